Background: an optimization exercise with open tools, aiming at small area and a short achievable clock period. Do not read the settings as production practice. Where RTL was checked, it was by simulation tests only, not by an equivalence proof against the original. Order is by start time. A run may have started before the one above it ended, and the first run may already hold edits. Not every run is shown, and edits may drop behaviour that the tests do not exercise. No functional check of the RTL was part of runs 2 to 5. Power is estimated from default activity; no workload was simulated.

[flow/run.sh]
#!/bin/bash
# synth_recipe.tcl (not shown) runs the flow's synth.tcl, then flattens the netlist and writes it again
# the make line also repeats each setting of config.mk as NAME=value (left out here)
make -C /OpenROAD-flow-scripts/flow DESIGN_CONFIG=/design/flow/config.mk WORK_HOME=/design/flow/orfs CLKGATE_MAP_FILE= SYNTH_SCRIPT=/design/flow/synth_recipe.tcl finish
[flow/constraint.sdc]
create_clock -name core_clock -period 5.5 [get_ports {clk_i}]
set_input_delay 1.1000 -clock core_clock [delete_from_list [all_inputs] [get_ports {clk_i}]]
set_output_delay 1.1000 -clock core_clock [all_outputs]
set_load 0.01 [all_outputs]
[flow/design.v]
module register_rename_unit #(
  parameter int NUM_A_REGS = 32,
  parameter int NUM_P_REGS = 64
) (
  input  logic                          clk_i,
  input  logic                          rst_i,
  input  logic                          en_free_reg0_i,
  input  logic                          en_free_reg1_i,
  input  logic [$clog2(NUM_P_REGS)-1:0] free_reg0_i,
  input  logic [$clog2(NUM_P_REGS)-1:0] free_reg1_i,
  input  logic                          en_new_dest0_i,
  input  logic                          en_new_dest1_i,
  input  logic [$clog2(NUM_A_REGS)-1:0] assign_dest0_i,
  input  logic [$clog2(NUM_A_REGS)-1:0] assign_dest1_i,
  input  logic [$clog2(NUM_A_REGS)-1:0] get_src10_i,
  input  logic [$clog2(NUM_A_REGS)-1:0] get_src11_i,
  input  logic [$clog2(NUM_A_REGS)-1:0] get_src20_i,
  input  logic [$clog2(NUM_A_REGS)-1:0] get_src21_i,
  output logic [$clog2(NUM_P_REGS)-1:0] old_dest0_o,
  output logic [$clog2(NUM_P_REGS)-1:0] old_dest1_o,
  output logic [$clog2(NUM_P_REGS)-1:0] p_dest0_o,
  output logic [$clog2(NUM_P_REGS)-1:0] p_dest1_o,
  output logic [$clog2(NUM_P_REGS)-1:0] p_src10_o,
  output logic [$clog2(NUM_P_REGS)-1:0] p_src11_o,
  output logic [$clog2(NUM_P_REGS)-1:0] p_src20_o,
  output logic [$clog2(NUM_P_REGS)-1:0] p_src21_o,
  output logic                          no_pregs_left_o
);
  localparam int AW = 5;
  localparam int PW = 6;
  logic [PW-1:0] rat_q [1:31];
  logic [PW-1:0] ev_q  [16];      
  logic [PW-1:0] od_q  [16];      
  logic [4:0]    head_q, tail_q;
  logic          first_q;         
  logic [5:0]    count_q;         
  logic          ge1_q, ge2_q;    
  logic [PW-1:0] old_dest0_q, old_dest1_q, p_dest0_q, p_dest1_q;
  logic [PW-1:0] p_src10_q, p_src11_q, p_src20_q, p_src21_q;
  function automatic logic [PW-1:0] rat_rd(input logic [AW-1:0] a);
    rat_rd = '0;
    for (int i = 1; i < 32; i++) begin
      if (a == AW'(i)) rat_rd = rat_q[i];
    end
  endfunction
  logic need0, need1, stall, alloc0, alloc1;
  logic [3:0] ev_ri, od_ri;
  logic [PW-1:0] ev_r, od_r, new0, nxt, new1;
  always_comb begin
    need0  = en_new_dest0_i && (assign_dest0_i != '0);
    need1  = en_new_dest1_i && (assign_dest1_i != '0);
    stall  = (need0 && need1) ? !ge2_q : ((need0 || need1) && !ge1_q);
    alloc0 = need0 && !stall;
    alloc1 = need1 && !stall;
    od_ri = head_q[4:1];
    ev_ri = head_q[4:1] + 4'(head_q[0]);
    ev_r  = (first_q && !(head_q == 5'd31)) ? {1'b1, ev_ri, 1'b0} : ev_q[ev_ri];
    od_r  = first_q ? {1'b1, od_ri, 1'b1} : od_q[od_ri];
    new0  = head_q[0] ? od_r : ev_r;
    nxt   = head_q[0] ? ev_r : od_r;
    new1  = alloc0 ? nxt : new0;
  end
  logic fwd11, fwd21, same01;
  logic [PW-1:0] old_dest0_d, old_dest1_d, p_dest0_d, p_dest1_d;
  logic [PW-1:0] p_src10_d, p_src11_d, p_src20_d, p_src21_d;
  always_comb begin
    fwd11  = alloc0 && (get_src11_i == assign_dest0_i);
    fwd21  = alloc0 && (get_src21_i == assign_dest0_i);
    same01 = alloc0 && (assign_dest1_i == assign_dest0_i);
    p_src10_d   = rat_rd(get_src10_i);
    p_src20_d   = rat_rd(get_src20_i);
    p_src11_d   = fwd11 ? new0 : rat_rd(get_src11_i);
    p_src21_d   = fwd21 ? new0 : rat_rd(get_src21_i);
    p_dest0_d   = alloc0 ? new0 : '0;
    p_dest1_d   = alloc1 ? new1 : '0;
    old_dest0_d = alloc0 ? rat_rd(assign_dest0_i) : '0;
    old_dest1_d = alloc1 ? (same01 ? new0 : rat_rd(assign_dest1_i)) : '0;
  end
  logic acc0, acc1, wa_v, wb_v;
  logic [PW-1:0] wa_d, ev_wd, od_wd;
  logic [3:0] ev_wi, od_wi;
  logic ev_we, od_we;
  logic [5:0] count_d;
  logic [4:0] head_d, tail_d;
  logic [5:0] head_sum;
  always_comb begin
    acc0  = en_free_reg0_i && (free_reg0_i != '0);
    acc1  = en_free_reg1_i && (free_reg1_i != '0);
    wa_v  = acc0 || acc1;
    wb_v  = acc0 && acc1;
    wa_d  = acc0 ? free_reg0_i : free_reg1_i;
    od_wi = tail_q[4:1];
    ev_wi = tail_q[4:1] + 4'(tail_q[0]);
    ev_wd = tail_q[0] ? free_reg1_i : wa_d;
    od_wd = tail_q[0] ? wa_d : free_reg1_i;
    ev_we = tail_q[0] ? wb_v : wa_v;
    od_we = tail_q[0] ? wa_v : wb_v;
    tail_d   = tail_q + 5'(acc0) + 5'(acc1);
    head_sum = {1'b0, head_q} + 6'(alloc0) + 6'(alloc1);
    head_d   = head_sum[4:0];
    count_d  = count_q - 6'(alloc0) - 6'(alloc1) + 6'(acc0) + 6'(acc1);
  end
  always_ff @(posedge clk_i or posedge rst_i) begin
    if (rst_i) begin
      for (int i = 1; i < 32; i++) rat_q[i] <= PW'(i);
    end else begin
      for (int i = 1; i < 32; i++) begin
        if (alloc1 && assign_dest1_i == AW'(i)) rat_q[i] <= new1;
        else if (alloc0 && assign_dest0_i == AW'(i)) rat_q[i] <= new0;
      end
    end
  end
  always_ff @(posedge clk_i) begin
    for (int i = 0; i < 16; i++) begin
      if (ev_we && ev_wi == 4'(i)) ev_q[i] <= ev_wd;
      if (od_we && od_wi == 4'(i)) od_q[i] <= od_wd;
    end
  end
  always_ff @(posedge clk_i or posedge rst_i) begin
    if (rst_i) begin
      head_q  <= '0;
      tail_q  <= '0;
      first_q <= 1'b1;
      count_q <= 6'd32;
      ge1_q   <= 1'b1;
      ge2_q   <= 1'b1;
    end else begin
      head_q  <= head_d;
      tail_q  <= tail_d;
      if (head_sum[5]) first_q <= 1'b0;
      count_q <= count_d;
      ge1_q   <= count_d >= 6'd1;
      ge2_q   <= count_d >= 6'd2;
    end
  end
  always_ff @(posedge clk_i or posedge rst_i) begin
    if (rst_i) begin
      old_dest0_q <= '0;
      old_dest1_q <= '0;
      p_dest0_q   <= '0;
      p_dest1_q   <= '0;
      p_src10_q   <= '0;
      p_src11_q   <= '0;
      p_src20_q   <= '0;
      p_src21_q   <= '0;
    end else begin
      old_dest0_q <= old_dest0_d;
      old_dest1_q <= old_dest1_d;
      p_dest0_q   <= p_dest0_d;
      p_dest1_q   <= p_dest1_d;
      p_src10_q   <= p_src10_d;
      p_src11_q   <= p_src11_d;
      p_src20_q   <= p_src20_d;
      p_src21_q   <= p_src21_d;
    end
  end
  assign old_dest0_o     = old_dest0_q;
  assign old_dest1_o     = old_dest1_q;
  assign p_dest0_o       = p_dest0_q;
  assign p_dest1_o       = p_dest1_q;
  assign p_src10_o       = p_src10_q;
  assign p_src11_o       = p_src11_q;
  assign p_src20_o       = p_src20_q;
  assign p_src21_o       = p_src21_q;
  assign no_pregs_left_o = !ge1_q;
endmodule
[flow/config.mk]
export PLATFORM = sky130hd
export DESIGN_NAME = register_rename_unit
export DESIGN_NICKNAME = register_rename_unit
export VERILOG_FILES = /design/flow/design.v
export SDC_FILE = /design/flow/constraint.sdc
export NUM_CORES = 4
export LEC_CHECK = 0
export CAP_MARGIN = 20
export CORE_MARGIN = 2
export CORE_UTILIZATION = 25
export SLEW_MARGIN = 20
==> reports/results.ini, run 1 <==
[power_and_ir_drop]
leakage_uw = 0.0143
vdd_drop_max_uv = 592
finalPower_uw = 24200
power.density_nw_per_um2 = 598

[critical_path]
critical_path_class = reg2reg
cp.required_ns = 6.01
critPathCapture = old_dest1_q[4]
rr_startpoint = head_q[0]
critPathArrivalTime_ns = 5.11
rr_endpoint = old_dest1_q[4]
regToRegSetupSlack_ns = 0.90
startpoint_type = flip-flop
crit_path_end_kind = flip-flop
startpoint = head_q[0]
rr_worst_depth = 12
critPathMaxFanout = 30

[clock_network]
clock_latency_ns = 0.71
cts_resized = 0
cts_buffers = 54
clkSlewWorstSetupHoldPaths_ns = 0.07
clockRootBuffer = clkbuf_16
clock_path_buffers = 3
cts_max_level = 2
cts_sinks = 445
postCtsHoldBufs = 0
cts_tree = done
postCtsSetupBuffers = 0

[synthesis]
yosys_warnings = 4
synth-seq-cells = 445
yosysSeqAreaShare_pct = 34.9
synthArstFlopShare_pct = 56.9
synth_cells = 4191
yosysTopAreaCell = edfxtp_1
synth_area_leaders = edfxtp_1 (16%), dfrtp_1 (12%), dfstp_2 (6.3%)
synth.distinct_cells = 111
synth_top_area_share_pct = 16.5
syn_nets = 4256
synth-main-ff-cell = edfxtp_1
syn-cell-area_um2 = 35000
synth_edf_count = 192
synth.avg_cell_area_um2 = 8.34

[route]
via_per_inst = 6.52
num_vias = 39800
wl_per_cell_um = 34.8
drc = 0
wirelength_mm = 213
ant_nets = 0
first_pass_iters = 9
drt_iter0_markers = 7179

[timing]
finClkSkew_ns = 0.0775
grt_setup_unrepaired = no
fin_setup_tns_ns = 0
timing.final.max_slew_violations = 0
relSlewSlack_pct = 17.4
fmax_mhz = 218
finalCritPeriodShare_pct = 83.5
finalSetupViolCount = 0
tightest_slew_ns = 1.24
hold_violations = 0
finalCriticalPeriod_ns = 4.60

[floorplan]
io_pins = 97
num_rows = 137
die_h_um = 378
dieArea_um2 = 143000
core_area_um2 = 139000
die_w_um = 378
initial_utilization_pct = 25.1

[flow_run]
cap_viol_max_count = 0

[placed_design]
gp_congestion = 1.05
dpl.cell_count = 6001
portBuffers = 96
dp_hpwl_mm = 156

[final_layout]
area_growth_pct = 15.5
instances_no_fill = 6107
nets = 4247
drive_above_1_share_pct = 14.7

[min_path]
worstHoldStart = tail_q[4]
hold_class = reg2reg

[global_route]
overflow = 0
grt_use_total_pct = 28.6
antenna_found_initial = 21
grt_max_degree = 152
first_global_vias = 36700
grt_pass1_wl_mm = 293

[status]
status = complete, no violations

[final cells by class]
type,instances,area (um2)
clock buffer,59,1390
sequential,445,12200
multi-input combinational,3255,20800
clock inverter,42,480
timing repair buffer,334,2790
tap,1876,2350
fill,14900,98800
antenna,4,10.0
inverter,92,349
[cells in the final DEF (no fill, tap or decap), drive strengths merged, types with 33 or more instances in the layout]
cell type	instances
nor2	452
o21ai	368
a21oi	298
nand2	295
buf	252
edfxtp	192
o22ai	174
dfrtp	169
nand3	135
mux2i	133
nor3	121
inv	92
dfstp	84
clkdlybuf4s50	82
mux2	78
a22oi	77
a211oi	74
a31oi	72
a221oi	72
o211ai	66
nand2b	65
clkbuf	59
nor2b	53
o221ai	50
nand4	37
o32ai	33
[cells by family after synthesis]
group | after synthesis | share of synthesized area [%]
buf+inv | 491 | 5.74
xor+xnor | 30 | 0.902
simple gates | 1398 | 19.9
flops | 445 | 34.9
mux | 235 | 7.86
fa+ha+maj | 19 | 0.773
compound gates | 1573 | 30.0
[worst min-delay path by stage]
stage | to | cells past startpoint | slack (ns)
2_1_floorplan | rat_q[19][4] | 2 | 0.52
3_3_place_gp | tail_q[4] | 1 | 0.56
3_5_place_dp | tail_q[4] | 1 | 0.56
4_1_cts | tail_q[4] | 1 | 0.57
5_1_grt | tail_q[4] | 1 | 0.61
6_report | tail_q[4] | 1 | 0.59
[synth_stat cells, types with 77 or more instances]
library cell / number
dfstp_2: 84
a21oi_1: 297
nor3_1: 115
mux2i_1: 133
o21ai_0: 355
edfxtp_1: 192
buf_2: 83
o22ai_1: 174
nand3_1: 135
mux2_2: 78
dfrtp_1: 169
clkbuf_1: 240
a22oi_1: 77
nor2_1: 449
nand2_1: 294
inv_1: 82
[layer usage]
| metal | share of wire (%) | up-vias | GRT usage (%) | routed length, um |
|---|---|---|---|---|
| met5 | 0.052 | - | 0.103 | 110 |
| met4 | 7.1 | 16 | 16.5 | 15100 |
| met3 | 13 | 757 | 6.97 | 27200 |
| met2 | 42 | 3229 | 42.0 | 88300 |
| met1 | 39 | 19700 | 38.0 | 82100 |
| li1 | - | 16100 | - | - |
[sequential cells by signal (all words and copies together), names as in the netlist]
signal	count
ge2_q	1
head_q	5
tail_q	5
p_src10_q	6
p_src20_q	6
first_q	1
p_dest1_q	6
rat_q	186
ev_q	96
old_dest0_q	6
p_src21_q	6
ge1_q	1
count_q	6
p_src11_q	6
old_dest1_q	6
p_dest0_q	6
od_q	96
[metrics by stage]
stage / hold WS, ns / utilization [%] / worst slack (ns) / area (um2)
2_1_floorplan: 0.520 / - / 0.641 / 35000
3_3_place_gp: 0.561 / 27.7 / 0.271 / 38500
3_5_place_dp: 0.564 / 27.7 / 0.436 / 38500
4_1_cts: 0.574 / 29.0 / 0.757 / 40400
5_1_grt: 0.610 / 29.0 / 0.678 / 40400
6_report: 0.585 / 29.0 / 0.905 / 40400
[where the power goes]
| part | switching, uW | internal [uW] | leakage, uW | total (uW) |
|---|---|---|---|---|
| logic | 7990 | 3590 | 0.00875 | 11600 |
| registers | 3870 | 4880 | 0.00467 | 8750 |
| clock network | 1700 | 2150 | 0.000910 | 3840 |
[worst max-delay path: stages (launching register included)]
cell and delay [ns]:
dfrtp_4 0.64, ha_1 0.28, and3_1 0.19, ha_1 0.61, buf_4 0.35, nor2_1 0.17, a31oi_1 0.19, a31oi_1 0.11
a2111oi_2 0.60, o21ai_1 0.14, buf_4 0.28, nand2_1 0.63, o22ai_1 0.18
==> run 2: changes to the inputs <==
--- a/flow/design.v
+++ b/flow/design.v
@@ -30,9 +30,10 @@
   localparam int PW = 6;
-  logic [PW-1:0] rat_q [1:31];
-  logic [PW-1:0] ev_q  [16];      
-  logic [PW-1:0] od_q  [16];      
-  logic [4:0]    head_q, tail_q;
-  logic          first_q;         
-  logic [5:0]    count_q;         
-  logic          ge1_q, ge2_q;    
+  logic [PW-1:0]       rat_q [1:31];
+  logic [15:0][PW-1:0] ev_q;      
+  logic [15:0][PW-1:0] od_q;      
+  logic       hp_q, tp_q;
+  logic [3:0] ho_q, he_q, to_q, te_q;
+  logic       first_q;            
+  logic [5:0] count_q;            
+  logic       ge1_q, ge2_q;       
   logic [PW-1:0] old_dest0_q, old_dest1_q, p_dest0_q, p_dest1_q;
@@ -40,9 +41,13 @@
   function automatic logic [PW-1:0] rat_rd(input logic [AW-1:0] a);
+    logic [31:1] sel;
+    for (int i = 1; i < 32; i++) sel[i] = (a == AW'(i));
     rat_rd = '0;
-    for (int i = 1; i < 32; i++) begin
-      if (a == AW'(i)) rat_rd = rat_q[i];
-    end
+    for (int i = 1; i < 32; i++) rat_rd = rat_rd | ({PW{sel[i]}} & rat_q[i]);
+  endfunction
+  function automatic logic [PW-1:0] fl_rd(input logic [15:0][PW-1:0] b,
+                                          input logic [3:0] a);
+    fl_rd = '0;
+    for (int i = 0; i < 16; i++) fl_rd = fl_rd | ({PW{a == 4'(i)}} & b[i]);
   endfunction
   logic need0, need1, stall, alloc0, alloc1;
-  logic [3:0] ev_ri, od_ri;
   logic [PW-1:0] ev_r, od_r, new0, nxt, new1;
@@ -54,9 +59,8 @@
     alloc1 = need1 && !stall;
-    od_ri = head_q[4:1];
-    ev_ri = head_q[4:1] + 4'(head_q[0]);
-    ev_r  = (first_q && !(head_q == 5'd31)) ? {1'b1, ev_ri, 1'b0} : ev_q[ev_ri];
-    od_r  = first_q ? {1'b1, od_ri, 1'b1} : od_q[od_ri];
-    new0  = head_q[0] ? od_r : ev_r;
-    nxt   = head_q[0] ? ev_r : od_r;
-    new1  = alloc0 ? nxt : new0;
+    ev_r  = (first_q && !(hp_q && ho_q == 4'd15)) ? {1'b1, he_q, 1'b0}
+                                                   : fl_rd(ev_q, he_q);
+    od_r  = first_q ? {1'b1, ho_q, 1'b1} : fl_rd(od_q, ho_q);
+    new0  = hp_q ? od_r : ev_r;
+    nxt   = hp_q ? ev_r : od_r;
+    new1  = need0 ? nxt : new0;
   end
@@ -68,3 +72,3 @@
     fwd21  = alloc0 && (get_src21_i == assign_dest0_i);
-    same01 = alloc0 && (assign_dest1_i == assign_dest0_i);
+    same01 = need0 && (assign_dest1_i == assign_dest0_i);
     p_src10_d   = rat_rd(get_src10_i);
@@ -80,7 +84,3 @@
   logic [PW-1:0] wa_d, ev_wd, od_wd;
-  logic [3:0] ev_wi, od_wi;
   logic ev_we, od_we;
-  logic [5:0] count_d;
-  logic [4:0] head_d, tail_d;
-  logic [5:0] head_sum;
   always_comb begin
@@ -91,12 +91,52 @@
     wa_d  = acc0 ? free_reg0_i : free_reg1_i;
-    od_wi = tail_q[4:1];
-    ev_wi = tail_q[4:1] + 4'(tail_q[0]);
-    ev_wd = tail_q[0] ? free_reg1_i : wa_d;
-    od_wd = tail_q[0] ? wa_d : free_reg1_i;
-    ev_we = tail_q[0] ? wb_v : wa_v;
-    od_we = tail_q[0] ? wa_v : wb_v;
-    tail_d   = tail_q + 5'(acc0) + 5'(acc1);
-    head_sum = {1'b0, head_q} + 6'(alloc0) + 6'(alloc1);
-    head_d   = head_sum[4:0];
-    count_d  = count_q - 6'(alloc0) - 6'(alloc1) + 6'(acc0) + 6'(acc1);
+    ev_wd = tp_q ? free_reg1_i : wa_d;
+    od_wd = tp_q ? wa_d : free_reg1_i;
+    ev_we = tp_q ? wb_v : wa_v;
+    od_we = tp_q ? wa_v : wb_v;
+  end
+  logic       hp_d, tp_d;
+  logic [3:0] ho_d, he_d, to_d, te_d;
+  logic       h_wrap;
+  logic [5:0] count_d;
+  logic       ge1_d, ge2_d;
+  logic [4:1] cge;
+  logic [2:0] thr1, thr2;
+  always_comb begin
+    hp_d = hp_q; ho_d = ho_q; he_d = he_q;
+    if (alloc0 && alloc1) begin
+      ho_d = ho_q + 4'd1;
+      he_d = he_q + 4'd1;
+    end else if (alloc0 || alloc1) begin
+      hp_d = !hp_q;
+      if (hp_q) ho_d = ho_q + 4'd1;
+      else      he_d = he_q + 4'd1;
+    end
+    h_wrap = (hp_q && ho_q == 4'd15 && (alloc0 || alloc1))
+          || (!hp_q && ho_q == 4'd15 && alloc0 && alloc1);
+    tp_d = tp_q; to_d = to_q; te_d = te_q;
+    if (acc0 && acc1) begin
+      to_d = to_q + 4'd1;
+      te_d = te_q + 4'd1;
+    end else if (acc0 || acc1) begin
+      tp_d = !tp_q;
+      if (tp_q) to_d = to_q + 4'd1;
+      else      te_d = te_q + 4'd1;
+    end
+    count_d = count_q - 6'(alloc0) - 6'(alloc1) + 6'(acc0) + 6'(acc1);
+    for (int k = 1; k <= 4; k++) cge[k] = count_q >= 6'(k);
+    thr1 = 3'd1 + 3'(alloc0) + 3'(alloc1) - 3'(acc0) - 3'(acc1);
+    thr2 = 3'd2 + 3'(alloc0) + 3'(alloc1) - 3'(acc0) - 3'(acc1);
+    case (thr1)
+      3'd1: ge1_d = cge[1];
+      3'd2: ge1_d = cge[2];
+      3'd3: ge1_d = cge[3];
+      default: ge1_d = 1'b1;    
+    endcase
+    case (thr2)
+      3'd1: ge2_d = cge[1];
+      3'd2: ge2_d = cge[2];
+      3'd3: ge2_d = cge[3];
+      3'd4: ge2_d = cge[4];
+      default: ge2_d = 1'b1;    
+    endcase
   end
@@ -114,4 +154,4 @@
     for (int i = 0; i < 16; i++) begin
-      if (ev_we && ev_wi == 4'(i)) ev_q[i] <= ev_wd;
-      if (od_we && od_wi == 4'(i)) od_q[i] <= od_wd;
+      if (ev_we && te_q == 4'(i)) ev_q[i] <= ev_wd;
+      if (od_we && to_q == 4'(i)) od_q[i] <= od_wd;
     end
@@ -120,4 +160,8 @@
     if (rst_i) begin
-      head_q  <= '0;
-      tail_q  <= '0;
+      hp_q    <= 1'b0;
+      ho_q    <= '0;
+      he_q    <= '0;
+      tp_q    <= 1'b0;
+      to_q    <= '0;
+      te_q    <= '0;
       first_q <= 1'b1;
@@ -127,8 +171,12 @@
     end else begin
-      head_q  <= head_d;
-      tail_q  <= tail_d;
-      if (head_sum[5]) first_q <= 1'b0;
+      hp_q    <= hp_d;
+      ho_q    <= ho_d;
+      he_q    <= he_d;
+      tp_q    <= tp_d;
+      to_q    <= to_d;
+      te_q    <= te_d;
+      if (h_wrap) first_q <= 1'b0;
       count_q <= count_d;
-      ge1_q   <= count_d >= 6'd1;
-      ge2_q   <= count_d >= 6'd2;
+      ge1_q   <= ge1_d;
+      ge2_q   <= ge2_d;
     end
--- a/flow/config.mk
+++ b/flow/config.mk
@@ -7,5 +7,7 @@
 export LEC_CHECK = 0
+export ABC_CLOCK_PERIOD_IN_PS = 2500
 export CAP_MARGIN = 20
 export CORE_MARGIN = 2
-export CORE_UTILIZATION = 25
+export CORE_UTILIZATION = 60
+export SETUP_SLACK_MARGIN = 2.5
 export SLEW_MARGIN = 20
==> run 2 against run 1 <==
  * The flow now stops in 5_1_grt
  * Area after synthesis decreased by 21%
  * Synthesized cell count down 34%
==> reports/results.ini, run 2 <==
[status]
status = aborted with a tool error
haltStage = 5_1_grt
tool.error = [ERROR GRT-0116] Global routing finished with congestion. Check the congestion regions in the DRC Viewer.

[synthesis]
synth-main-ff-cell = edfxtp_1
synth.most_common_cell = a22oi_1
synth_common_cells = a22oi_1 (438), nor2_1 (330), nand2_1 (243)
yosys_warnings = 2  ; -2
syn_nets = 2865  ; -33%
synth.distinct_cells = 76  ; -32%
synth.avg_cell_area_um2 = 9.90  ; +19%
yosysTopAreaCell = edfxtp_1
synth_edf_count = 192  ; unchanged
synth_top_area_share_pct = 21.0  ; +4.5 points
synth_cells = 2776  ; -34%
yosysSeqAreaShare_pct = 45.1  ; +10 points
synth_area_leaders = edfxtp_1 (21%), dfrtp_1 (16%), a22oi_1 (12%)
syn-cell-area_um2 = 27500  ; -21%
synth-seq-cells = 453  ; +1.8%
synthArstFlopShare_pct = 57.6  ; +0.76 points

[global_route]
first_global_vias = 33900
overflow = 96
grt_pass1_wl_mm = 270
grt_use_total_pct = 80.2
grt_max_degree = 122

[floorplan]
num_rows = 78  ; -43%
die_h_um = 218  ; -42%
initial_utilization_pct = 60.7  ; +36 points
io_pins = 97  ; unchanged
die_w_um = 218  ; -42%

[clock_network]
cts_buffers = 47  ; -13%
cts_sinks = 453  ; +1.8%
cts_max_level = 2  ; unchanged
clockRootBuffer = clkbuf_16
clock_path_buffers = 3  ; unchanged

[placed_design]
gp_congestion = 1.35  ; +29%
dpl_cell_area_um2 = 29300  ; -24%
dp_hpwl_mm = 99.9  ; -36%
portBuffers = 96  ; unchanged

run 2: cell types whose count changed after synthesis, sizes merged, moves of 75 or more:
cell / change
buf: -95
clkbuf: -164
a22oi: +361
nor2: -122
nand3: -80
o22ai: -75
a21oi: -224
o21ai: -239
run 2: worst max-delay path by stage:
stage	endpoint	cells past startpoint	slack, ns
floorplan	count_q[0]	1	1.03
global placement	count_q[5]	17	0.65
detailed placement	count_q[5]	17	0.61
CTS	count_q[5]	15	2.00
run 2: power groups by stage:
stage / Combinational (uW) / Clock (uW) / Sequential (uW)
detailed placement: 6430 / 0 / 9010
CTS: 7370 / 3380 / 9010
global placement: 6230 / 0 / 9010
floorplan: 3980 / 0 / 6090
run 2: layer usage:
layer | GRT overflow | GRT usage, %
met4 | 32 | 73.9
met1 | 4 | 82.1
met5 | 0 | 49.2
met2 | 52 | 92.5
met3 | 8 | 69.3
run 2: cell families after synthesis:
| logic type | after synthesis | synth area share [%] |
|---|---|---|
| adders and majority gates | 41 | 2.00 |
| AOI/OAI and AO/OA | 1000 | 26.2 |
| buffers and inverters | 182 | 2.94 |
| DFF | 453 | 45.1 |
| muxes | 154 | 5.85 |
| and+or+nand+nor | 912 | 16.7 |
| xor gates and xnor gates | 34 | 1.08 |
run 2: what timing repair did:
| action | in CTS |
|---|---|
| gates resized for setup | 198 |
| pin swaps | 42 |
| setup buffers | 58 |
| endpoints found under the setup margin | 558 |
| hold buffers | 0 |
| cloned | 3 |
run 2: metrics by stage:
step	hold WS [ns]	setup slack [ns]	instances	utilization, %	total power, uW
3_5_place_dp	0.621	0.609	3382	64.6	15400
2_1_floorplan	0.561	1.03	2776	-	10100
3_3_place_gp	0.599	0.655	3382	64.6	15200
4_1_cts	0.632	2.00	3531	70.6	19800
==> run 3: changes to the inputs <==
--- a/flow/config.mk
+++ b/flow/config.mk
@@ -7,7 +7,6 @@
 export LEC_CHECK = 0
-export ABC_CLOCK_PERIOD_IN_PS = 2500
 export CAP_MARGIN = 20
 export CORE_MARGIN = 2
-export CORE_UTILIZATION = 60
-export SETUP_SLACK_MARGIN = 2.5
+export CORE_UTILIZATION = 40
+export SETUP_SLACK_MARGIN = 3.0
 export SLEW_MARGIN = 20
==> run 3 against run 2 <==
  * The flow again stops in 5_1_grt
  * Area after synthesis stayed put
  * Synthesized cell count stayed put
==> reports/results.ini, run 3 <==
[synthesis]
yosysTopAreaCell = edfxtp_1
synthSimpleGateAreaFrac_pct = 16.7  ; unchanged
synth_fa_ha_area_share_pct = 2.00  ; unchanged
synth_cells = 2776  ; unchanged
synth_common_cells = a22oi_1 (438), nor2_1 (330), nand2_1 (243)
synth-seq-cells = 453  ; unchanged
synth-xor-area-share_pct = 1.08  ; unchanged
synth_compound_area_share_pct = 26.2  ; unchanged
yosys_warnings = 2  ; unchanged
synth_edf_count = 192  ; unchanged
syn_nets = 2865  ; unchanged
synth.avg_cell_area_um2 = 9.90  ; unchanged
synth_area_leaders = edfxtp_1 (21%), dfrtp_1 (16%), a22oi_1 (12%)
synth_top_area_share_pct = 21.0  ; unchanged
synth_mux_area_share_pct = 5.85  ; unchanged
synth_comb_area_leader = compound AO/OA/AOI/OAI gates
yosysSeqAreaShare_pct = 45.1  ; unchanged
synth.distinct_cells = 76  ; unchanged
syn-cell-area_um2 = 27500  ; unchanged
synth-main-ff-cell = edfxtp_1
synth.most_common_cell = a22oi_1
synthArstFlopShare_pct = 57.6  ; unchanged

[status]
haltStage = 5_1_grt
status = aborted with a tool error
tool.error = [ERROR GRT-0116] Global routing finished with congestion. Check the congestion regions in the DRC Viewer.

[clock_network]
cts_sinks = 453  ; unchanged
cts_max_level = 2  ; unchanged
clock_path_buffers = 3  ; unchanged
cts_buffers = 51  ; +8.5%
clockRootBuffer = clkbuf_16

[placed_design]
dp_hpwl_mm = 138  ; +38%
gp_congestion = 1.21  ; -10%
portBuffers = 96  ; unchanged

[floorplan]
die_h_um = 266  ; +22%
io_pins = 97  ; unchanged
die_w_um = 266  ; +22%
initial_utilization_pct = 40.2  ; -20 points
num_rows = 96  ; +23%

[global_route]
grt_max_degree = 125
overflow = 2
grt_pass1_wl_mm = 343
grt_use_total_pct = 71.8
first_global_vias = 36800

## run 3: power by group through the flow
stage / registers (uW) / clock network [uW] / logic, uW
2_1_floorplan: 6090 / 0 / 4260
3_3_place_gp: 9800 / 0 / 7670
3_5_place_dp: 9790 / 0 / 7890
4_1_cts: 9820 / 3700 / 12000
## run 3: kinds of logic after synthesis
kind of cell             after synthesis
AO/OA/AOI/OAI                       1000
AND/OR/NAND/NOR                      912
flip-flops                           453
XOR/XNOR                              34
adder cells (fa/ha/maj)               41
multiplexers                         154
buffers and inverters                182
## run 3: routing by layer
metal / global-route usage, % / overflow
met1: 75.0 / 0
met2: 86.1 / 2
met3: 57.1 / 0
met4: 65.0 / 0
met5: 34.4 / 0
## run 3: how the worst max path moves through the flow
stage / from / end / cells past startpoint
CTS: assign_dest0_i[4] / count_q[5] / 15
floorplan: rst_i / count_q[0] / 1
global placement: assign_dest1_i[3] / ge2_q / 13
detailed placement: assign_dest1_i[3] / ge2_q / 13
## run 3: metrics by stage
step	area [um2]	power [uW]	setup slack [ns]	std cells	utilization, %
2_1_floorplan	28400	10400	1.03	2776	-
4_1_cts	37500	25500	1.89	4073	54.8
3_3_place_gp	30800	17500	0.661	3738	45.1
3_5_place_dp	30800	17700	0.596	3738	45.1
## run 3: repair_timing
action	4_1_cts
setup endpoints to repair	694
resized for setup	759
hold buffers	0
pin swaps	202
setup buffers	205
cloned	34
==> run 4: changes to the inputs <==
--- a/flow/design.v
+++ b/flow/design.v
@@ -35,2 +35,3 @@
   logic [3:0] ho_q, he_q, to_q, te_q;
+  logic [PW-1:0] hd0_q, hd1_q;    
   logic       first_q;            
@@ -51,4 +52,7 @@
   endfunction
-  logic need0, need1, stall, alloc0, alloc1;
-  logic [PW-1:0] ev_r, od_r, new0, nxt, new1;
+  logic need0, need1, ok0, ok1, alloc0, alloc1;
+  logic [3:0] hi0, hi1;           
+  logic [7:0] lo0, lo1;           
+  logic [31:1] we0, we1;          
+  logic [PW-1:0] ev_r, od_r, new0, nxt, new1, at2, at3;
   always_comb begin
@@ -56,10 +60,25 @@
     need1  = en_new_dest1_i && (assign_dest1_i != '0);
-    stall  = (need0 && need1) ? !ge2_q : ((need0 || need1) && !ge1_q);
-    alloc0 = need0 && !stall;
-    alloc1 = need1 && !stall;
-    ev_r  = (first_q && !(hp_q && ho_q == 4'd15)) ? {1'b1, he_q, 1'b0}
-                                                   : fl_rd(ev_q, he_q);
-    od_r  = first_q ? {1'b1, ho_q, 1'b1} : fl_rd(od_q, ho_q);
-    new0  = hp_q ? od_r : ev_r;
-    nxt   = hp_q ? ev_r : od_r;
+    ok0    = ge2_q || (ge1_q && !need1);
+    ok1    = ge2_q || (ge1_q && !need0);
+    alloc0 = need0 && ok0;
+    alloc1 = need1 && ok1;
+    for (int j = 0; j < 4; j++) begin
+      hi0[j] = en_new_dest0_i && ok0 && assign_dest0_i[4:3] == 2'(j);
+      hi1[j] = en_new_dest1_i && ok1 && assign_dest1_i[4:3] == 2'(j);
+    end
+    for (int k = 0; k < 8; k++) begin
+      lo0[k] = assign_dest0_i[2:0] == 3'(k);
+      lo1[k] = assign_dest1_i[2:0] == 3'(k);
+    end
+    for (int i = 1; i < 32; i++) begin
+      we1[i] = hi1[i/8] && lo1[i%8];
+      we0[i] = hi0[i/8] && lo0[i%8] && !we1[i];
+    end
+    ev_r  = (first_q && he_q != 4'd0 && !(hp_q && ho_q == 4'd0))
+          ? {1'b1, he_q, 1'b0} : fl_rd(ev_q, he_q);
+    od_r  = (first_q && ho_q != 4'd0) ? {1'b1, ho_q, 1'b1} : fl_rd(od_q, ho_q);
+    at2   = hp_q ? od_r : ev_r;
+    at3   = hp_q ? ev_r : od_r;
+    new0  = hd0_q;
+    nxt   = hd1_q;
     new1  = need0 ? nxt : new0;
@@ -102,3 +121,5 @@
   logic [4:1] cge;
-  logic [2:0] thr1, thr2;
+  logic       pp0, pp1, pp2, uu0, uu1, uu2;    
+  logic       left0, left1;       
+  logic [PW-1:0] hd0_d, hd1_d;
   always_comb begin
@@ -113,4 +134,4 @@
     end
-    h_wrap = (hp_q && ho_q == 4'd15 && (alloc0 || alloc1))
-          || (!hp_q && ho_q == 4'd15 && alloc0 && alloc1);
+    h_wrap = (hp_q && ho_q == 4'd0 && (alloc0 || alloc1))
+          || (!hp_q && ho_q == 4'd0 && alloc0 && alloc1);
     tp_d = tp_q; to_d = to_q; te_d = te_q;
@@ -124,19 +145,30 @@
     end
-    count_d = count_q - 6'(alloc0) - 6'(alloc1) + 6'(acc0) + 6'(acc1);
     for (int k = 1; k <= 4; k++) cge[k] = count_q >= 6'(k);
-    thr1 = 3'd1 + 3'(alloc0) + 3'(alloc1) - 3'(acc0) - 3'(acc1);
-    thr2 = 3'd2 + 3'(alloc0) + 3'(alloc1) - 3'(acc0) - 3'(acc1);
-    case (thr1)
-      3'd1: ge1_d = cge[1];
-      3'd2: ge1_d = cge[2];
-      3'd3: ge1_d = cge[3];
-      default: ge1_d = 1'b1;    
-    endcase
-    case (thr2)
-      3'd1: ge2_d = cge[1];
-      3'd2: ge2_d = cge[2];
-      3'd3: ge2_d = cge[3];
-      3'd4: ge2_d = cge[4];
-      default: ge2_d = 1'b1;    
-    endcase
+    pp2 = alloc0 && alloc1;
+    pp1 = alloc0 != alloc1;
+    pp0 = !(alloc0 || alloc1);
+    uu2 = acc0 && acc1;
+    uu1 = acc0 != acc1;
+    uu0 = !(acc0 || acc1);
+    ge1_d = (pp0 && (uu0 ? cge[1] : 1'b1))
+         || (pp1 && (uu0 ? cge[2] : uu1 ? cge[1] : 1'b1))
+         || (pp2 && (uu0 ? cge[3] : uu1 ? cge[2] : cge[1]));
+    ge2_d = (pp0 && (uu0 ? cge[2] : uu1 ? cge[1] : 1'b1))
+         || (pp1 && (uu0 ? cge[3] : uu1 ? cge[2] : cge[1]))
+         || (pp2 && (uu0 ? cge[4] : uu1 ? cge[3] : cge[2]));
+    if (pp2)      count_d = uu0 ? count_q - 6'd2 : uu1 ? count_q - 6'd1 : count_q;
+    else if (pp1) count_d = uu0 ? count_q - 6'd1 : uu1 ? count_q : count_q + 6'd1;
+    else          count_d = uu0 ? count_q : uu1 ? count_q + 6'd1 : count_q + 6'd2;
+    left0 = pp2 ? (cge[2] && !cge[3]) : pp1 ? (cge[1] && !cge[2]) : !cge[1];
+    left1 = pp2 ? (cge[3] && !cge[4]) : pp1 ? (cge[2] && !cge[3])
+                                            : (cge[1] && !cge[2]);
+    if (left0)    hd0_d = wa_d;
+    else if (pp2) hd0_d = at2;
+    else if (pp1) hd0_d = hd1_q;
+    else          hd0_d = hd0_q;
+    if (left0)    hd1_d = free_reg1_i;
+    else if (left1) hd1_d = wa_d;
+    else if (pp2) hd1_d = at3;
+    else if (pp1) hd1_d = at2;
+    else          hd1_d = hd1_q;
   end
@@ -147,4 +179,4 @@
       for (int i = 1; i < 32; i++) begin
-        if (alloc1 && assign_dest1_i == AW'(i)) rat_q[i] <= new1;
-        else if (alloc0 && assign_dest0_i == AW'(i)) rat_q[i] <= new0;
+        if (we1[i]) rat_q[i] <= new1;
+        else if (we0[i]) rat_q[i] <= new0;
       end
@@ -161,4 +193,6 @@
       hp_q    <= 1'b0;
-      ho_q    <= '0;
-      he_q    <= '0;
+      ho_q    <= 4'd1;
+      he_q    <= 4'd1;
+      hd0_q   <= PW'(32);
+      hd1_q   <= PW'(33);
       tp_q    <= 1'b0;
@@ -172,2 +206,4 @@
       hp_q    <= hp_d;
+      hd0_q   <= hd0_d;
+      hd1_q   <= hd1_d;
       ho_q    <= ho_d;
--- a/flow/config.mk
+++ b/flow/config.mk
@@ -9,4 +9,3 @@
 export CORE_MARGIN = 2
-export CORE_UTILIZATION = 40
-export SETUP_SLACK_MARGIN = 3.0
+export CORE_UTILIZATION = 35
 export SLEW_MARGIN = 20
==> run 4 against run 3 <==
  * Now clean on timing, DRC and antenna
  * Area after synthesis increased by 17%
  * Synthesized cell count increased by 26%
==> reports/results.ini, run 4 <==
[global_route]
first_global_vias = 32100
overflow = 0
grt_pass1_wl_mm = 294
grt_use_total_pct = 45.8
met2_usage_pct = 64.0
grt_max_degree = 120
met3_usage_pct = 21.5
grt.busiest_layer = met2
grtUsageMet1_pct = 52.7
antenna_found_initial = 47

[clock_network]
clock_path_buffers = 3  ; unchanged
cts_buffers = 53  ; +3.9%
clkSlewWorstSetupHoldPaths_ns = 0.06
cts_resized = 0  ; -100%
postCtsHoldBufs = 0  ; unchanged
clock_latency_ns = 0.68
clockRootBuffer = clkbuf_16
cts_sinks = 465  ; +2.6%
cts_tree = done
cts_max_level = 2  ; unchanged
postCtsSetupBuffers = 0  ; -100%

[synthesis]
synth_cells = 3492  ; +26%
synth_top_area_share_pct = 17.9  ; -3.1 points
synthArstFlopShare_pct = 58.7  ; +1.1 points
synthSimpleGateAreaFrac_pct = 18.4  ; +1.6 points
yosysTopAreaCell = edfxtp_1
syn-cell-area_um2 = 32300  ; +17%
synth-xor-area-share_pct = 0.950  ; -0.13 points
yosysSeqAreaShare_pct = 39.4  ; -5.7 points
syn_nets = 3570  ; +25%
synth_fa_ha_area_share_pct = 1.16  ; -0.84 points
synth_area_leaders = edfxtp_1 (18%), dfrtp_1 (14%), mux2i_1 (11%)
synth_mux_area_share_pct = 13.8  ; +8.0 points
synth.avg_cell_area_um2 = 9.24  ; -6.7%
synth_edf_count = 192  ; unchanged
synth_compound_area_share_pct = 22.1  ; -4.1 points
synth.distinct_cells = 86  ; +13%
synth_common_cells = mux2i_1 (353), nand2_1 (330), nor2_1 (230)
synth-main-ff-cell = edfxtp_1
yosys_warnings = 2  ; unchanged
synth.most_common_cell = mux2i_1
synth-seq-cells = 465  ; +2.6%
synth_comb_area_leader = compound AO/OA/AOI/OAI gates

[timing]
fin_setup_tns_ns = 0
fmax_mhz = 222
grt_setup_unrepaired = no
hold_violations = 0
finalCriticalPeriod_ns = 4.51
finalSetupViolCount = 0
relSlewSlack_pct = 12.0
finalCritPeriodShare_pct = 82.0
tightest_slew_ns = 1.32
finClkSkew_ns = 0.0420
timing.final.max_slew_violations = 0

[critical_path]
critPathArrivalTime_ns = 5.07
crit_top_cell = buf_4
regToRegSetupSlack_ns = 1.88
rr_endpoint = hd0_q[2]
critPathCapture = hd1_q[2]
critical_path_class = in2reg
startpoint_type = input pin
startpoint = assign_dest0_i[4]
rr_worst_depth = 9
critPathMaxStageDelay_ns = 0.52
critPathSlowestCell = or3_1
crit_path_end_kind = flip-flop
cp.required_ns = 6.06
critPathMaxFanout = 23
cp_cell_sequence = clkdlybuf4s50_1 > or3_1 > o21ai_2 > a21oi_1 > nor2b_1 > o21ai_1 > buf_4 > inv_1 > ha_1 > buf_4 > o21ai_0 > o211ai_1 > o221ai_1 > o31ai_1
rr_startpoint = he_q[1]

[placed_design]
gp_congestion = 1.12  ; -7.9%
portBuffers = 96  ; unchanged
dp_hpwl_mm = 147  ; +6.5%

[floorplan]
die_h_um = 308  ; +16%
die_w_um = 308  ; +16%
io_pins = 97  ; unchanged
num_rows = 111  ; +16%
dieArea_um2 = 94600
core_area_um2 = 91500
initial_utilization_pct = 35.3  ; -5.0 points

[final_layout]
drive_above_1_share_pct = 15.2
final_cell_mix = mux2i_1 (353), nand2_1 (330), nor2_1 (230)
area_growth_pct = 15.1
fill_cells = 9031
largest_reg_flops = 186
reg.largest.list = rat_q: 186 flops, ev_q: 96 flops, od_q: 96 flops
nets = 3647
top_register = rat_q
final_common_cell = mux2i_1
final_core_util_pct = 40.6

[power_and_ir_drop]
vdd_drop_max_uv = 347
power.density_nw_per_um2 = 612
leakage_uw = 0.0128

[route]
ant_nets = 0
first_pass_iters = 9
wl_per_cell_um = 45.5
drc = 0
num_vias = 35100
wirelength_mm = 220
drt_iter0_markers = 5827
via_per_inst = 7.24

[min_path]
hold_depth = 2
hold_class = reg2reg

[flow_run]
cap_viol_max_count = 0

[status]
status = complete, no violations

-- run 4: report_power, final --
group	internal (uW)	total [uW]	switching (uW)
registers	5060	10100	5040
logic	2840	8930	6100
clock network	2120	3680	1560
-- run 4: kinds of logic (layout without fill, tap and decap cells) --
family	Yosys count	count (layout)
adders and majority gates	30	30
AOI/OAI and AO/OA	1031	1031
muxes	432	432
DFF	465	465
xor gates and xnor gates	35	35
and+or+nand+nor	1160	1160
buffers and inverters	339	457
other	0	46
-- run 4: per-layer routing --
| metal | part of all wire (%) | up-vias |
|---|---|---|
| met5 | 0.28 | - |
| met4 | 10 | 36 |
| met3 | 13 | 1042 |
| met2 | 41 | 3092 |
| met1 | 35 | 17300 |
| li1 | - | 13600 |
-- run 4: how the worst min path moves through the flow --
stage | start | end | slack [ns]
finish | ho_q[0] | ho_q[3] | 0.58
global route | ho_q[0] | ho_q[3] | 0.62
CTS | ho_q[0] | ho_q[3] | 0.58
detailed placement | ho_q[0] | ho_q[3] | 0.57
global placement | rat_q[16][1] | rat_q[16][1] | 0.55
floorplan | first_q | first_q | 0.50
-- run 4: critical path: cells and delay by family --
| family | cells | cell delay, ns |
|---|---|---|
| adder cells (fa/ha/maj) | 1 | 0.35 |
| AO/OA/AOI/OAI | 7 | 1.78 |
| AND/OR/NAND/NOR | 2 | 0.70 |
| buffers and inverters | 4 | 1.12 |
-- run 4: per-stage QoR --
step / area [um2] / hold slack, ns / std cells / total power (uW) / setup slack, ns
floorplan: 32300 / 0.499 / 3492 / 10700 / 0.863
global placement: 35200 / 0.547 / 4698 / 17900 / 0.525
detailed placement: 35200 / 0.573 / 4698 / 17800 / 0.485
CTS: 37000 / 0.581 / 4794 / 21500 / 1.15
global route: 37000 / 0.621 / 4802 / 22500 / 0.771
finish: 37100 / 0.582 / 4842 / 22700 / 0.990
-- run 4: cell type report --
type                            count  area (um2)  share of cell area [%]
Sequential cell                   465       12700                    34.2
Clock inverter                     27         340                   0.917
Timing Repair Buffer              315        2630                    7.08
Inverter                           46         176                   0.475
Clock buffer                       69        1430                    3.84
Tap cell                         1186        1480                    4.00
Multi-Input combinational cell   2688       18200                    49.1
Antenna cell                       46         115                   0.310
==> run 5: changes to the inputs <==
--- a/flow/config.mk
+++ b/flow/config.mk
@@ -10,2 +10,3 @@
 export CORE_UTILIZATION = 35
+export SETUP_SLACK_MARGIN = 2.8
 export SLEW_MARGIN = 20
==> run 5 against run 4 <==
  * Critical path depth is the same
  * Still clean
  * Via count grew 4.0%
  * Critical endpoint is now hd1_q[1]
  * Maximum frequency grew 46%
==> reports/results.ini, run 5 <==
[global_route]
antenna_found_initial = 56  ; +19%
grt_max_degree = 147  ; +23%
first_global_vias = 32900  ; +2.4%
grt_pass1_wl_mm = 299  ; +2.0%
grt_use_total_pct = 46.6  ; +0.85 points
overflow = 0  ; unchanged

[critical_path]
regToRegSetupSlack_ns = 2.56  ; +0.68 ns
rr_worst_depth = 10  ; +1
cp.required_ns = 6.06  ; about the same
critPathMaxStageDelay_ns = 0.41  ; -0.11 ns
startpoint = assign_dest0_i[4]
crit_top_cell = o21ai_4
critPathMaxFanout = 6  ; -74%
rr_startpoint = count_q[1]
crit_path_end_kind = flip-flop
critPathArrivalTime_ns = 3.64  ; -1.43 ns
rr_endpoint = hd1_q[1]
startpoint_type = input pin
cp_cell_sequence = buf_6 > or3_4 > o21ai_4 > a21oi_2 > nor2b_2 > o21ai_4 > ha_4 > nor4_4 > o311a_4 > nand2b_4 > buf_4 > o21ai_2 > a41oi_2 > a21o_1
critPathSlowestCell = o311a_4
critical_path_class = in2reg

[final_layout]
nets = 3740  ; +2.6%
final_cell_mix = mux2i_1 (350), nand2_1 (309), buf_4 (225)
reg.largest.list = rat_q: 186 flops, ev_q: 96 flops, od_q: 96 flops
drive_above_1_share_pct = 24.6  ; +9.4 points
final_core_util_pct = 44.3  ; +3.7 points
largest_reg_flops = 186  ; unchanged
area_growth_pct = 25.6
final_common_cell = mux2i_1
top_register = rat_q
fill_cells = 8754  ; -3.1%

[clock_network]
clkSlewWorstSetupHoldPaths_ns = 0.06  ; about the same
clock_path_buffers = 3  ; unchanged
cts_sinks = 465  ; unchanged
clock_latency_ns = 0.71  ; +0.03 ns
postCtsHoldBufs = 0  ; unchanged
clockRootBuffer = clkbuf_16
cts_max_level = 2  ; unchanged
cts_buffers = 56  ; +5.7%
cts_tree = done

[timing]
relSlewSlack_pct = 11.8  ; -0.18 points
tightest_slew_ns = 1.32  ; +0.00268 ns
hold_violations = 0  ; unchanged
timing.final.max_slew_violations = 0  ; unchanged
fmax_mhz = 324  ; +46%
grt_setup_unrepaired = yes
finalCritPeriodShare_pct = 56.1  ; -26 points
fin_setup_tns_ns = 0  ; unchanged
finalSetupViolCount = 0  ; unchanged
finalCriticalPeriod_ns = 3.09  ; -1.42 ns
setup_ws_ns = 2.41  ; +1.42 ns
finClkSkew_ns = 0.0558  ; +0.0138 ns

[placed_design]
gp_congestion = 1.11  ; -0.30%
place_ws_ns = 0.517  ; +0.0324 ns
portBuffers = 96  ; unchanged
dp_hpwl_mm = 143  ; -2.2%

[synthesis]
synth_area_leaders = edfxtp_1 (18%), dfrtp_1 (14%), mux2i_1 (11%)
syn_nets = 3570  ; unchanged
yosys_warnings = 2  ; unchanged
synth_cells = 3492  ; unchanged
synth.distinct_cells = 86  ; unchanged
synth_edf_count = 192  ; unchanged
synth_top_area_share_pct = 17.9  ; unchanged
synthArstFlopShare_pct = 58.7  ; unchanged
synth-seq-cells = 465  ; unchanged
synth.most_common_cell = mux2i_1
synth-main-ff-cell = edfxtp_1
yosysSeqAreaShare_pct = 39.4  ; unchanged
yosysTopAreaCell = edfxtp_1
synth.avg_cell_area_um2 = 9.24  ; unchanged
syn-cell-area_um2 = 32300  ; unchanged
synth_common_cells = mux2i_1 (353), nand2_1 (330), nor2_1 (230)

[floorplan]
core_area_um2 = 91500  ; unchanged
num_rows = 111  ; unchanged
die_w_um = 308  ; unchanged
initial_utilization_pct = 35.3  ; unchanged
dieArea_um2 = 94600  ; unchanged
io_pins = 97  ; unchanged
die_h_um = 308  ; unchanged

[route]
num_vias = 36500  ; +4.0%
drt_iter0_markers = 5991  ; +2.8%
wl_per_cell_um = 45.0  ; -1.0%
ant_nets = 0  ; unchanged
first_pass_iters = 12  ; +3
via_per_inst = 7.34  ; +1.3%
drc = 0  ; unchanged
wirelength_mm = 224  ; +1.6%

[min_path]
hold_depth = 2  ; unchanged
worstHoldStart = rat_q[18][3]
hold_path_end = rat_q[18][3]
hold_class = reg2reg

[flow_run]
cap_viol_max_count = 0  ; unchanged

[power_and_ir_drop]
leakage_uw = 0.0141  ; +10%
vdd_drop_max_uv = 362  ; +4.5%
power.density_nw_per_um2 = 593  ; -3.0%

[status]
status = complete, no violations

## run 5: changes by cell type in the layout (fill, tap and decap cells not counted), sizes merged, moves of 4 or more
cell | before | now
clkdlybuf4s50 | 90 | 44
buf | 224 | 325
clkdlybuf4s15 | 0 | 8
clkinvlp | 7 | 16
bufbuf | 0 | 4
dlygate4sd2 | 0 | 13
clkbuf | 70 | 74
inv | 46 | 42
diode | 46 | 76
clkinv | 14 | 19
## run 5: area by class of cell
cell class / instances / area [um2] / share of cell area [%]
multi-input cells: 2689 / 19900 / 49.2
flip-flops and latches: 465 / 12700 / 31.4
repair buffers: 404 / 4040 / 9.98
well taps: 1186 / 1480 / 3.66
clock buffers: 66 / 1470 / 3.63
clock inverters: 38 / 467 / 1.15
inverters: 46 / 211 / 0.522
diodes: 76 / 190 / 0.469
## run 5: per-stage QoR
step | instance area [um2] | cells | hold WS (ns) | power [uW]
floorplan | 33300 | 3492 | 0.499 | 11100
global placement | 35400 | 4632 | 0.550 | 18100
detailed placement | 35400 | 4632 | 0.566 | 18000
CTS | 39300 | 4841 | 0.578 | 22500
global route | 40300 | 4898 | 0.613 | 23900
finish | 40500 | 4970 | 0.599 | 24000
## run 5: worst max path at each step
| stage | to | slack [ns] | cells past startpoint |
|---|---|---|---|
| after floorplan | count_q[0] | 0.86 | 1 |
| after global placement | hd1_q[3] | 0.51 | 12 |
| after detailed placement | hd1_q[3] | 0.52 | 12 |
| after CTS | hd1_q[4] | 2.43 | 13 |
| after global routing | hd1_q[3] | 2.30 | 14 |
| final | hd1_q[1] | 2.41 | 14 |
## run 5: per-layer routing
metal	track usage, %	wire length (um)
met5	1.29	207
met4	36.9	24200
met3	24.5	30400
met2	64.8	91400
met1	53.1	77500
## run 5: where the power goes
group	total, uW	switching (uW)	internal, uW
combinational	9220	5900	3330
sequential	10900	5810	5040
clock	3970	1700	2270
total	24000	13400	10600
## run 5: logic make-up after synthesis
| group | after synthesis | synth area share (%) |
|---|---|---|
| DFF | 465 | 39.4 |
| buffers and inverters | 339 | 4.20 |
| and+or+nand+nor | 1160 | 18.4 |
| muxes | 432 | 13.8 |
| adders and majority gates | 30 | 1.16 |
| AOI/OAI and AO/OA | 1031 | 22.1 |
| xor gates and xnor gates | 35 | 0.950 |
## run 5: what timing repair did
| action | 4_1_cts | 5_1_grt |
|---|---|---|
| cloned | 6 | 0 |
| pin swaps | 71 | 64 |
| setup buffers | 99 | 53 |
| endpoints found under the setup margin | 663 | 358 |
| resized for setup | 357 | 130 |
## run 5: critical path: cells and delay by family
family                   cells  cell delay, ns
AO/OA/AOI/OAI                7            1.15
adder cells (fa/ha/maj)      1            0.34
buffers and inverters        2            0.24
AND/OR/NAND/NOR              4            0.80
==> run 6: changes to the inputs <==
--- a/flow/design.v
+++ b/flow/design.v
@@ -33,2 +33,3 @@
   logic [15:0][PW-1:0] od_q;      
+  logic [4:0] head_q, tail_q;
   logic       hp_q, tp_q;
@@ -37,2 +38,4 @@
   logic       first_q;            
+  logic [3:0] rho_q, rhe_q;
+  logic       rio_q, rie_q;
   logic [5:0] count_q;            
@@ -52,2 +55,22 @@
   endfunction
+  function automatic logic [4:0] add5(input logic [4:0] x, input int k);
+    add5 = '0;
+    for (int v = 0; v < 32; v++) if (x == 5'(v)) add5 = 5'((v + k) % 32);
+  endfunction
+  function automatic logic rinit(input logic [4:0] p, input int k,
+                                 input int b);
+    rinit = 1'b0;
+    for (int v = 0; v < 32; v++)
+      if (p == 5'(v)) rinit = (((v + k + 2) % 2 == b) ? (v + k + 2) : (v + k + 3)) < 32;
+  endfunction
+  function automatic logic [3:0] bidx(input logic [4:0] p, input int k,
+                                     input int b);
+    bidx = '0;
+    for (int v = 0; v < 32; v++)
+      if (p == 5'(v)) bidx = 4'((((v + k) % 2 == b) ? (v + k) : (v + k + 1)) / 2 % 16);
+  endfunction
+  function automatic logic [5:0] cadd(input logic [5:0] c, input int k);
+    cadd = '0;
+    for (int v = 0; v < 64; v++) if (c == 6'(v)) cadd = 6'(v + k);
+  endfunction
   logic need0, need1, ok0, ok1, alloc0, alloc1;
@@ -58,2 +81,8 @@
   always_comb begin
+    hp_q = head_q[0];
+    ho_q = rho_q;
+    he_q = rhe_q;
+    tp_q = tail_q[0];
+    to_q = bidx(tail_q, 0, 1);
+    te_q = bidx(tail_q, 0, 0);
     need0  = en_new_dest0_i && (assign_dest0_i != '0);
@@ -76,5 +105,4 @@
     end
-    ev_r  = (first_q && he_q != 4'd0 && !(hp_q && ho_q == 4'd0))
-          ? {1'b1, he_q, 1'b0} : fl_rd(ev_q, he_q);
-    od_r  = (first_q && ho_q != 4'd0) ? {1'b1, ho_q, 1'b1} : fl_rd(od_q, ho_q);
+    ev_r  = rie_q ? {1'b1, he_q, 1'b0} : fl_rd(ev_q, he_q);
+    od_r  = rio_q ? {1'b1, ho_q, 1'b1} : fl_rd(od_q, ho_q);
     at2   = hp_q ? od_r : ev_r;
@@ -115,5 +143,6 @@
   end
-  logic       hp_d, tp_d;
-  logic [3:0] ho_d, he_d, to_d, te_d;
-  logic       h_wrap;
+  logic [4:0] head_d, tail_d;
+  logic       h_wrap, first_d;
+  logic [3:0] rho_d, rhe_d;
+  logic       rio_d, rie_d;
   logic [5:0] count_d;
@@ -121,3 +150,3 @@
   logic [4:1] cge;
-  logic       pp0, pp1, pp2, uu0, uu1, uu2;    
+  logic       pp2, pany, uu2, uany;
   logic       left0, left1;       
@@ -125,40 +154,32 @@
   always_comb begin
-    hp_d = hp_q; ho_d = ho_q; he_d = he_q;
-    if (alloc0 && alloc1) begin
-      ho_d = ho_q + 4'd1;
-      he_d = he_q + 4'd1;
-    end else if (alloc0 || alloc1) begin
-      hp_d = !hp_q;
-      if (hp_q) ho_d = ho_q + 4'd1;
-      else      he_d = he_q + 4'd1;
-    end
-    h_wrap = (hp_q && ho_q == 4'd0 && (alloc0 || alloc1))
-          || (!hp_q && ho_q == 4'd0 && alloc0 && alloc1);
-    tp_d = tp_q; to_d = to_q; te_d = te_q;
-    if (acc0 && acc1) begin
-      to_d = to_q + 4'd1;
-      te_d = te_q + 4'd1;
-    end else if (acc0 || acc1) begin
-      tp_d = !tp_q;
-      if (tp_q) to_d = to_q + 4'd1;
-      else      te_d = te_q + 4'd1;
-    end
+    pp2  = alloc0 && alloc1;
+    pany = alloc0 || alloc1;
+    uu2  = acc0 && acc1;
+    uany = acc0 || acc1;
+    head_d = pp2 ? add5(head_q, 2) : pany ? add5(head_q, 1) : head_q;
+    tail_d = uu2 ? add5(tail_q, 2) : uany ? add5(tail_q, 1) : tail_q;
+    h_wrap = pp2 ? (head_q >= 5'd30) : (pany && head_q == 5'd31);
+    first_d = first_q && !h_wrap;
+    rho_d = pp2 ? bidx(head_q, 4, 1) : pany ? bidx(head_q, 3, 1) : bidx(head_q, 2, 1);
+    rhe_d = pp2 ? bidx(head_q, 4, 0) : pany ? bidx(head_q, 3, 0) : bidx(head_q, 2, 0);
+    rio_d = first_q && (pp2 ? rinit(head_q, 2, 1) : pany ? rinit(head_q, 1, 1)
+                                                        : rinit(head_q, 0, 1));
+    rie_d = first_q && (pp2 ? rinit(head_q, 2, 0) : pany ? rinit(head_q, 1, 0)
+                                                        : rinit(head_q, 0, 0));
     for (int k = 1; k <= 4; k++) cge[k] = count_q >= 6'(k);
-    pp2 = alloc0 && alloc1;
-    pp1 = alloc0 != alloc1;
-    pp0 = !(alloc0 || alloc1);
-    uu2 = acc0 && acc1;
-    uu1 = acc0 != acc1;
-    uu0 = !(acc0 || acc1);
-    ge1_d = (pp0 && (uu0 ? cge[1] : 1'b1))
-         || (pp1 && (uu0 ? cge[2] : uu1 ? cge[1] : 1'b1))
-         || (pp2 && (uu0 ? cge[3] : uu1 ? cge[2] : cge[1]));
-    ge2_d = (pp0 && (uu0 ? cge[2] : uu1 ? cge[1] : 1'b1))
-         || (pp1 && (uu0 ? cge[3] : uu1 ? cge[2] : cge[1]))
-         || (pp2 && (uu0 ? cge[4] : uu1 ? cge[3] : cge[2]));
-    if (pp2)      count_d = uu0 ? count_q - 6'd2 : uu1 ? count_q - 6'd1 : count_q;
-    else if (pp1) count_d = uu0 ? count_q - 6'd1 : uu1 ? count_q : count_q + 6'd1;
-    else          count_d = uu0 ? count_q : uu1 ? count_q + 6'd1 : count_q + 6'd2;
-    left0 = pp2 ? (cge[2] && !cge[3]) : pp1 ? (cge[1] && !cge[2]) : !cge[1];
-    left1 = pp2 ? (cge[3] && !cge[4]) : pp1 ? (cge[2] && !cge[3])
+    case ({alloc0, alloc1, acc0, acc1})
+      4'b1100:                          begin count_d = cadd(count_q, -2);
+                                              ge1_d = cge[3]; ge2_d = cge[4]; end
+      4'b1101, 4'b1110, 4'b1000, 4'b0100: begin count_d = cadd(count_q, -1);
+                                              ge1_d = cge[2]; ge2_d = cge[3]; end
+      4'b1111, 4'b1001, 4'b1010, 4'b0101,
+      4'b0110, 4'b0000:                 begin count_d = count_q;
+                                              ge1_d = cge[1]; ge2_d = cge[2]; end
+      4'b1011, 4'b0111, 4'b0001, 4'b0010: begin count_d = cadd(count_q, 1);
+                                              ge1_d = 1'b1;   ge2_d = cge[1]; end
+      default:                          begin count_d = cadd(count_q, 2);
+                                              ge1_d = 1'b1;   ge2_d = 1'b1;   end
+    endcase
+    left0 = pp2 ? (cge[2] && !cge[3]) : pany ? (cge[1] && !cge[2]) : !cge[1];
+    left1 = pp2 ? (cge[3] && !cge[4]) : pany ? (cge[2] && !cge[3])
                                             : (cge[1] && !cge[2]);
@@ -166,3 +187,3 @@
     else if (pp2) hd0_d = at2;
-    else if (pp1) hd0_d = hd1_q;
+    else if (pany) hd0_d = hd1_q;
     else          hd0_d = hd0_q;
@@ -171,3 +192,3 @@
     else if (pp2) hd1_d = at3;
-    else if (pp1) hd1_d = at2;
+    else if (pany) hd1_d = at2;
     else          hd1_d = hd1_q;
@@ -192,11 +213,11 @@
     if (rst_i) begin
-      hp_q    <= 1'b0;
-      ho_q    <= 4'd1;
-      he_q    <= 4'd1;
+      head_q  <= '0;
       hd0_q   <= PW'(32);
       hd1_q   <= PW'(33);
-      tp_q    <= 1'b0;
-      to_q    <= '0;
-      te_q    <= '0;
+      tail_q  <= '0;
       first_q <= 1'b1;
+      rho_q   <= 4'd1;
+      rhe_q   <= 4'd1;
+      rio_q   <= 1'b1;
+      rie_q   <= 1'b1;
       count_q <= 6'd32;
@@ -205,11 +226,11 @@
     end else begin
-      hp_q    <= hp_d;
+      head_q  <= head_d;
       hd0_q   <= hd0_d;
       hd1_q   <= hd1_d;
-      ho_q    <= ho_d;
-      he_q    <= he_d;
-      tp_q    <= tp_d;
-      to_q    <= to_d;
-      te_q    <= te_d;
-      if (h_wrap) first_q <= 1'b0;
+      tail_q  <= tail_d;
+      first_q <= first_d;
+      rho_q   <= rho_d;
+      rhe_q   <= rhe_d;
+      rio_q   <= rio_d;
+      rie_q   <= rie_d;
       count_q <= count_d;
--- a/flow/config.mk
+++ b/flow/config.mk
@@ -10,3 +10,5 @@
 export CORE_UTILIZATION = 35
-export SETUP_SLACK_MARGIN = 2.8
+export CTS_CLUSTER_DIAMETER = 100
+export CTS_CLUSTER_SIZE = 30
+export SETUP_SLACK_MARGIN = 2.9
 export SLEW_MARGIN = 20
==> run 6 against run 5 <==
  * Critical path depth fell by 4
  * Sequential share of layout area grew 2.9 points
  * Area after synthesis shrank 7.8%
  * First-iteration DRC count shrank 14%
  * Critical path type unchanged
  * Utilization up 0.19 points
  * Combinational power fell by 11%
  * Maximum frequency grew 13%
  * Die area fell by 7.7%
  * Worst hold slack worse by 0.11 ns
  * Setup slack gained 0.34 ns
  * Sequential power about the same
  * Largest power group unchanged
  * Power is 11% lower
==> reports/results.ini, run 6 <==
[route]
ant_nets = 0  ; unchanged
wirelength_mm = 218  ; -2.5%
wl_per_cell_um = 47.6  ; +5.8%
first_pass_iters = 11  ; -1
num_vias = 33600  ; -7.8%
drt_iter0_markers = 5171  ; -14%
drc = 0  ; unchanged
via_per_inst = 7.34  ; about the same

[global_route]
overflow = 0  ; unchanged
met3_usage_pct = 21.9  ; -2.5 points
met2_usage_pct = 68.2  ; +3.3 points
grt.busiest_layer = met2
grt_use_total_pct = 48.7  ; +2.1 points
grt_max_degree = 102  ; -31%
grtUsageMet1_pct = 58.0  ; +4.9 points
grt_pass1_wl_mm = 284  ; -5.1%
antenna_found_initial = 31  ; -45%
first_global_vias = 30300  ; -8.0%

[min_path]
worstHoldStart = first_q
hold_class = reg2reg

[clock_network]
cts_max_level = 1  ; -1
cts_sinks = 467  ; +0.43%
cts_tree = done
clockRootBuffer = clkbuf_16
clkSlewWorstSetupHoldPaths_ns = 0.12  ; +0.06 ns
clock_path_buffers = 3  ; unchanged
clock_latency_ns = 0.69  ; -0.02 ns
postCtsHoldBufs = 0  ; unchanged
cts_buffers = 28  ; -50%

[synthesis]
syn-cell-area_um2 = 29700  ; -7.8%
yosysSeqAreaShare_pct = 42.9  ; +3.5 points
synth-seq-cells = 467  ; +0.43%
yosys_warnings = 2  ; unchanged
synth.avg_cell_area_um2 = 9.48  ; +2.6%
synth_edf_count = 192  ; unchanged
synth_common_cells = a22oi_1 (399), nand2_1 (372), nor2_1 (299)
synth.distinct_cells = 95  ; +10%
synth_area_leaders = edfxtp_1 (19%), dfrtp_1 (15%), a22oi_1 (10%)
synth-main-ff-cell = edfxtp_1
yosysTopAreaCell = edfxtp_1
synthArstFlopShare_pct = 58.9  ; +0.18 points
synth_cells = 3135  ; -10%
synth_top_area_share_pct = 19.4  ; +1.5 points
syn_nets = 3187  ; -11%
synth.most_common_cell = a22oi_1

[floorplan]
num_rows = 106  ; -4.5%
die_h_um = 295  ; -4.0%
core_area_um2 = 83800  ; -8.4%
initial_utilization_pct = 35.5  ; +0.22 points
dieArea_um2 = 87300  ; -7.7%
io_pins = 97  ; unchanged
die_w_um = 295  ; -4.0%

[critical_path]
startpoint_type = input pin
critPathMaxStageDelay_ns = 0.56  ; +0.15 ns
path_delay_family = compound AO/OA/AOI/OAI gates
rr_startpoint = rho_q[1]
cp_cell_sequence = buf_8 > or4_4 > o31a_4 > buf_12 > o211ai_1 > a211oi_4 > buf_4 > nor3_4 > o221ai_2 > o211ai_1
crit_path_end_kind = flip-flop
startpoint = free_reg1_i[0]
crit_top_cell = o211ai_1
critPathSlowestCell = or4_4
critPathMaxFanout = 4  ; -2
cp.required_ns = 6.11  ; +0.05 ns
critical_path_class = in2reg
critPathBufInv = 3  ; +1
critPathArrivalTime_ns = 3.35  ; -0.29 ns

[timing]
finalCritPeriodShare_pct = 49.9  ; -6.2 points
finalSetupViolCount = 0  ; unchanged
grt_setup_unrepaired = yes
fin_setup_tns_ns = 0  ; unchanged
timing.final.max_slew_violations = 0  ; unchanged
tightest_slew_ns = 1.40  ; +0.0799 ns
finClkSkew_ns = 0.0490  ; -0.00677 ns
finalCriticalPeriod_ns = 2.74  ; -0.344 ns
hold_violations = 0  ; unchanged
relSlewSlack_pct = 6.50  ; -5.3 points
fmax_mhz = 364  ; +13%

[power_and_ir_drop]
finalPower_uw = 21500  ; -11%
power.share.clock_pct = 12.3  ; -4.2 points
p_int_uw = 8960  ; -16%
vdd_drop_max_uv = 422  ; +17%
sequentialPowerShare_pct = 49.5  ; +4.4 points
leakage_uw = 0.0133  ; -5.8%
p_sw_share_pct = 58.3  ; +2.5 points
combPwrFrac_pct = 38.1  ; -0.3 points
p_switching_uw = 12500  ; -6.6%
power.density_nw_per_um2 = 577  ; -2.8%

[status]
status = complete, no violations

[final_layout]
final_cell_mix = a22oi_1 (396), nand2_1 (356), buf_4 (250)
top_register = rat_q
final_common_cell = a22oi_1
nets = 3440  ; -8.0%
area_growth_pct = 25.4
drive_above_1_share_pct = 25.5  ; +0.95 points
reg.largest.list = rat_q: 186 flops, ev_q: 96 flops, od_q: 96 flops
largest_reg_flops = 186  ; unchanged
instances_no_fill = 4579  ; -7.9%

[placed_design]
dp_hpwl_mm = 141  ; -1.4%
gp_congestion = 1.11  ; about the same
dpl.cell_count = 4319  ; -6.8%
portBuffers = 96  ; unchanged

[flow_run]
cap_viol_max_count = 0  ; unchanged

-- run 6: cell types whose count changed after synthesis, sizes merged, moves of 39 or more --
cell    change
a22oi     +209
a21oi      -79
nand3      -61
buf        -48
mux2i     -143
a31oi      -42
a32oi      -61
nor2       +46
nand2      +41
clkbuf     -39
-- run 6: final timing paths --
| check | end | slack (ns) | cells past startpoint |
|---|---|---|---|
| hold reg to reg | first_q | 0.49 | 1 |
| setup reg to reg | hd0_q[4] | 2.85 | 8 |
| setup / recovery | count_q[2] | 2.76 | 10 |
| hold / removal | first_q | 0.49 | 1 |
| min in group asynchronous | rhe_q[1] | 0.85 | 2 |
| max in group asynchronous | p_src21_q[2] | 3.63 | 3 |
-- run 6: power by group through the flow --
stage | registers, uW | logic (uW) | clock network (uW)
global route | 9960 | 8380 | 2790
floorplan | 6240 | 4130 | 0
finish | 10600 | 8200 | 2650
detailed placement | 9910 | 7020 | 0
CTS | 9790 | 7550 | 2670
global placement | 9920 | 6990 | 0
-- run 6: cell type report --
class | count | area (um2)
sequential | 467 | 12800
fill | 8050 | 46500
multi-input combinational | 2438 | 17700
clock buffer | 34 | 723
clock inverter | 18 | 403
inverter | 26 | 110
antenna | 35 | 87.6
timing repair buffer | 427 | 4040
tap | 1134 | 1420
-- run 6: cell families (layout without fill, tap and decap cells) --
group	count (synthesis)	after routing	share of synthesized area, %
buf+inv	232	505	3.26
mux	254	255	8.85
simple gates	1117	1117	18.9
flops	467	467	42.9
xor+xnor	33	33	1.02
compound gates	1028	1029	24.9
fa+ha+maj	4	4	0.168
other cells	0	35	0
-- run 6: stage by stage --
step	area (um2)	hold WS, ns	setup slack [ns]	utilization, %
3_5_place_dp	33000	0.472	0.966	39.4
6_report	37300	0.488	2.76	44.5
3_3_place_gp	33000	0.471	0.876	39.4
4_1_cts	36200	0.490	2.81	43.2
5_1_grt	37200	0.500	2.75	44.4
2_1_floorplan	30300	0.433	0.837	-
-- run 6: worst reg2reg max path, delay by kind of cell (launching register included) --
kind | cells | cell delay [ns]
compound gates | 6 | 1.50
buf+inv | 1 | 0.24
flops | 1 | 0.56
simple gates | 1 | 0.23
-- run 6: layer usage --
metal	vias up	wire length, um
li1	12700	-
met1	16800	79800
met2	3064	89100
met3	1020	27400
met4	24	21400
met5	-	278
-- run 6: repair_timing --
item                       CTS  global route
gates cloned                 9             7
resized for setup          422           148
pin swaps                   64            56
hold endpoints to repair     0             0
setup buffers              114            43
setup endpoints to repair  707           361
==> run 7: changes to the inputs <==
--- a/flow/config.mk
+++ b/flow/config.mk
@@ -14 +14,2 @@
 export SLEW_MARGIN = 20
+export TNS_END_PERCENT = 5
==> run 7 against run 6 <==
  * Global-route usage increased by 1.1 points
  * Power up 0.26%
  * Setup slack got worse by 0.098 ns
  * Non-clock buffer count grew 4
  * Count of clock-buffer cells in the layout down 1
  * Still clean
  * Sequential share of layout area increased by 0.41 points
  * Utilization decreased by 0.50 points
  * Clock skew increased by 0.031 ns
  * Via count grew 1.7%
  * Register-to-register slack better by 0.06 ns
  * Maximum frequency shrank 3.5%
  * Worst hold slack lost 0.014 ns
==> reports/results.ini, run 7 <==
[power_and_ir_drop]
power.density_nw_per_um2 = 585  ; +1.4%
finalPower_uw = 21500  ; +0.26%
vdd_drop_max_uv = 465  ; +10%
leakage_uw = 0.0130  ; -2.0%

[final_layout]
seq_area_um2 = 12800  ; about the same
final_cell_mix = a22oi_1 (397), nand2_1 (364), buf_4 (256)
final_common_cell = a22oi_1
reg.largest.list = rat_q: 186 flops, ev_q: 96 flops, od_q: 96 flops
top_register = rat_q
largest_reg_flops = 186  ; unchanged
multi_input_area_um2 = 17200  ; -2.8%
nets = 3443  ; +0.087%
area_growth_pct = 23.9
drive_above_1_share_pct = 24.2  ; -1.3 points
fill_cells = 8147  ; +1.2%

[min_path]
hold_depth = 2  ; +1
hold_class = reg2reg

[route]
drt_iter0_markers = 6208  ; +20%
wirelength_mm = 221  ; +1.5%
wl_per_cell_um = 47.9  ; +0.60%
ant_nets = 0  ; unchanged
first_pass_iters = 11  ; unchanged
num_vias = 34200  ; +1.7%
drc = 0  ; unchanged
via_per_inst = 7.40  ; +0.83%

[clock_network]
cts_sinks = 467  ; unchanged
clockRootBuffer = clkbuf_16
cts_buffers = 27  ; -3.6%
cts_tree = done
clock_latency_ns = 0.72  ; +0.03 ns
postCtsHoldBufs = 0  ; unchanged
clock_path_buffers = 3  ; unchanged
clkSlewWorstSetupHoldPaths_ns = 0.11  ; about the same
cts_max_level = 1  ; unchanged

[synthesis]
synth_top_area_share_pct = 19.4  ; unchanged
synth_edf_count = 192  ; unchanged
synth_common_cells = a22oi_1 (399), nand2_1 (372), nor2_1 (299)
synth.avg_cell_area_um2 = 9.48  ; unchanged
yosysSeqAreaShare_pct = 42.9  ; unchanged
synthArstFlopShare_pct = 58.9  ; unchanged
yosysTopAreaCell = edfxtp_1
yosys_warnings = 2  ; unchanged
synth_cells = 3135  ; unchanged
synth-main-ff-cell = edfxtp_1
synth.most_common_cell = a22oi_1
synth.distinct_cells = 95  ; unchanged
synth-seq-cells = 467  ; unchanged
synth_area_leaders = edfxtp_1 (19%), dfrtp_1 (15%), a22oi_1 (10%)
syn_nets = 3187  ; unchanged
syn-cell-area_um2 = 29700  ; unchanged

[placed_design]
portBuffers = 96  ; unchanged
place_ws_ns = 0.988  ; +0.0222 ns
gp_congestion = 1.15  ; +3.0%
dp_hpwl_mm = 146  ; +3.5%

[critical_path]
critPathArrivalTime_ns = 3.40  ; +0.05 ns
crit_path_end_kind = flip-flop
critPathMaxFanout = 9  ; +5
cp.required_ns = 6.06  ; -0.05 ns
startpoint_type = input pin
rr_worst_depth = 8  ; unchanged
critical_path_class = in2reg

[timing]
fin_setup_tns_ns = 0  ; unchanged
fmax_mhz = 352  ; -3.5%
timing.final.max_slew_violations = 0  ; unchanged
finalSetupViolCount = 0  ; unchanged
finalCriticalPeriod_ns = 2.84  ; +0.0985 ns
finalCritPeriodShare_pct = 51.7  ; +1.8 points
hold_violations = 0  ; unchanged
finClkSkew_ns = 0.0800  ; +0.0310 ns
grt_setup_unrepaired = yes
setup_ws_ns = 2.66  ; -0.0985 ns
relSlewSlack_pct = 7.30  ; +0.80 points
tightest_slew_ns = 1.39  ; -0.0119 ns

[global_route]
grt_use_total_pct = 49.7  ; +1.1 points
antenna_found_initial = 46  ; +48%
grt_max_degree = 106  ; +3.9%
overflow = 0  ; unchanged
grt_pass1_wl_mm = 290  ; +2.0%
first_global_vias = 30400  ; +0.27%

[floorplan]
initial_utilization_pct = 35.5  ; unchanged
die_h_um = 295  ; unchanged
die_w_um = 295  ; unchanged
dieArea_um2 = 87300  ; unchanged
core_area_um2 = 83800  ; unchanged
io_pins = 97  ; unchanged
num_rows = 106  ; unchanged

[status]
status = complete, no violations

[flow_run]
cap_viol_max_count = 0  ; unchanged

run 7: area by class of cell:
cell class | instances | area share [%]
Multi-Input combinational cell | 2438 | 46.7
Sequential cell | 467 | 34.7
Timing Repair Buffer | 431 | 11.1
Tap cell | 1134 | 3.85
Clock buffer | 33 | 1.89
Clock inverter | 17 | 0.940
Antenna cell | 73 | 0.496
Inverter | 26 | 0.299
run 7: routing by layer:
metal,vias to the layer above,global-route usage (%),share of wire [%]
met3,1180,24.9,13
met2,3292,69.5,41
met5,-,7.98,0.29
li1,12800,-,-
met4,28,39.0,10
met1,16900,56.8,36
run 7: repair_timing:
action | 4_1_cts | 5_1_grt
cloned | 2 | 5
pin swaps | 59 | 47
endpoints found under the setup margin | 708 | 596
setup buffers | 72 | 60
resized for setup | 292 | 197
run 7: worst max-delay path, stage by stage:
cell and delay [ns]:
clkdlybuf4s15_1 0.48, or3b_2 0.64, nor2_1 0.52, a22oi_1 0.21, and4_1 0.23, a32oi_1 0.21
run 7: cell families (layout without fill, tap and decap cells):
| family | after synthesis | after routing | share of synthesized area, % |
|---|---|---|---|
| other cells | 0 | 73 | 0 |
| mux | 254 | 255 | 8.85 |
| compound gates | 1028 | 1028 | 24.9 |
| fa+ha+maj | 4 | 4 | 0.168 |
| simple gates | 1117 | 1118 | 18.9 |
| buf+inv | 232 | 507 | 3.26 |
| xor+xnor | 33 | 33 | 1.02 |
| flops | 467 | 467 | 42.9 |
run 7: through the flow:
step	cell area [um2]	cells	util (%)	hold WS, ns
after floorplan	29700	3135	-	0.433
after global placement	32800	4357	39.1	0.452
after detailed placement	32800	4357	39.1	0.459
after CTS	35400	4481	42.3	0.474
after global routing	36700	4564	43.8	0.503
final	36900	4619	44.0	0.473
run 7: worst paths after layout:
| path | from | endpoint | slack, ns |
|---|---|---|---|
| max | get_src11_i[3] | p_src11_q[2] | 2.66 |
| min | first_q | rio_q | 0.47 |
| max reg2reg | rho_q[1] | hd0_q[2] | 2.91 |
| min reg2reg | first_q | rio_q | 0.47 |
| max in group asynchronous | rst_i | rat_q[23][5] | 3.87 |
| min in group asynchronous | rst_i | rat_q[6][4] | 0.69 |
run 7: power by group:
| part | total, uW | internal, uW | switching [uW] |
|---|---|---|---|
| Clock | 2600 | 1070 | 1530 |
| Sequential | 11000 | 5130 | 5870 |
| Combinational | 7940 | 2720 | 5220 |
==> run 8: changes to the inputs <==
==> flow/flow/run.sh (new file) <==
#!/bin/bash
# The standard layout (standard.sh), with plain buffers instead of delay
# cells on the ports. ORFS's log files stay under orfs/logs; make's output
# goes to standard.log beside this script.
set -e
cp config.mk config_orig.mk
echo 'export BUFFER_PORTS_ARGS = -buffer_cell sky130_fd_sc_hd__buf_2' >> config.mk
bash standard.sh > standard.log 2>&1
==> flow/standard.sh (new file) <==
#!/bin/bash
# synth_recipe.tcl (not shown) runs the flow's synth.tcl, then flattens the netlist and writes it again
# the make line also repeats each setting of config.mk as NAME=value (left out here)
make -C /OpenROAD-flow-scripts/flow DESIGN_CONFIG=/design/flow/config.mk WORK_HOME=/design/flow/orfs CLKGATE_MAP_FILE= SYNTH_SCRIPT=/design/flow/synth_recipe.tcl "${@:-finish}"
--- a/flow/config.mk
+++ b/flow/config.mk
@@ -14,2 +14,2 @@
 export SLEW_MARGIN = 20
-export TNS_END_PERCENT = 5
+export BUFFER_PORTS_ARGS = -buffer_cell sky130_fd_sc_hd__buf_2
removed: flow/run.sh
==> run 8 against run 7 <==
  * Non-clock buffer count shrank 45
  * Still clean on timing, DRC and antenna
  * Cell count decreased by 1.6%
  * Largest cell class unchanged
  * Utilization down 0.33 points
  * Highest routed layer unchanged
  * Wire length increased by 0.10%
  * Synthesized cell count is the same
  * Flip-flop and latch count stayed put
  * Critical path depth up 3
  * Via count fell by 1.5%
  * Register-to-register slack lost 0.13 ns
==> reports/results.ini, run 8 <==
[route]
drc = 0  ; unchanged
via_per_inst = 7.40  ; about the same
drt_iter0_markers = 5870  ; -5.4%
wirelength_mm = 221  ; +0.10%
first_pass_iters = 8  ; -3
num_vias = 33700  ; -1.5%
wl_per_cell_um = 48.7  ; +1.7%
ant_nets = 0  ; unchanged

[flow_run]
cap_viol_max_count = 0  ; unchanged

[min_path]
hold_class = in2async

[timing]
holdWs_ns = 0.319  ; -0.154 ns
relSlewSlack_pct = 12.8  ; +5.5 points
finalSetupViolCount = 0  ; unchanged
finClkSkew_ns = 0.0729  ; -0.00711 ns
grt_setup_unrepaired = yes
fin_setup_tns_ns = 0  ; unchanged
finalCriticalPeriod_ns = 2.77  ; -0.0682 ns
tightest_slew_ns = 1.31  ; -0.0827 ns
timing.final.max_slew_violations = 0  ; unchanged
finalCritPeriodShare_pct = 50.4  ; -1.2 points
fmax_mhz = 360  ; +2.5%
hold_violations = 0  ; unchanged

[power_and_ir_drop]
p_switching_uw = 12600  ; about the same
leakage_uw = 0.0129  ; -1.1%
p_sw_share_pct = 58.9  ; +0.28 points
sequentialPowerShare_pct = 51.4  ; +0.3 points
combPwrFrac_pct = 36.3  ; -0.6 points
vdd_drop_max_uv = 477  ; +2.7%
power.density_nw_per_um2 = 586  ; +0.29%
power.share.clock_pct = 12.2  ; about the same
p_int_uw = 8820  ; -1.1%

[critical_path]
critPathMaxStageDelay_ns = 0.56  ; -0.08 ns
crit_top_cell = a211oi_2
regToRegSetupSlack_ns = 2.78  ; -0.13 ns
critPathArrivalTime_ns = 3.34  ; -0.06 ns
crit_path_end_kind = flip-flop
critPathSlowestCell = or4_4
rr_worst_depth = 7  ; -1
cp_cell_sequence = buf_6 > or4_4 > o31ai_4 > nand2_1 > a211oi_2 > buf_4 > a211oi_2 > a2111oi_4 > a21oi_1
path_delay_family = compound AO/OA/AOI/OAI gates
rr_endpoint = hd0_q[3]
critPathMaxFanout = 4  ; -5
rr_startpoint = rhe_q[0]
startpoint_type = input pin
critical_path_class = in2reg
cp.required_ns = 6.07  ; about the same
critPathBufInv = 2  ; +1

[clock_network]
postCtsHoldBufs = 0  ; unchanged
clock_path_buffers = 3  ; unchanged
clkSlewWorstSetupHoldPaths_ns = 0.12  ; about the same
cts_buffers = 27  ; unchanged
clockRootBuffer = clkbuf_16
cts_tree = done
cts_max_level = 1  ; unchanged
cts_sinks = 467  ; unchanged
clock_latency_ns = 0.73  ; about the same

[placed_design]
portBuffers = 96  ; unchanged
gp_congestion = 1.10  ; -3.8%
dpl_cell_area_um2 = 32200  ; -1.7%
dp_hpwl_mm = 144  ; -1.6%

[synthesis]
synth_cells = 3135  ; unchanged
synth.most_common_cell = a22oi_1
synth_common_cells = a22oi_1 (399), nand2_1 (372), nor2_1 (299)
synth-seq-cells = 467  ; unchanged
yosysTopAreaCell = edfxtp_1
synth_area_leaders = edfxtp_1 (19%), dfrtp_1 (15%), a22oi_1 (10%)
syn_nets = 3187  ; unchanged
synth.avg_cell_area_um2 = 9.48  ; unchanged
synth_edf_count = 192  ; unchanged
yosysSeqAreaShare_pct = 42.9  ; unchanged
synth.distinct_cells = 95  ; unchanged
synth-main-ff-cell = edfxtp_1
synth_top_area_share_pct = 19.4  ; unchanged
syn-cell-area_um2 = 29700  ; unchanged
yosys_warnings = 2  ; unchanged
synthArstFlopShare_pct = 58.9  ; unchanged

[floorplan]
io_pins = 97  ; unchanged
initial_utilization_pct = 35.5  ; unchanged
die_h_um = 295  ; unchanged
core_area_um2 = 83800  ; unchanged
die_w_um = 295  ; unchanged
num_rows = 106  ; unchanged
dieArea_um2 = 87300  ; unchanged

[final_layout]
multi_input_area_um2 = 17600  ; +2.5%
final_cell_area_um2 = 36600  ; -0.74%
final_common_cell = a22oi_1
final_cell_mix = a22oi_1 (398), nand2_1 (362), nor2_1 (223)
final_core_util_pct = 43.6  ; -0.33 points
area_growth_pct = 23.0
largest_reg_flops = 186  ; unchanged
seq_area_um2 = 12800  ; -0.13%
fill_cells = 8055  ; -1.1%
nets = 3399  ; -1.3%
reg.largest.list = rat_q: 186 flops, ev_q: 96 flops, od_q: 96 flops
drive_above_1_share_pct = 25.9  ; +1.7 points
top_register = rat_q

[global_route]
grt_pass1_wl_mm = 289  ; -0.35%
antenna_found_initial = 46  ; unchanged
overflow = 0  ; unchanged
first_global_vias = 30300  ; -0.33%
grt_max_degree = 136  ; +28%
grt_use_total_pct = 49.7  ; -0.082 points

[status]
status = complete, no violations

## run 8: per-stage QoR
stage	power, uW	setup WS, ns	std cells
after floorplan	10400	0.837	3135
after global placement	16800	1.28	4274
final	21400	2.73	4547
after global routing	21100	2.64	4508
after CTS	19900	2.83	4459
after detailed placement	16800	1.23	4274
## run 8: per-layer routing
layer / GRT usage [%] / part of all wire [%] / up-vias
met1: 59.7 / 37 / 16700
met2: 69.2 / 41 / 3135
met4: 36.6 / 9.7 / 28
met3: 22.5 / 13 / 1087
li1: - / - / 12700
met5: 2.66 / 0.27 / -
## run 8: power by group through the flow
stage / Sequential (uW) / Combinational (uW) / Clock [uW]
global placement: 10200 / 6590 / 0
floorplan: 6240 / 4130 / 0
global route: 10300 / 8050 / 2760
CTS: 10100 / 7220 / 2630
finish: 11000 / 7790 / 2620
detailed placement: 10200 / 6640 / 0
## run 8: area by class of cell
type	instances	share of cell area, %
Sequential cell	467	35.0
Clock buffer	33	1.91
Multi-Input combinational cell	2439	48.2
Clock inverter	17	0.934
Antenna cell	45	0.308
Timing Repair Buffer	386	9.53
Tap cell	1134	3.88
Inverter	26	0.301
## run 8: how the worst max path moves through the flow
stage / cells past startpoint / end / from
finish: 9 / count_q[4] / free_reg1_i[1]
global route: 10 / count_q[4] / free_reg0_i[0]
CTS: 9 / ev_q[51] / free_reg1_i[1]
detailed placement: 8 / rat_q[1][4] / assign_dest0_i[2]
global placement: 8 / rat_q[1][3] / assign_dest0_i[2]
floorplan: 1 / count_q[0] / rst_i
## run 8: worst register-to-register path, stage by stage (launching register included)
cell      delay (ns)
dfstp_2         0.64
buf_12          0.18
nor2b_2         0.37
a32o_1          0.28
a221oi_1        0.11
a221oi_1        0.51
nor3_1          0.11
o31ai_1         0.36
## run 8: cells by family (layout without fill, tap and decap cells)
group / after synthesis / after routing / synth area share [%]
adders and majority gates: 4 / 4 / 0.168
other: 0 / 45 / 0
AOI/OAI and AO/OA: 1028 / 1029 / 24.9
buffers and inverters: 232 / 462 / 3.26
xor gates and xnor gates: 33 / 33 / 1.02
muxes: 254 / 255 / 8.85
and+or+nand+nor: 1117 / 1118 / 18.9
DFF: 467 / 467 / 42.9
## run 8: timing repair
item	4_1_cts	5_1_grt
gates cloned	3	4
setup buffers	132	39
resized for setup	200	127
pin swaps	73	55
setup endpoints to repair	491	363
hold endpoints to repair	0	0
==> run 9: changes to the inputs <==
--- a/flow/config.mk
+++ b/flow/config.mk
@@ -9,3 +9,3 @@
 export CORE_MARGIN = 2
-export CORE_UTILIZATION = 35
+export CORE_UTILIZATION = 30
 export CTS_CLUSTER_DIAMETER = 100
@@ -14,2 +14,3 @@
 export SLEW_MARGIN = 20
+export TNS_END_PERCENT = 5
 export BUFFER_PORTS_ARGS = -buffer_cell sky130_fd_sc_hd__buf_2
==> run 9 against run 8 <==
  * Global-route usage down 5.5 points
  * Setup slack got worse by 0.17 ns
  * Highest routed layer unchanged
  * Wire length is 4.1% higher
  * Die area is 16% higher
  * Maximum frequency decreased by 5.6%
  * Largest power group unchanged
  * Count of clock-buffer cells in the layout rose by 2
  * Still clean on timing, DRC and antenna
  * Non-clock buffer count rose by 3
  * Flip-flop and latch count unchanged
  * Combinational power about the same
==> reports/results.ini, run 9 <==
[status]
status = complete, no violations

[min_path]
hold_class = reg2reg

[power_and_ir_drop]
p_sw_share_pct = 58.7  ; -0.21 points
leakage_uw = 0.0126  ; -1.7%
combPwrFrac_pct = 36.4  ; about the same
sequentialPowerShare_pct = 50.8  ; -0.6 points
vdd_drop_max_uv = 456  ; -4.5%
p_switching_uw = 12500  ; -1.1%
power.share.clock_pct = 12.7  ; +0.5 points
p_int_uw = 8800  ; -0.25%
power.density_nw_per_um2 = 592  ; +1.0%

[final_layout]
final_cell_mix = a22oi_1 (399), nand2_1 (363), buf_4 (248)
largest_reg_flops = 186  ; unchanged
instances_no_fill = 4701  ; +3.4%
fill_cells = 9854  ; +22%
final_cell_area_um2 = 35900  ; -1.8%
nets = 3402  ; +0.088%
final_common_cell = a22oi_1
reg.largest.list = rat_q: 186 flops, ev_q: 96 flops, od_q: 96 flops
area_growth_pct = 20.9
top_register = rat_q
drive_above_1_share_pct = 24.8  ; -1.1 points

[clock_network]
clock_latency_ns = 0.72  ; about the same
cts_sinks = 467  ; unchanged
cts_buffers = 28  ; +3.7%
clockRootBuffer = clkbuf_16
cts_max_level = 1  ; unchanged
clkSlewWorstSetupHoldPaths_ns = 0.10  ; -0.02 ns
cts_tree = done
clock_path_buffers = 3  ; unchanged
postCtsHoldBufs = 0  ; unchanged

[timing]
finalCriticalPeriod_ns = 2.94  ; +0.165 ns
grt_setup_unrepaired = yes
setup_ws_ns = 2.56  ; -0.165 ns
tightest_slew_ns = 1.31  ; +0.00305 ns
fmax_mhz = 340  ; -5.6%
relSlewSlack_pct = 12.6  ; -0.20 points
timing.final.max_slew_violations = 0  ; unchanged
finalSetupViolCount = 0  ; unchanged
fin_setup_tns_ns = 0  ; unchanged
finalCritPeriodShare_pct = 53.4  ; +3.0 points
finClkSkew_ns = 0.0815  ; +0.00868 ns
hold_violations = 0  ; unchanged

[route]
wirelength_mm = 231  ; +4.1%
ant_nets = 0  ; unchanged
drt_iter0_markers = 5462  ; -7.0%
drc = 0  ; unchanged
wl_per_cell_um = 49.0  ; +0.70%
first_pass_iters = 6  ; -2
num_vias = 33100  ; -1.7%
via_per_inst = 7.04  ; -4.9%

[flow_run]
cap_viol_max_count = 0  ; unchanged

[floorplan]
die_w_um = 319  ; +7.9%
dieArea_um2 = 102000  ; +16%
core_area_um2 = 98300  ; +17%
num_rows = 115  ; +8.5%
initial_utilization_pct = 30.3  ; -5.2 points
die_h_um = 319  ; +7.9%
io_pins = 97  ; unchanged

[placed_design]
place_ws_ns = 0.997  ; -0.228 ns
portBuffers = 96  ; unchanged
dpl.cell_count = 4474  ; +4.7%
dp_hpwl_mm = 154  ; +6.9%
dpl_cell_area_um2 = 32200  ; about the same
gp_congestion = 1.12  ; +1.7%

[synthesis]
synth_edf_count = 192  ; unchanged
yosysTopAreaCell = edfxtp_1
synth-seq-cells = 467  ; unchanged
yosys_warnings = 2  ; unchanged
yosysSeqAreaShare_pct = 42.9  ; unchanged
syn_nets = 3187  ; unchanged
synth_cells = 3135  ; unchanged
synthArstFlopShare_pct = 58.9  ; unchanged
synth.avg_cell_area_um2 = 9.48  ; unchanged
synth_top_area_share_pct = 19.4  ; unchanged
synth-main-ff-cell = edfxtp_1
synth.distinct_cells = 95  ; unchanged
synth_common_cells = a22oi_1 (399), nand2_1 (372), nor2_1 (299)
synth_area_leaders = edfxtp_1 (19%), dfrtp_1 (15%), a22oi_1 (10%)
synth.most_common_cell = a22oi_1
syn-cell-area_um2 = 29700  ; unchanged

[critical_path]
path_delay_family = simple AND/OR/NAND/NOR gates
crit_top_cell = nor2_1
crit_path_end_kind = flip-flop
critPathSlowestCell = nor2_1
cp.required_ns = 6.06  ; about the same
critPathMaxStageDelay_ns = 0.75  ; +0.19 ns
critPathBufInv = 1  ; -1
startpoint_type = input pin
critPathMaxFanout = 11  ; +7
critPathArrivalTime_ns = 3.50  ; +0.16 ns
cp_cell_sequence = buf_6 > or3b_4 > nor2_1 > a22o_1 > a221oi_1 > o21ai_1 > nor4_4 > nor2_1
critical_path_class = in2reg

[global_route]
grt_max_degree = 101  ; -26%
first_global_vias = 30500  ; +0.59%
antenna_found_initial = 34  ; -26%
grt_pass1_wl_mm = 302  ; +4.4%
overflow = 0  ; unchanged
grt_use_total_pct = 44.2  ; -5.5 points

## run 9: cell counts after synthesis
No cell type changed its count.
## run 9: repair_timing
item / 4_1_cts / 5_1_grt
gates resized for setup: 149 / 145
pin swaps: 45 / 32
setup buffers: 81 / 47
setup endpoints to repair: 527 / 529
gates cloned: 4 / 1
## run 9: tightest hold or removal path: cells and delay by family, from the launching register on
family             cells  cell delay (ns)
DFF                    1             0.39
and+or+nand+nor        1             0.05
AOI/OAI and AO/OA      1             0.05
## run 9: worst paths after layout
path / to / slack, ns / startpoint / cells after the start
min reg2reg: rio_q / 0.48 / first_q / 2
max reg2reg: hd0_q[2] / 2.80 / rho_q[1] / 8
min in group asynchronous: rat_q[9][2] / 0.54 / rst_i / 2
min: rio_q / 0.48 / first_q / 2
max: old_dest0_q[3] / 2.56 / assign_dest0_i[2] / 8
max in group asynchronous: old_dest0_q[4] / 3.65 / rst_i / 3
## run 9: logic make-up after synthesis
logic type      after synthesis  share of synthesized area [%]
mux                         254                           8.85
compound gates             1028                           24.9
flops                       467                           42.9
fa+ha+maj                     4                          0.168
xor+xnor                     33                           1.02
buf+inv                     232                           3.26
simple gates               1117                           18.9
## run 9: per-layer routing
layer	share of wire (%)	vias to the layer above	track usage [%]
met2	42	2865	63.9
met1	36	16500	50.0
met4	10	29	35.4
met3	12	1014	20.1
li1	-	12700	-
met5	0.22	-	2.27
## run 9: cell type report
cell class / count / area (um2) / share of cell area [%]
multi-input combinational: 2438 / 17000 / 47.4
sequential: 467 / 12800 / 35.6
timing repair buffer: 389 / 3180 / 8.85
tap: 1287 / 1610 / 4.48
clock buffer: 35 / 752 / 2.09
clock inverter: 17 / 368 / 1.02
antenna: 42 / 105 / 0.292
inverter: 26 / 103 / 0.285
## run 9: through the flow
| stage | utilization (%) | hold slack, ns | total power [uW] |
|---|---|---|---|
| 2_1_floorplan | - | 0.433 | 10100 |
| 3_5_place_dp | 32.8 | 0.460 | 16900 |
| 4_1_cts | 35.4 | 0.475 | 19900 |
| 6_report | 36.6 | 0.477 | 21300 |
| 3_3_place_gp | 32.8 | 0.458 | 17000 |
| 5_1_grt | 36.5 | 0.489 | 21100 |
## run 9: power by group through the flow
stage	clock network, uW	registers (uW)	logic, uW
4_1_cts	2740	10000	7110
6_report	2710	10800	7760
3_5_place_dp	0	10100	6810
3_3_place_gp	0	10200	6810
2_1_floorplan	0	6230	3870
5_1_grt	2850	10300	8000

static timing again, ports no longer ideal:
No port has a modelled driver above. Below, the same layouts with a new extraction and two added sets of constraints.
Step 1, drivers: a clkbuf_16 drives clk_i and a buf_2 each remaining input, both assumed.
Step 2, shift: input delay + t, output delay - t, t = (earliest + latest rising clock arrival at the registers) / 2. This alone moves slack from input paths to output paths.
Slacks: no drivers / after step 1 / after step 2; pairs: no drivers / after step 1.
run | shift t [ns] | slack for setup (ns) | hold WS [ns] | worst data-port slew with drivers (ns) | pins driven straight from the clock port
run 1 | 0.744 | 0.905 / 0.905 / 0.352 | 0.585 / 0.585 / 0.585 | 0.15 | 1
run 4 | 0.731 | 0.990 / 1.029 / 0.298 | 0.582 / 0.582 / 0.582 | 0.12 | 1
run 5 | 0.756 | 2.412 / 2.357 / 1.601 | 0.599 / 0.599 / 0.599 | 0.20 | 1
run 6 | 0.739 | 2.756 / 2.776 / 2.037 | 0.488 / 0.488 / 0.488 | 0.11 | 1
run 7 | 0.750 | 2.657 / 2.618 / 1.947 | 0.473 / 0.473 / 0.473 | 0.15 | 1
run 8 | 0.766 | 2.725 / 2.753 / 1.987 | 0.319 / 0.300 / 0.472 | 0.12 | 1
run 9 | 0.748 | 2.560 / 2.594 / 1.845 | 0.477 / 0.477 / 0.477 | 0.13 | 1
After both steps setup and hold are still met in every run listed. For run 5, which loses most, drivers alone change the setup slack by -0.055 ns; drivers and shift together by -0.811 ns.
